Context: an optimization exercise on an open-source flow, tuned for small area. The choices shown serve that exercise and are no tape-out recipe.
The RTL was checked by simulation tests, not by an equivalence proof against the original design.
Order is by start time. A run may have started before the one above it ended, and the first run may already hold edits.
Not every run is shown, and edits may drop behaviour that the tests do not exercise.

==> design.v <==
module proto_field_packer #(
    parameter int FIFO_DEPTH = 16,
    parameter int FIELD_W    = 5,
    parameter int DATA_W     = 64
) (
    input  logic                            clk_i,
    input  logic                            reset_ni,
    input  logic                            in_valid_i,
    input  logic [FIELD_W-1:0]              in_field_num_i,
    input  logic [7:0]                      in_byte_sel_i,
    input  logic [DATA_W-1:0]               in_val_i,
    input  logic                            in_raw_byte_i,
    input  logic                            flush_i,
    output logic                            out_valid_o,
    input  logic                            out_ready_i,
    output logic [FIELD_W-1:0]              out_field_num_o,
    output logic [7:0]                      out_byte_sel_o,
    output logic [DATA_W-1:0]               out_data_o,
    output logic                            out_last_o,
    output logic [$clog2(FIFO_DEPTH):0]     fifo_count_o,
    output logic                            overflow_o
);
    localparam int AW    = $clog2(FIFO_DEPTH);
    localparam int CW    = AW + 1;
    localparam int REC_W = FIELD_W + 8 + DATA_W + 1;
    localparam logic [CW-1:0] DEPTH_C = CW'(FIFO_DEPTH);
    localparam logic [0:0] ST_IDLE    = 1'b0;
    localparam logic [0:0] ST_PACKING = 1'b1;
    logic [1:0] rst_sync_reg;
    logic       rst_n;
    always_ff @(posedge clk_i or negedge reset_ni) begin
        if (!reset_ni) rst_sync_reg <= 2'b00;
        else           rst_sync_reg <= {rst_sync_reg[0], 1'b1};
    end
    assign rst_n = rst_sync_reg[1];
    logic [0:0]         state_reg, state_next;
    logic [FIELD_W-1:0] field_reg, field_next;
    logic [7:0]         sel_reg, sel_next;
    logic [DATA_W-1:0]  buf_reg, buf_next;
    logic [3:0]         cnt_reg, cnt_next;
    logic [DATA_W-1:0]  buf_ins;
    logic [7:0]         sel_ins;
    logic [DATA_W-1:0]  buf_new;
    genvar gi;
    generate
        for (gi = 0; gi < 8; gi++) begin : g_lane
            assign buf_ins[gi*8 +: 8] = (cnt_reg[2:0] == 3'(gi)) ? in_val_i[7:0] : buf_reg[gi*8 +: 8];
            assign sel_ins[gi]        = sel_reg[gi] | (cnt_reg[2:0] == 3'(gi));
        end
    endgenerate
    assign buf_new = {{(DATA_W-8){1'b0}}, in_val_i[7:0]};
    logic             emit_old, old_last, emit_scalar, emit_flush;
    logic [REC_W-1:0] flush_rec, second_rec, rec_a, rec_b;
    logic [1:0]       n_enq;
    always_comb begin
        state_next  = state_reg;
        field_next  = field_reg;
        sel_next    = sel_reg;
        buf_next    = buf_reg;
        cnt_next    = cnt_reg;
        emit_old    = 1'b0;
        old_last    = 1'b1;
        emit_scalar = 1'b0;
        if (in_valid_i) begin
            if (!in_raw_byte_i) begin
                emit_old    = (state_reg == ST_PACKING);
                emit_scalar = 1'b1;
                state_next  = ST_IDLE;
                sel_next    = '0;
                buf_next    = '0;
                cnt_next    = '0;
            end else if (state_reg == ST_IDLE || in_field_num_i != field_reg) begin
                emit_old   = (state_reg == ST_PACKING);
                state_next = ST_PACKING;
                field_next = in_field_num_i;
                sel_next   = 8'h01;
                buf_next   = buf_new;
                cnt_next   = 4'd1;
            end else if (cnt_reg == 4'd8) begin
                emit_old = 1'b1;
                old_last = 1'b0;
                sel_next = 8'h01;
                buf_next = buf_new;
                cnt_next = 4'd1;
            end else begin
                sel_next = sel_ins;
                buf_next = buf_ins;
                cnt_next = cnt_reg + 4'd1;
            end
        end
        flush_rec  = {field_next, sel_next, buf_next, 1'b1};
        emit_flush = flush_i && (state_next == ST_PACKING);
        if (emit_flush) begin
            state_next = ST_IDLE;
            sel_next   = '0;
            buf_next   = '0;
            cnt_next   = '0;
        end
        second_rec = emit_scalar ? {in_field_num_i, in_byte_sel_i, in_val_i, 1'b1} : flush_rec;
        rec_a      = emit_old ? {field_reg, sel_reg, buf_reg, old_last} : second_rec;
        rec_b      = second_rec;
        n_enq      = 2'(emit_old) + 2'(emit_scalar | emit_flush);
    end
    always_ff @(posedge clk_i or negedge rst_n) begin
        if (!rst_n) begin
            state_reg <= ST_IDLE;
            field_reg <= '0;
            sel_reg   <= '0;
            buf_reg   <= '0;
            cnt_reg   <= '0;
        end else begin
            state_reg <= state_next;
            field_reg <= field_next;
            sel_reg   <= sel_next;
            buf_reg   <= buf_next;
            cnt_reg   <= cnt_next;
        end
    end
    logic [REC_W-1:0] mem [FIFO_DEPTH];
    logic [AW-1:0]    wr_ptr_reg, rd_ptr_reg;
    logic [CW-1:0]    count_reg, free_slots;
    logic             overflow_reg, drop, pop;
    logic [1:0]       push_n;
    logic [REC_W-1:0] head_rec;
    assign free_slots = DEPTH_C - count_reg;
    assign drop       = free_slots < CW'(n_enq);
    assign push_n     = drop ? 2'd0 : n_enq;
    assign pop        = out_valid_o && out_ready_i;
    always_ff @(posedge clk_i) begin
        if (push_n != 2'd0) mem[wr_ptr_reg] <= rec_a;
        if (push_n == 2'd2) mem[wr_ptr_reg + AW'(1)] <= rec_b;
    end
    always_ff @(posedge clk_i or negedge rst_n) begin
        if (!rst_n) begin
            wr_ptr_reg   <= '0;
            rd_ptr_reg   <= '0;
            count_reg    <= '0;
            overflow_reg <= 1'b0;
        end else begin
            wr_ptr_reg   <= wr_ptr_reg + AW'(push_n);
            rd_ptr_reg   <= rd_ptr_reg + AW'(pop);
            count_reg    <= count_reg + CW'(push_n) - CW'(pop);
            overflow_reg <= overflow_reg | drop;
        end
    end
    assign out_valid_o  = (count_reg != '0);
    assign head_rec     = out_valid_o ? mem[rd_ptr_reg] : '0;
    assign {out_field_num_o, out_byte_sel_o, out_data_o, out_last_o} = head_rec;
    assign fifo_count_o = count_reg;
    assign overflow_o   = overflow_reg;
endmodule
==> run.sh <==
#!/bin/bash
# synth_recipe.tcl (not shown) runs the flow's synth.tcl, then flattens the netlist and writes it again
# the make line also repeats each setting of config.mk as NAME=value (left out here)
make -C /OpenROAD-flow-scripts/flow DESIGN_CONFIG=/design/flow/config.mk WORK_HOME=/design/flow/orfs CLKGATE_MAP_FILE= SYNTH_SCRIPT=/design/flow/synth_recipe.tcl finish
==> config.mk <==
export PLATFORM = sky130hd
export DESIGN_NAME = proto_field_packer
export DESIGN_NICKNAME = proto_field_packer
export VERILOG_FILES = /design/flow/design.v
export SDC_FILE = /design/flow/constraint.sdc
export NUM_CORES = 4
export LEC_CHECK = 0
export CAP_MARGIN = 20
export CORE_MARGIN = 2
export CORE_UTILIZATION = 40
export SLEW_MARGIN = 20
==> constraint.sdc <==
create_clock -name core_clock -period 6.0 [get_ports {clk_i}]
set_input_delay 1.2000 -clock core_clock [delete_from_list [all_inputs] [get_ports {clk_i}]]
set_output_delay 1.2000 -clock core_clock [all_outputs]
set_load 0.01 [all_outputs]
==> summary.md, run 1 <==
| Metric | Value |
|---|---|
| Status | `timing/DRC/antenna clean` |
| Kind of critical path | `register to primary output` |
| CP endpoint kind | `primary output` |
| Worst slew pin tran | `1220 ps` |
| Final Hold Viols | `0` |
| Synth Flop Type | `edfxtp_1` |
| Hold_buf cts | `0` |
| Placed Area | `0.0721 mm²` |
| Post-synth EDFFs | `1232` |
| Clk buf depth | `3` |
| Cts repair resizes | `0` |
| Share of layout cells above drive strength 1 | `21.1%` |
| Clock Skews | `21.5 ps` |
| Die Area | `0.172 mm²` |
| Routed Antenna Nets | `0` |
| Drt initial violations | `6277` |
| CTS tree | `done` |
| Yosys warning count | `1` |
| Area of the multi-input gates | `0.0253 mm²` |
| Crit Path Max Fanout | `34` |
| Clk pin slew, worst setup/hold paths | `60 ps` |
| Post-synthesis sequential area ratio | `59.1%` |
| Initial antenna violation count | `6` |
| Synth cell count leaders | `edfxtp_1 (1232), a22o_1 (905), mux4_2 (390), clkbuf_1 (287), o22ai_1 (209)` |
| Cell row count | `150` |
| Setup violators final | `0` |
| Yosys reg bits | `1346` |
| Unrepaired setup endpoints after global routing | `false` |
| Fin. max-slew vios | `0` |
| Clock root cell | `clkbuf_16` |
| Min Clock Period, post-route | `5250 ps` |
| Critical Path Start | `rd_ptr_reg[0]$_DFF_PN0_` |
| Synth Area per Inst | `15.0 µm²` |
| DRC Markers | `0` |
| CTS HTree Levels | `4` |
| Gr ovfl total | `0` |
| Routability Congestion | `0.855` |
| GRT Util Overall | `28.3%` |
| Largest net degree at the start of global routing | `79` |
| DR WL/cell | `36.7 µm` |
| Initial DRT Pass Iterations | `6` |
| Post-synth top area share | `54.9%` |
| Synth async-reset ratio | `7.28%` |
| Hold Path Class | `register to async pin` |
| Synth cell types | `67` |
| Cts bufs inserted | `145` |
| Max_slew headroom | `18.8%` |
| Syn Nets | `4591` |
| Critical Path Source Type | `register` |
| Synthesized area | `0.0673 mm²` |
| Crit path DAT | `4050 ps` |
| Post CTS Setup Buffer Count | `0` |
| CP required | `4800 ps` |
| Storage element area | `0.0398 mm²` |
| Core area | `0.167 mm²` |
| Top-count cell post-synth | `edfxtp_1` |
| Initial Util | `40.3%` |
| IO Pins | `168` |
| Worst R2R Start | `cnt_reg[0]$_DFFE_PN0P_` |
| DP Wirelength | `136 mm` |
| First-pass GRT wire length | `351 mm` |
| Area growth syn-to-layout | `13.9%` |
| Setup TNS | `0 ps` |
| Area contributors post-synth | `edfxtp_1 (55%), mux4_2 (13%), a22o_1 (12%)` |
| Maxcap violations | `0` |
| Layout Cell Area excl Fill | `0.0767 mm²` |
| Worst-Skew Late Latency | `810 ps` |
| Fmax | `190 MHz` |
| Final core occ | `45.9%` |
| Chip height | `414 µm` |
| Port-buffer cells | `167` |
| Total number of vias | `46800` |
| Synth area leader | `edfxtp_1` |
| Vias in the first global route | `46900` |
| Synth Instances | `4485` |
| Final Cycle Share | `87.5%` |
| Number of flip-flops in the largest register | `1248` |
| Mean number of vias per cell | `6.95` |
| Die X | `414 µm` |
| CTS Sinks | `1346` |
| Drt total wl | `247 mm` |
| Layout fillers | `14300` |
| Layout Nets | `4509` |
[critical path: stages (launching register included)]
cell and delay (ps):
dfrtp_4 810, buf_12 300, buf_12 310, mux4_2 550, mux4_2 530, and2_1 190, clkdlybuf4s50_1 470
[cell type report]
class / instances / share of cell area [%]
sequential: 1346 / 51.9
multi-input combinational: 2465 / 33.0
timing repair buffer: 403 / 5.47
clock buffer: 206 / 5.22
tap: 2204 / 3.60
clock inverter: 62 / 0.648
inverter: 42 / 0.212
antenna: 6 / 0.0196
[per-stage QoR]
step | hold WS, ps | setup WS [ps] | std cells
detailed placement | 279 | 356 | 6458
finish | 303 | 750 | 6734
global route | 316 | 592 | 6728
CTS | 287 | 597 | 6726
global placement | 267 | 228 | 6454
floorplan | 331 | -255 | 4485
[path summary, 6_finish.rpt]
kind,end,slack (ps),cells after the start
min in group core_clock,rst_sync_reg[1]$_DFF_PN0_,350,0
max reg2reg,mem[0][24]$_DFFE_PP_,1230,16
min,buf_reg[53]$_DFF_PN0_,300,0
max,out_data_o[56],750,6
max in group asynchronous,buf_reg[45]$_DFF_PN0_,4490,1
min reg2reg,buf_reg[53]$_DFF_PN0_,300,0
[per-layer routing]
metal / track usage (%) / part of all wire [%] / vias up
li1: - / - / 18600
met1: 36.4 / 37 / 24200
met2: 44.4 / 46 / 3318
met3: 6.32 / 11 / 755
met4: 15.9 / 6.4 / 6
met5: 0 / 0.018 / -
[cell families after synthesis]
logic type	Yosys count	synth area share (%)
AOI/OAI and AO/OA	1590	19.0
muxes	461	14.1
adders and majority gates	23	0.450
xor gates and xnor gates	17	0.232
other	1	0.00557
and+or+nand+nor	373	2.74
buffers and inverters	674	4.39
DFF	1346	59.1
[layout by cell type, fill, tap and decap left out, types with 8 or more instances in the layout]
master	instances
a21oi_1	30
a22o_1	905
and2_1	82
and3_1	8
buf_12	59
buf_4	171
clkbuf_1	50
clkbuf_16	148
clkbuf_8	8
clkdlybuf4s50_1	162
clkinv_1	25
clkinv_2	19
dfrtp_1	93
dfxtp_1	16
edfxtp_1	1232
ha_1	20
inv_1	39
mux2i_1	65
mux4_2	390
nand2_1	90
nand3_1	19
nand4_1	28
nor2_1	80
nor2_4	22
nor3_1	11
o211ai_1	85
o211ai_2	11
o21a_1	72
o21ai_0	11
o21ai_1	42
o21ai_2	32
o21ai_4	15
o221ai_1	24
o22a_1	16
o22ai_1	209
o2bb2ai_1	64
o32ai_1	32
xnor2_1	9
Power of run 1 is not shown: the default activity estimate is doubtful for this run.
==> run 2, diff against run 1 <==
==> design.v (replaced) <==
module proto_field_packer #(
    parameter int FIFO_DEPTH = 16,
    parameter int FIELD_W    = 5,
    parameter int DATA_W     = 64
) (
    input  logic                            clk_i,
    input  logic                            reset_ni,
    input  logic                            in_valid_i,
    input  logic [FIELD_W-1:0]              in_field_num_i,
    input  logic [7:0]                      in_byte_sel_i,
    input  logic [DATA_W-1:0]               in_val_i,
    input  logic                            in_raw_byte_i,
    input  logic                            flush_i,
    output logic                            out_valid_o,
    input  logic                            out_ready_i,
    output logic [FIELD_W-1:0]              out_field_num_o,
    output logic [7:0]                      out_byte_sel_o,
    output logic [DATA_W-1:0]               out_data_o,
    output logic                            out_last_o,
    output logic [$clog2(FIFO_DEPTH):0]     fifo_count_o,
    output logic                            overflow_o
);
    localparam int AW    = $clog2(FIFO_DEPTH);
    localparam int CW    = AW + 1;
    localparam int NS    = FIFO_DEPTH + 1;    
    localparam int NL    = DATA_W / 8;        
    localparam logic [CW-1:0] DEPTH_C = CW'(FIFO_DEPTH);
    logic [1:0] rst_sync_reg;
    logic       rst_n;
    always_ff @(posedge clk_i or negedge reset_ni) begin
        if (!reset_ni) rst_sync_reg <= 2'b00;
        else           rst_sync_reg <= {rst_sync_reg[0], 1'b1};
    end
    assign rst_n = rst_sync_reg[1];
    logic               open_reg;           
    logic [FIELD_W-1:0] field_reg;          
    logic [2:0]         nb_reg;             
    logic scalar, raw_v, same, raw_new, raw_cont, raw_app, open_item;
    logic emit_old, emit_flush, drop, pop;
    logic [1:0] n_enq, push_n;
    logic [CW-1:0] count_reg;
    assign scalar    = in_valid_i && !in_raw_byte_i;
    assign raw_v     = in_valid_i && in_raw_byte_i;
    assign same      = open_reg && (in_field_num_i == field_reg);
    assign raw_new   = raw_v && !same;                       
    assign raw_cont  = raw_v && same && (nb_reg == 3'd0);    
    assign raw_app   = raw_v && same && (nb_reg != 3'd0);    
    assign open_item = in_valid_i ? in_raw_byte_i : open_reg;
    assign emit_old  = open_reg && (scalar || raw_new || raw_cont);
    assign emit_flush = flush_i && open_item;
    assign n_enq     = 2'(emit_old) + 2'(scalar | emit_flush);
    assign drop      = (DEPTH_C - count_reg) < CW'(n_enq);
    assign push_n    = drop ? 2'd0 : n_enq;
    assign pop       = out_valid_o && out_ready_i;
    always_ff @(posedge clk_i or negedge rst_n) begin
        if (!rst_n) open_reg <= 1'b0;
        else        open_reg <= open_item && !flush_i;
    end
    always_ff @(posedge clk_i) begin
        if (raw_new) field_reg <= in_field_num_i;
        if (raw_new || raw_cont) nb_reg <= 3'd1;
        else if (raw_app)        nb_reg <= nb_reg + 3'd1;
    end
    logic [NS-1:0] wr_reg, rd_reg, wr_inc, pos_full;
    logic          overflow_reg;
    assign wr_inc   = {wr_reg[NS-2:0], wr_reg[NS-1]};
    assign pos_full = (emit_old && !drop) ? wr_inc : wr_reg;
    always_ff @(posedge clk_i or negedge rst_n) begin
        if (!rst_n) begin
            wr_reg       <= NS'(1);
            rd_reg       <= NS'(1);
            count_reg    <= '0;
            overflow_reg <= 1'b0;
        end else begin
            case (push_n)
                2'd1:    wr_reg <= wr_inc;
                2'd2:    wr_reg <= {wr_reg[NS-3:0], wr_reg[NS-1:NS-2]};
                default: wr_reg <= wr_reg;
            endcase
            if (pop) rd_reg <= {rd_reg[NS-2:0], rd_reg[NS-1]};
            count_reg    <= count_reg + CW'(push_n) - CW'(pop);
            overflow_reg <= overflow_reg | drop;
        end
    end
    logic       full_we;
    logic [7:0] bus_sel;
    logic [7:0] bus_lane [NL];
    logic [NL-1:0] app_lane;
    assign full_we    = scalar || raw_new || raw_cont;
    assign bus_lane[0] = in_val_i[7:0];
    assign bus_sel[0]  = in_raw_byte_i || in_byte_sel_i[0];
    genvar gl;
    generate
        for (gl = 1; gl < NL; gl++) begin : g_bus
            assign bus_lane[gl] = in_raw_byte_i ? (raw_app ? in_val_i[7:0] : 8'h00) : in_val_i[gl*8 +: 8];
            assign bus_sel[gl]  = in_raw_byte_i ? raw_app : in_byte_sel_i[gl];
        end
        for (gl = 0; gl < NL; gl++) begin : g_app
            assign app_lane[gl] = raw_app && (nb_reg == 3'(gl));
        end
    endgenerate
    logic [FIELD_W-1:0] s_field [NS];
    logic [7:0]         s_sel   [NS];
    logic [7:0]         s_data  [NS][NL];
    logic               s_last  [NS];
    genvar gs;
    generate
        for (gs = 0; gs < NS; gs++) begin : g_slot
            logic fw, lz;
            assign fw = full_we && pos_full[gs];
            assign lz = raw_cont && !drop && wr_reg[gs];
            always_ff @(posedge clk_i) begin
                if (fw) s_field[gs] <= in_field_num_i;
                if (fw || lz) s_last[gs] <= fw;
            end
            for (gl = 0; gl < NL; gl++) begin : g_lane
                logic en;
                assign en = fw || (wr_reg[gs] && app_lane[gl]);
                always_ff @(posedge clk_i) begin
                    if (en) begin
                        s_data[gs][gl]  <= bus_lane[gl];
                        s_sel[gs][gl]   <= bus_sel[gl];
                    end
                end
            end
        end
    endgenerate
    always_comb begin
        out_field_num_o = '0;
        out_byte_sel_o  = '0;
        out_data_o      = '0;
        out_last_o      = 1'b0;
        for (int s = 0; s < NS; s++) begin
            out_field_num_o = out_field_num_o | (s_field[s] & {FIELD_W{rd_reg[s]}});
            out_byte_sel_o  = out_byte_sel_o  | (s_sel[s]   & {8{rd_reg[s]}});
            out_last_o      = out_last_o      | (s_last[s]  & rd_reg[s]);
            for (int l = 0; l < NL; l++)
                out_data_o[l*8 +: 8] = out_data_o[l*8 +: 8] | (s_data[s][l] & {8{rd_reg[s]}});
        end
    end
    assign out_valid_o  = (count_reg != '0);
    assign fifo_count_o = count_reg;
    assign overflow_o   = overflow_reg;
endmodule
==> run 2 against run 1 <==
Sequential share of layout area up 16 points. Worst setup slack better by 360 ps. Critical path type unchanged. Clock skew about the same. Still clean on timing, DRC and antenna. Maximum frequency up 7.3%. Critical path depth unchanged. Hold slack worse by 140 ps. Via count down 34%. Design area down 21%. Synthesized cell count down 34%. Utilization up 1.0 points. Flip-flop and latch count up 31.
==> summary.md, run 2 <==
| Metric | Value |
|---|---|
| Hold_buf cts | `0` |
| Cell row count | `132` |
| Clock Skews | `21.4 ps` |
| CTS tree | `done` |
| Area growth syn-to-layout | `16.7%` |
| Gr ovfl total | `0` |
| Post-synth EDFFs | `1331` |
| Largest net degree at the start of global routing | `60` |
| Initial Util | `40.2%` |
| Register with the most flip-flops | `s_data` |
| Top-count cell post-synth | `edfxtp_1` |
| FF-to-FF setup slack | `1560 ps` |
| Routed Antenna Nets | `0` |
| Clock root cell | `clkbuf_16` |
| Routability Congestion | `0.867` |
| Synth cell count leaders | `edfxtp_1 (1331), a22oi_1 (312), a21o_1 (171), clkbuf_1 (161), a221oi_1 (156)` |
| Critical Path Source Type | `register` |
| DR WL/cell | `32.3 µm` |
| Cts repair resizes | `0` |
| Yosys warning count | `6` |
| CTS HTree Levels | `4` |
| Clk buf depth | `3` |
| Vias in the first global route | `30000` |
| Final Hold Viols | `0` |
| Area contributors post-synth | `edfxtp_1 (77%), a22oi_1 (4.5%), a221oi_1 (2.6%)` |
| Worst R2R Start | `nb_reg[0]$_SDFFE_PP1P_` |
| Synth async-reset ratio | `3.12%` |
| Commonest non-fill, non-tap cell in the layout | `edfxtp_1` |
| GRT Util Overall | `24.3%` |
| Min Clock Period, post-route | `4890 ps` |
| Post CTS Setup Buffer Count | `0` |
| CP endpoint kind | `primary output` |
| Drt initial violations | `4876` |
| Syn Nets | `3055` |
| Crit path DAT | `3690 ps` |
| Clk pin slew, worst setup/hold paths | `60 ps` |
| Synth cell types | `47` |
| DRC Markers | `0` |
| Worst r2r path cells | `13` |
| CP required | `4800 ps` |
| Critical Path Start | `rd_reg[14]$_DFFE_PN0P_` |
| Die X | `364 µm` |
| Cts bufs inserted | `141` |
| Setup violators final | `0` |
| Hold Path Class | `register to async pin` |
| Share of layout cells above drive strength 1 | `12.2%` |
| Mean number of vias per cell | `6.13` |
| Crit path to | `out_data_o[39]` |
| Worst slew pin tran | `1180 ps` |
| IO Pins | `168` |
| Worst-Skew Late Latency | `760 ps` |
| Status | `timing/DRC/antenna clean` |
| Synth Instances | `2953` |
| Most frequent cells in the layout | `edfxtp_1 (1331), a22oi_1 (312), a21o_1 (171)` |
| Synth Area per Inst | `17.5 µm²` |
| Kind of critical path | `register to primary output` |
| Initial DRT Pass Iterations | `9` |
| First-pass GRT wire length | `227 mm` |
| Fmax | `204 MHz` |
| Crit Path Max Fanout | `47` |
| Initial antenna violation count | `4` |
| Fin. max-slew vios | `0` |
| Drt total wl | `163 mm` |
| Post-synth top area share | `77.2%` |
| Final Cycle Share | `81.5%` |
| Unrepaired setup endpoints after global routing | `false` |
| Synth Flop Type | `edfxtp_1` |
| Yosys reg bits | `1377` |
| Port-buffer cells | `167` |
| Setup TNS | `0 ps` |
| CTS Sinks | `1377` |
| Die Area | `0.132 mm²` |
| Layout Nets | `3299` |
| Number of flip-flops in the largest register | `1088` |
| Post-synthesis sequential area ratio | `79.4%` |
| Maxcap violations | `0` |
| DP Wirelength | `99.5 mm` |
| Core area | `0.129 mm²` |
| Max_slew headroom | `21.2%` |
| Synthesized area | `0.0518 mm²` |
| Chip height | `364 µm` |
| Total number of vias | `30900` |
| Synth area leader | `edfxtp_1` |
| Crit Reg-Reg Endpoint | `s_data[39][4]$_DFFE_PP_` |
[run 2: final cells by class]
cell class              count  area [µm²]
clock inverters            72         772
diodes                      4        10.0
multi-input cells        1273        9390
fillers                 10900       68500
flip-flops and latches   1377       41200
clock buffers             177        3740
well taps                1742        2180
repair buffers            318        2880
inverters                  86         323
[run 2: per-stage QoR]
| stage | worst slack [ps] | area [µm²] | utilization, % | hold WS (ps) | cells |
|---|---|---|---|---|---|
| after global placement | 678 | 55900 | 43.3 | 335 | 4795 |
| final | 1110 | 60500 | 46.9 | 166 | 5049 |
| after detailed placement | 634 | 55900 | 43.3 | 344 | 4795 |
| after floorplan | 1560 | 51800 | - | 331 | 2953 |
| after CTS | 1100 | 60400 | 46.8 | 358 | 5044 |
| after global routing | 1000 | 60500 | 46.9 | 181 | 5046 |
[run 2: logic make-up (layout without fill, tap and decap cells)]
family | Yosys count | after routing | synth area share (%)
other cells | 1 | 5 | 0.00724
buf+inv | 303 | 653 | 2.57
xor+xnor | 10 | 10 | 0.169
simple gates | 310 | 310 | 3.03
flops | 1377 | 1377 | 79.4
mux | 35 | 35 | 0.742
fa+ha+maj | 19 | 19 | 0.473
compound gates | 898 | 898 | 13.6
[run 2: worst min-delay path by stage]
stage / start / end / slack [ps]
2_1_floorplan: rst_sync_reg[0]$_DFF_PN0_ / rst_sync_reg[1]$_DFF_PN0_ / 330
3_5_place_dp: rst_sync_reg[0]$_DFF_PN0_ / rst_sync_reg[1]$_DFF_PN0_ / 340
3_3_place_gp: rst_sync_reg[0]$_DFF_PN0_ / rst_sync_reg[1]$_DFF_PN0_ / 340
6_report: rst_sync_reg[1]$_DFF_PN0_ / open_reg$_DFF_PN0_ / 170
5_1_grt: rst_sync_reg[1]$_DFF_PN0_ / rd_reg[8]$_DFFE_PN0P_ / 180
4_1_cts: rst_sync_reg[0]$_DFF_PN0_ / rst_sync_reg[1]$_DFF_PN0_ / 360
[run 2: per-layer routing]
layer | global-route usage, % | vias to the layer above | routed length [µm]
met2 | 37.5 | 1995 | 74700
met4 | 8.45 | 2 | 5810
met5 | 0 | - | 8
met3 | 5.33 | 297 | 17400
li1 | - | 12700 | -
met1 | 34.1 | 15900 | 65200
[run 2: worst max-delay path, cell delays in order, from the launching register on]
cell and delay, ps:
dfrtp_4 930, buf_4 570, a22o_1 270, a221oi_1 70, and3_1 200, nand3_1 270
clkdlybuf4s50_1 610
Power of run 2 is not shown: the default activity estimate is doubtful for this run.
==> run 3, diff against run 2 <==
--- a/config.mk
+++ b/config.mk
@@ -9,3 +9,5 @@
 export CORE_MARGIN = 2
-export CORE_UTILIZATION = 40
+export CORE_UTILIZATION = 65
+export CTS_BUF_LIST = sky130_fd_sc_hd__clkbuf_8
+export CTS_CLUSTER_SIZE = 30
 export SLEW_MARGIN = 20
==> run 3 against run 2 <==
Maximum frequency decreased by 4.8%. Global-route usage increased by 14 points. Still clean on timing, DRC and antenna. Count of clock-buffer cells in the layout increased by 35. Sequential share of layout area increased by 1.8 points. Design area decreased by 2.6%. Critical endpoint is now s_data[49][7]$_DFFE_PP_. Critical path type is now input pin to register. Synthesized area unchanged. Final cell count decreased by 11%. Critical path depth increased by 6. Hold slack got worse by 11 ps. Worst setup slack got worse by 250 ps. Synthesized cell count unchanged.
==> summary.md, run 3 <==
| Metric | Value |
|---|---|
| CTS HTree Levels | `4` |
| Clock root cell | `clkbuf_8` |
| Initial Util | `65.6%` |
| Drt total wl | `156 mm` |
| Fin. max-slew vios | `0` |
| Max_slew headroom | `22.2%` |
| Kind of critical path | `input pin to register` |
| Die Area | `0.0820 mm²` |
| Status | `timing/DRC/antenna clean` |
| Final Cycle Share | `85.6%` |
| Clk buf depth | `3` |
| Synth async-reset ratio | `3.12%` |
| Final Hold Viols | `0` |
| Initial antenna violation count | `6` |
| Most frequent cells in the layout | `edfxtp_1 (1331), a22oi_1 (312), clkbuf_8 (212)` |
| GRT Util Overall | `38.2%` |
| Layout Nets | `3348` |
| Yosys reg bits | `1377` |
| Crit-path cells | `clkdlybuf4s50_1 > xnor2_1 > and4_1 > a41oi_1 > ha_1 > inv_1 > ha_1 > a21oi_1 > a41oi_4 > and3_1 > buf_4 > a21o_1` |
| Unrepaired setup endpoints after global routing | `false` |
| Synth Area per Inst | `17.5 µm²` |
| Worst slew pin tran | `1170 ps` |
| Synthesized area | `0.0518 mm²` |
| Clock Skews | `31.2 ps` |
| Die X | `286 µm` |
| Top-count cell post-synth | `edfxtp_1` |
| Port-buffer cells | `167` |
| Routability Congestion | `0.900` |
| Mean number of vias per cell | `7.12` |
| Layout fillers | `4748` |
| CP required | `6480 ps` |
| Initial DRT Pass Iterations | `7` |
| Storage element area | `0.0412 mm²` |
| DR WL/cell | `34.8 µm` |
| Post CTS Setup Buffer Count | `0` |
| Cts bufs inserted | `206` |
| Register with the most flip-flops | `s_data` |
| Min Clock Period, post-route | `5140 ps` |
| Area contributors post-synth | `edfxtp_1 (77%), a22oi_1 (4.5%), a221oi_1 (2.6%)` |
| Synth Flop Type | `edfxtp_1` |
| Synth cell count leaders | `edfxtp_1 (1331), a22oi_1 (312), a21o_1 (171), clkbuf_1 (161), a221oi_1 (156)` |
| Fmax | `195 MHz` |
| Crit Path Max Fanout | `26` |
| Setup violators final | `0` |
| Crit-path max cell delay | `970 ps` |
| Commonest non-fill, non-tap cell in the layout | `edfxtp_1` |
| Gr ovfl total | `0` |
| Crit path DAT | `5620 ps` |
| Vias in the first global route | `31100` |
| Area of the multi-input gates | `0.00938 mm²` |
| CP endpoint kind | `register` |
| Post-synth EDFFs | `1331` |
| Total number of vias | `31900` |
| First-pass GRT wire length | `219 mm` |
| Routed Antenna Nets | `0` |
| CTS tree | `done` |
| Largest net degree at the start of global routing | `74` |
| Number of flip-flops in the largest register | `1088` |
| Post-synth top area share | `77.2%` |
| Synth cell types | `47` |
| Worst r2r path cells | `12` |
| Drt initial violations | `5630` |
| Clk pin slew, worst setup/hold paths | `70 ps` |
| DRC Markers | `0` |
| Area growth syn-to-layout | `13.7%` |
| Hold_buf cts | `0` |
| Setup TNS | `0 ps` |
| Hold Path Class | `register to async pin` |
| Core area | `0.0790 mm²` |
| Slowest-stage cell, CP | `and3_1` |
| Cell mode on critical path | `ha_1` |
| Worst-Skew Late Latency | `860 ps` |
| Maxcap violations | `0` |
| IO Pins | `168` |
| Syn Nets | `3055` |
| Chip height | `286 µm` |
| Cell row count | `103` |
| Post-synthesis sequential area ratio | `79.4%` |
| Critical Path Source Type | `input pin` |
| Synth Instances | `2953` |
| DP Wirelength | `93.6 mm` |
| Share of layout cells above drive strength 1 | `12.9%` |
| CTS Sinks | `1377` |
| Synth area leader | `edfxtp_1` |
| Yosys warning count | `6` |
| Cts repair resizes | `0` |
## run 3: changes by cell type in the layout (fill, tap and decap cells not counted), sizes merged
cell	previous run	this run
clkinv	49	82
bufinv	13	11
clkbuf	177	212
inv	94	158
diode	4	10
buf	152	136
## run 3: logic make-up (layout without fill, tap and decap cells)
kind of cell,count (synthesis),after routing,share of synthesized area [%]
AND/OR/NAND/NOR,310,310,3.03
adder cells (fa/ha/maj),19,19,0.473
flip-flops,1377,1377,79.4
AO/OA/AOI/OAI,898,898,13.6
buffers and inverters,303,767,2.57
multiplexers,35,35,0.742
other,1,11,0.00724
XOR/XNOR,10,10,0.169
## run 3: metrics by stage
step	instances	area (µm²)	util (%)	hold WS, ps	worst slack (ps)
floorplan	2953	51800	-	331	1560
global placement	4087	54900	69.5	336	191
detailed placement	4087	54900	69.5	346	264
CTS	4466	58800	74.5	368	967
global route	4469	58900	74.5	177	873
finish	4477	58900	74.5	156	862
## run 3: worst max-delay path: cells and delay by family
family	cells	cell delay [ps]
xor+xnor	1	280
fa+ha+maj	2	380
compound gates	4	1600
buf+inv	3	800
simple gates	2	1330
## run 3: cell type report
cell class	instances	share of cell area [%]
Sequential cell	1377	69.9
Multi-Input combinational cell	1273	15.9
Clock buffer	212	4.95
Timing Repair Buffer	302	4.61
Tap cell	1050	2.23
Clock inverter	167	1.76
Inverter	86	0.548
Antenna cell	10	0.0425
## run 3: final timing paths
kind	start	to	slack [ps]
setup / recovery	in_field_num_i[1]	s_data[49][7]$_DFFE_PP_	860
hold / removal	rst_sync_reg[1]$_DFF_PN0_	overflow_reg$_DFF_PN0_	160
setup reg to reg	nb_reg[0]$_SDFFE_PP1P_	s_data[49][7]$_DFFE_PP_	1180
hold reg to reg	rst_sync_reg[1]$_DFF_PN0_	overflow_reg$_DFF_PN0_	160
max in group asynchronous	rst_sync_reg[1]$_DFF_PN0_	wr_reg[0]$_DFFE_PN1P_	5260
min in group core_clock	rst_sync_reg[0]$_DFF_PN0_	rst_sync_reg[1]$_DFF_PN0_	360
## run 3: layer usage
layer	wire [µm]	GRT usage, %	vias to the layer above
met5	58	0	-
met4	7130	17.4	8
met3	21600	11.0	448
met2	71900	57.9	2681
met1	55300	52.1	15900
li1	-	-	12800
Power of run 3 is not shown: the default activity estimate is doubtful for this run.
==> run 4, diff against run 3 <==
--- a/design.v
+++ b/design.v
@@ -63,10 +63,19 @@
     end
-    logic [NS-1:0] wr_reg, rd_reg, wr_inc, pos_full;
+    localparam int PW = $clog2(NS);
+    logic [PW-1:0] wr_reg, wr_p1, wr_p2;
+    logic [NS-1:0] wr_oh, rd_oh, wr_inc, pos_full;
     logic          overflow_reg;
-    assign wr_inc   = {wr_reg[NS-2:0], wr_reg[NS-1]};
-    assign pos_full = (emit_old && !drop) ? wr_inc : wr_reg;
+    assign wr_p1 = (wr_reg == PW'(NS-1)) ? '0 : wr_reg + PW'(1);
+    assign wr_p2 = (wr_reg == PW'(NS-1)) ? PW'(1) : (wr_reg == PW'(NS-2)) ? '0 : wr_reg + PW'(2);
+    always_comb begin
+        for (int s = 0; s < NS; s++) begin
+            wr_oh[s] = (wr_reg == PW'(s));
+        end
+    end
+    assign wr_inc   = {wr_oh[NS-2:0], wr_oh[NS-1]};
+    assign pos_full = (emit_old && !drop) ? wr_inc : wr_oh;
     always_ff @(posedge clk_i or negedge rst_n) begin
         if (!rst_n) begin
-            wr_reg       <= NS'(1);
-            rd_reg       <= NS'(1);
+            wr_reg       <= '0;
+            rd_oh        <= NS'(1);
             count_reg    <= '0;
@@ -75,7 +84,7 @@
             case (push_n)
-                2'd1:    wr_reg <= wr_inc;
-                2'd2:    wr_reg <= {wr_reg[NS-3:0], wr_reg[NS-1:NS-2]};
+                2'd1:    wr_reg <= wr_p1;
+                2'd2:    wr_reg <= wr_p2;
                 default: wr_reg <= wr_reg;
             endcase
-            if (pop) rd_reg <= {rd_reg[NS-2:0], rd_reg[NS-1]};
+            if (pop) rd_oh <= {rd_oh[NS-2:0], rd_oh[NS-1]};
             count_reg    <= count_reg + CW'(push_n) - CW'(pop);
@@ -110,3 +119,3 @@
             assign fw = full_we && pos_full[gs];
-            assign lz = raw_cont && !drop && wr_reg[gs];
+            assign lz = raw_cont && !drop && wr_oh[gs];
             always_ff @(posedge clk_i) begin
@@ -117,3 +126,3 @@
                 logic en;
-                assign en = fw || (wr_reg[gs] && app_lane[gl]);
+                assign en = fw || (wr_oh[gs] && app_lane[gl]);
                 always_ff @(posedge clk_i) begin
@@ -133,7 +142,7 @@
         for (int s = 0; s < NS; s++) begin
-            out_field_num_o = out_field_num_o | (s_field[s] & {FIELD_W{rd_reg[s]}});
-            out_byte_sel_o  = out_byte_sel_o  | (s_sel[s]   & {8{rd_reg[s]}});
-            out_last_o      = out_last_o      | (s_last[s]  & rd_reg[s]);
+            out_field_num_o = out_field_num_o | (s_field[s] & {FIELD_W{rd_oh[s]}});
+            out_byte_sel_o  = out_byte_sel_o  | (s_sel[s]   & {8{rd_oh[s]}});
+            out_last_o      = out_last_o      | (s_last[s]  & rd_oh[s]);
             for (int l = 0; l < NL; l++)
-                out_data_o[l*8 +: 8] = out_data_o[l*8 +: 8] | (s_data[s][l] & {8{rd_reg[s]}});
+                out_data_o[l*8 +: 8] = out_data_o[l*8 +: 8] | (s_data[s][l] & {8{rd_oh[s]}});
         end
--- a/config.mk
+++ b/config.mk
@@ -10,3 +10,3 @@
 export CORE_UTILIZATION = 65
-export CTS_BUF_LIST = sky130_fd_sc_hd__clkbuf_8
+export CTS_CLUSTER_DIAMETER = 60
 export CTS_CLUSTER_SIZE = 30
==> run 4 against run 3 <==
Synthesized cell count up 1.7%. Flip-flop and latch count down 12. Final cell count fell by 0.94%. Design area fell by 0.10%. Still clean. Maximum frequency down 5.3%. Sequential share of layout area down 0.44 points.
==> summary.md, run 4 <==
| Metric | Value |
|---|---|
| Commonest non-fill, non-tap cell in the layout | `edfxtp_1` |
| Clock Skews | `40.0 ps` |
| Fin. max-slew vios | `0` |
| Kind of critical path | `input pin to register` |
| Crit-path max cell delay | `910 ps` |
| Maxcap violations | `0` |
| Crit Path Max Fanout | `17` |
| Placed Area | `0.0556 mm²` |
| Most frequent cells in the layout | `edfxtp_1 (1331), a22oi_1 (312), buf_4 (249)` |
| Min Clock Period, post-route | `5430 ps` |
| Cell Count, Final, Fillers Out | `4435` |
| Vias in the first global route | `31300` |
| Register with the most flip-flops | `s_data` |
| Synth async-reset ratio | `2.27%` |
| CP delay by family, top | `compound AO/OA/AOI/OAI gates` |
| Crit-path cells | `clkdlybuf4s50_1 > xnor2_1 > nand2_1 > o31a_1 > and2_1 > ha_1 > inv_1 > ha_1 > nor2b_2 > o211a_1 > buf_4 > a21oi_1 > o21ai_2 > o21ai_1 > buf_4` |
| Yosys warning count | `6` |
| CTS HTree Levels | `3` |
| Cell row count | `103` |
| Storage element area | `0.0409 mm²` |
| Worst-Skew Late Latency | `690 ps` |
| Fmax | `184 MHz` |
| Critical Path Source Type | `input pin` |
| CP bufs+invs | `4` |
| Status | `timing/DRC/antenna clean` |
| Clk pin slew, worst setup/hold paths | `100 ps` |
| Share of layout cells above drive strength 1 | `13.7%` |
| Total number of vias | `32200` |
| Yosys reg bits | `1365` |
| Dpl ws | `-161 ps` |
| Max_slew headroom | `19.2%` |
| Drt initial violations | `5802` |
| Hold Path Class | `register to async pin` |
| CTS tree | `done` |
| Gr ovfl total | `0` |
| Clock root cell | `clkbuf_16` |
| CTS Sinks | `1365` |
| DP Wirelength | `89.5 mm` |
| Synth Instances | `3003` |
| Port-buffer cells | `167` |
| Initial Util | `65.4%` |
| Synthesized area | `0.0514 mm²` |
| Synth cell count leaders | `edfxtp_1 (1331), a22oi_1 (312), o21ai_0 (195), clkbuf_1 (158), a221oi_1 (156)` |
| Slowest-stage cell, CP | `o21ai_2` |
| Cts bufs inserted | `83` |
| Synth area leader | `edfxtp_1` |
| Worst slew pin tran | `1210 ps` |
| Setup violators final | `0` |
| CP endpoint kind | `register` |
| Cts repair resizes | `0` |
| Clk buf depth | `3` |
| Post-synthesis sequential area ratio | `79.4%` |
| Hold_buf cts | `0` |
| Layout Nets | `3416` |
| CP required | `6430 ps` |
| Area of the multi-input gates | `0.00938 mm²` |
| Synth Flop Type | `edfxtp_1` |
| Final Hold Viols | `0` |
| Final worst slack | `572 ps` |
| Synth cell types | `68` |
| Area contributors post-synth | `edfxtp_1 (78%), a22oi_1 (4.6%), a221oi_1 (2.7%)` |
| Routability Congestion | `0.937` |
| Unrepaired setup endpoints after global routing | `false` |
| Top-count cell post-synth | `edfxtp_1` |
| Synth Area per Inst | `17.1 µm²` |
| Cell total after placement | `4272` |
| Layout Cell Area excl Fill | `0.0588 mm²` |
| Die Area | `0.0813 mm²` |
| WHS | `276 ps` |
| Mean number of vias per cell | `7.25` |
| GRT Util Overall | `38.0%` |
| Post CTS Setup Buffer Count | `0` |
| First-pass GRT wire length | `219 mm` |
| Post-synth EDFFs | `1331` |
| Syn Nets | `3112` |
| Area growth syn-to-layout | `14.5%` |
| IO Pins | `168` |
| Largest net degree at the start of global routing | `70` |
| DR WL/cell | `34.9 µm` |
| Post-synth top area share | `77.8%` |
| Initial DRT Pass Iterations | `7` |
| Final Cycle Share | `90.5%` |
| Number of flip-flops in the largest register | `1088` |
| Chip height | `285 µm` |
| Crit path DAT | `5860 ps` |
| Core area | `0.0786 mm²` |
| Initial antenna violation count | `4` |
| Drt total wl | `155 mm` |
| DRC Markers | `0` |
| Layout fillers | `4689` |
| Die X | `285 µm` |
| Routed Antenna Nets | `0` |
run 4: cells by family after synthesis:
family                     after synthesis  synth area share (%)
xor gates and xnor gates                12                 0.219
muxes                                   18                 0.392
buffers and inverters                  317                  2.38
other                                    1               0.00730
AOI/OAI and AO/OA                      912                  13.3
adders and majority gates               26                 0.648
DFF                                   1365                  79.4
and+or+nand+nor                        352                  3.68
run 4: final timing paths:
check,endpoint,from,slack [ps],depth (start not counted)
max,s_data[117][4]$_DFFE_PP_,in_field_num_i[4],570,15
min,rd_oh[2]$_DFFE_PN0P_,rst_sync_reg[1]$_DFF_PN0_,280,1
max reg2reg,s_data[117][4]$_DFFE_PP_,nb_reg[0]$_SDFFE_PP1P_,1090,16
min reg2reg,rd_oh[2]$_DFFE_PN0P_,rst_sync_reg[1]$_DFF_PN0_,280,1
max in group asynchronous,rst_sync_reg[0]$_DFF_PN0_,reset_ni,5220,1
min in group core_clock,rst_sync_reg[1]$_DFF_PN0_,rst_sync_reg[0]$_DFF_PN0_,360,0
run 4: metal layers:
layer | routed length (µm) | global-route usage, % | up-vias
li1 | - | - | 13000
met1 | 56600 | 54.4 | 16200
met2 | 70900 | 56.8 | 2582
met3 | 20700 | 9.08 | 364
met4 | 6580 | 16.6 | 4
met5 | 32 | 0 | -
run 4: per-stage QoR:
| step | TNS, ps | utilization (%) |
|---|---|---|
| after floorplan | 0 | - |
| after global placement | -65.0 | 70.7 |
| after detailed placement | -1580 | 70.7 |
| after CTS | 0 | 74.8 |
| after global routing | 0 | 74.8 |
| final | 0 | 74.8 |
run 4: worst reg2reg max path, cell delays in order, from the launching register on:
cell and delay (ps):
dfxtp_1 360, inv_1 100, ha_1 270, nand2b_1 170, nand2_1 130, o31a_1 140
and2_1 130, ha_1 180, inv_1 70, ha_1 200, nor2b_2 560, o211a_1 300
buf_4 260, a21oi_1 120, o21ai_2 910, o21ai_1 460, buf_4 310
run 4: area by class of cell:
type                       instances  share of cell area, %
antenna                            9                 0.0383
clock buffer                      86                   3.66
clock inverter                    68                   1.80
inverter                         117                  0.747
multi-input combinational       1321                   15.9
sequential                      1365                   69.5
tap                             1050                   2.23
timing repair buffer             419                   6.11
Power of run 4 is not shown: the default activity estimate is doubtful for this run.
==> run 5, diff against run 4 <==
==> flow/run.sh (new file) <==
#!/bin/bash
# Standard ORFS layout with two changes: the CTS adds no dummy loads, and ports get buf_1 buffers.
set -euo pipefail
bash standard.sh \
  "CTS_ARGS=-sink_clustering_enable -repair_clock_nets -dont_use_dummy_load -sink_clustering_size 30 -sink_clustering_max_diameter 60" \
  "BUFFER_PORTS_ARGS=-buffer_cell sky130_fd_sc_hd__buf_1" \
  finish > make_finish.log 2>&1
==> standard.sh (new file) <==
#!/bin/bash
# synth_recipe.tcl (not shown) runs the flow's synth.tcl, then flattens the netlist and writes it again
# the make line also repeats each setting of config.mk as NAME=value (left out here)
make -C /OpenROAD-flow-scripts/flow DESIGN_CONFIG=/design/flow/config.mk WORK_HOME=/design/flow/orfs CLKGATE_MAP_FILE= SYNTH_SCRIPT=/design/flow/synth_recipe.tcl "${@:-finish}"
--- a/config.mk
+++ b/config.mk
@@ -10,4 +10,2 @@
 export CORE_UTILIZATION = 65
-export CTS_CLUSTER_DIAMETER = 60
-export CTS_CLUSTER_SIZE = 30
 export SLEW_MARGIN = 20
removed: run.sh
==> run 5 against run 4 <==
Critical path depth stayed put. Synthesized cell count unchanged. Design area down 4.5%. First-iteration DRC count fell by 3.6%. Synthesized area is the same. Maximum frequency increased by 4.4%. Die area did not move. Critical path type unchanged.
==> summary.md, run 5 <==
| Metric | Value |
|---|---|
| Status | `timing/DRC/antenna clean` |
| Area of the multi-input gates | `0.00939 mm²` |
| CP bufs+invs | `5` |
| CP delay by family, top | `compound AO/OA/AOI/OAI gates` |
| Core area | `0.0786 mm²` |
| Area growth syn-to-layout | `9.36%` |
| Storage element area | `0.0409 mm²` |
| Routability Congestion | `0.902` |
| Clock root cell | `clkbuf_16` |
| CP required | `6210 ps` |
| Die Area | `0.0813 mm²` |
| XOR/XNOR Fraction of Synth Area | `0.219%` |
| Initial DRT Pass Iterations | `10` |
| Mean number of vias per cell | `7.34` |
| Total number of vias | `31700` |
| Gr ovfl total | `0` |
| Slowest-stage cell, CP | `o21ai_2` |
| Post-synth EDFFs | `1331` |
| Post-synthesis simple-gate area fraction | `3.68%` |
| GRT Util Overall | `37.5%` |
| Share of layout cells above drive strength 1 | `10.8%` |
| Kind of critical path | `input pin to register` |
| Adder-cell area share of the yosys netlist | `0.648%` |
| Worst slew pin tran | `1260 ps` |
| Crit Path Max Fanout | `19` |
| DP Wirelength | `87.6 mm` |
| Worst-Skew Late Latency | `680 ps` |
| Hold_buf cts | `0` |
| Compound-Gate Fraction of Synth Area | `13.3%` |
| Largest family of logic cells by synthesized area | `compound AO/OA/AOI/OAI gates` |
| Post-synthesis mux area share | `0.392%` |
| Drt total wl | `153 mm` |
| Synth cell count leaders | `edfxtp_1 (1331), a22oi_1 (312), o21ai_0 (195), clkbuf_1 (158), a221oi_1 (156)` |
| Critical Path Start | `in_field_num_i[3]` |
| CTS tree | `done` |
| Post-synth top area share | `77.8%` |
| Cts repair resizes | `0` |
| Largest net degree at the start of global routing | `62` |
| Final Hold Viols | `0` |
| Synth Instances | `3003` |
| Synth cell types | `68` |
| Fmax | `192 MHz` |
| CTS HTree Levels | `3` |
| Worst R2R Start | `field_reg[3]$_DFFE_PP_` |
| CTS Sinks | `1365` |
| Syn Nets | `3112` |
| Yosys warning count | `6` |
| Chip height | `285 µm` |
| Register with the most flip-flops | `s_data` |
| Area contributors post-synth | `edfxtp_1 (78%), a22oi_1 (4.6%), a221oi_1 (2.7%)` |
| First-pass GRT wire length | `216 mm` |
| Post-synthesis sequential area ratio | `79.4%` |
| Synth area leader | `edfxtp_1` |
| DR WL/cell | `35.4 µm` |
| Final Cycle Share | `86.6%` |
| Layout fillers | `4998` |
| Fin. max-slew vios | `0` |
| Synth Area per Inst | `17.1 µm²` |
| Cell row count | `103` |
| Vias in the first global route | `30700` |
| Initial antenna violation count | `7` |
| Drt initial violations | `5591` |
| CP endpoint kind | `register` |
| Max_slew headroom | `15.5%` |
| Synthesized area | `0.0514 mm²` |
| Setup TNS | `0 ps` |
| Synth Flop Type | `edfxtp_1` |
| Most frequent cells in the layout | `edfxtp_1 (1331), a22oi_1 (312), buf_4 (208)` |
| Maxcap violations | `0` |
| Hold Path Class | `register to async pin` |
| Die X | `285 µm` |
| Commonest non-fill, non-tap cell in the layout | `edfxtp_1` |
| Clk buf depth | `3` |
| Critical Path Source Type | `input pin` |
| Port-buffer cells | `167` |
| Routed Antenna Nets | `0` |
| Crit path DAT | `5400 ps` |
| Top-count cell post-synth | `edfxtp_1` |
| Cts bufs inserted | `78` |
| Yosys reg bits | `1365` |
| Clock Skews | `65.9 ps` |
| Initial Util | `65.4%` |
| DRC Markers | `0` |
| Crit-path max cell delay | `980 ps` |
| Unrepaired setup endpoints after global routing | `false` |
| Clk pin slew, worst setup/hold paths | `100 ps` |
| Synth async-reset ratio | `2.27%` |
| Min Clock Period, post-route | `5200 ps` |
| Post CTS Setup Buffer Count | `0` |
| Number of flip-flops in the largest register | `1088` |
| Layout Nets | `3368` |
| Setup violators final | `0` |
| IO Pins | `168` |
| Crit-path cells | `buf_1 > buf_4 > xnor2_1 > nand4_2 > o31a_1 > and2_1 > ha_1 > inv_1 > ha_1 > clkinv_1 > o211a_1 > buf_4 > a21oi_1 > o21ai_2 > o21ai_1` |
-- run 5: changes by cell type in the layout (fill, tap and decap cells not counted), moves of 8 or more --
cell	before	now
clkdlybuf4s50_1	166	0
inv_12	11	0
buf_4	249	208
inv_8	12	0
inv_6	8	0
clkbuf_16	86	78
clkinv_8	10	0
buf_1	0	166
-- run 5: stage by stage --
step	setup WS, ps	utilization, %	cells	area, µm²	hold WS [ps]
after CTS	993	71.4	4307	56200	292
after detailed placement	325	69.0	4229	54200	281
after floorplan	1320	-	3003	51400	331
after global placement	479	68.9	4229	54200	271
final	803	71.5	4319	56200	279
after global routing	727	71.5	4311	56200	307
-- run 5: final timing paths --
check	end	slack, ps	cells past startpoint
worst min-delay path	rd_oh[16]$_DFFE_PN0P_	280	1
min in group core_clock	rst_sync_reg[1]$_DFF_PN0_	360	0
worst max register to register	s_data[45][0]$_DFFE_PP_	1140	13
max in group asynchronous	rd_oh[5]$_DFFE_PN0P_	5330	1
worst min register to register	rd_oh[16]$_DFFE_PN0P_	280	1
worst max-delay path	s_data[45][0]$_DFFE_PP_	800	15
-- run 5: layer usage --
metal  routed length (µm)  up-vias  GRT usage (%)  part of all wire, %
li1                     -    12800              -                    -
met1                56300    16000           54.0                   37
met2                70900     2518           57.9                   46
met3                20400      333           8.30                   13
met4                 5410        4           12.9                  3.5
met5                   22        -              0                0.014
-- run 5: logic make-up (layout without fill, tap and decap cells) --
group | Yosys count | in the layout
flops | 1365 | 1365
compound gates | 912 | 912
simple gates | 352 | 352
buf+inv | 317 | 571
fa+ha+maj | 26 | 26
mux | 18 | 18
xor+xnor | 12 | 12
other cells | 1 | 13
-- run 5: cell type report --
cell class / instances / area share (%)
tap: 1050 / 2.34
sequential: 1365 / 72.7
multi-input combinational: 1321 / 16.7
clock buffer: 78 / 3.47
timing repair buffer: 376 / 3.93
inverter: 117 / 0.781
antenna: 12 / 0.0534
Power of run 5 is not shown: the default activity estimate is doubtful for this run.
==> run 6, diff against run 5 <==
==> design.v: back to that of run 2 <==
--- a/config.mk
+++ b/config.mk
@@ -7,5 +7,5 @@
 export LEC_CHECK = 0
-export CAP_MARGIN = 20
+export CAP_MARGIN = 5
 export CORE_MARGIN = 2
 export CORE_UTILIZATION = 65
-export SLEW_MARGIN = 20
+export SLEW_MARGIN = 5
==> run 6 against run 5 <==
Flip-flop and latch count grew 12. Die area increased by 0.78%. Critical path depth shrank 3. Via count down 1.6%. Critical path type unchanged. Largest cell class unchanged. Highest routed layer is now met4.
==> summary.md, run 6 <==
| Metric | Value |
|---|---|
| Die Area | `0.0820 mm²` |
| GRT Util Overall | `38.0%` |
| Routed Antenna Nets | `0` |
| Core area | `0.0790 mm²` |
| Final Cycle Share | `81.4%` |
| Setup TNS | `0 ps` |
| Top sig layer | `met4` |
| Routed met1 length | `55.6 mm` |
| CTS Sinks | `1377` |
| WL met3 | `21.8 mm` |
| Area contributors post-synth | `edfxtp_1 (77%), a22oi_1 (4.5%), a221oi_1 (2.6%)` |
| Drt initial violations | `5069` |
| Post-synth EDFFs | `1331` |
| Kind of critical path | `input pin to register` |
| Synth Area per Inst | `17.5 µm²` |
| Drt total wl | `155 mm` |
| Port-buffer cells | `167` |
| Post-synth top area share | `77.2%` |
| Commonest non-fill, non-tap cell in the layout | `edfxtp_1` |
| Synthesized area | `0.0518 mm²` |
| Clock Skews | `59.6 ps` |
| CP endpoint kind | `register` |
| Unrepaired setup endpoints after global routing | `false` |
| Initial antenna violation count | `7` |
| DR WL/cell | `37.1 µm` |
| Post CTS Setup Buffer Count | `0` |
| Max_slew headroom | `6.30%` |
| DRC Markers | `0` |
| Hold_buf cts | `0` |
| Chip height | `286 µm` |
| Area growth syn-to-layout | `7.92%` |
| Synth Instances | `2953` |
| Clk buf depth | `3` |
| Synth area leader | `edfxtp_1` |
| Fmax | `205 MHz` |
| Die X | `286 µm` |
| Register with the most flip-flops | `s_data` |
| Min Clock Period, post-route | `4880 ps` |
| Share of layout cells above drive strength 1 | `8.94%` |
| Routability Congestion | `0.883` |
| Syn Nets | `3055` |
| Critical Path Source Type | `input pin` |
| Final Hold Viols | `0` |
| Crit path DAT | `5140 ps` |
| Vias in the first global route | `30000` |
| Layout Nets | `3236` |
| Status | `timing/DRC/antenna clean` |
| Initial DRT Pass Iterations | `10` |
| Synth cell count leaders | `edfxtp_1 (1331), a22oi_1 (312), a21o_1 (171), clkbuf_1 (161), a221oi_1 (156)` |
| Post-synthesis sequential area ratio | `79.4%` |
| Hold Path Class | `input pin to async pin` |
| First-pass GRT wire length | `219 mm` |
| Cts repair resizes | `0` |
| Largest net degree at the start of global routing | `68` |
| Mean number of vias per cell | `7.45` |
| Clk pin slew, worst setup/hold paths | `80 ps` |
| Layout fillers | `5033` |
| Fin. max-slew vios | `0` |
| Worst slew pin tran | `1400 ps` |
| Synth Flop Type | `edfxtp_1` |
| Yosys warning count | `6` |
| Initial Util | `65.6%` |
| Worst r2r path cells | `12` |
| Setup violators final | `0` |
| CTS HTree Levels | `3` |
| Maxcap violations | `0` |
| DP Wirelength | `97.1 mm` |
| Synth cell types | `47` |
| Worst-Skew Late Latency | `670 ps` |
| CP required | `6260 ps` |
| Cell row count | `103` |
| CTS tree | `done` |
| Total number of vias | `31200` |
| IO Pins | `168` |
| Crit Path Max Fanout | `26` |
| Clock root cell | `clkbuf_16` |
| Cts bufs inserted | `78` |
| Most frequent cells in the layout | `edfxtp_1 (1331), a22oi_1 (312), a21o_1 (171)` |
| Number of flip-flops in the largest register | `1088` |
| Synth async-reset ratio | `3.12%` |
| Top-count cell post-synth | `edfxtp_1` |
| Yosys reg bits | `1377` |
| Met2 WL | `71.9 mm` |
| Gr ovfl total | `0` |
run 6: changes by cell type after synthesis, moves of 18 or more:
cell and delta:
a21o_1 +169, a21oi_1 -18, buf_6 +18, inv_1 -30, o21ai_0 -113
run 6: through the flow:
stage          area [µm²]  hold WS [ps]  cells  util (%)  setup WS (ps)
6_report            55900           329   4188      70.8           1120
3_5_place_dp        53900           346   4104      68.3            621
2_1_floorplan       51800           331   2953         -           1560
4_1_cts             55900           313   4182      70.7           1270
3_3_place_gp        53900           336   4104      68.3            618
5_1_grt             55900           336   4182      70.7           1030
run 6: layer usage:
layer | track usage [%] | up-vias
li1 | - | 12400
met1 | 54.5 | 15800
met2 | 57.9 | 2646
met3 | 9.24 | 322
met4 | 14.0 | 0
met5 | 0 | -
run 6: worst paths after layout:
kind / start / end / slack [ps]
hold / removal: reset_ni / rst_sync_reg[0]$_DFF_PN0_ / 330
min in group core_clock: rst_sync_reg[0]$_DFF_PN0_ / rst_sync_reg[1]$_DFF_PN0_ / 360
setup reg to reg: nb_reg[0]$_SDFFE_PP1P_ / s_data[42][3]$_DFFE_PP_ / 1150
hold reg to reg: rst_sync_reg[1]$_DFF_PN0_ / count_reg[4]$_DFF_PN0_ / 360
setup / recovery: in_field_num_i[2] / s_data[42][3]$_DFFE_PP_ / 1120
max in group asynchronous: rst_sync_reg[1]$_DFF_PN0_ / rd_reg[10]$_DFFE_PN0P_ / 5150
run 6: area by class of cell:
type,count,area (µm²),area share (%)
inverter,86,323,0.577
antenna,6,15.0,0.0269
multi-input combinational,1273,9370,16.8
tap,1050,1310,2.35
sequential,1377,41200,73.6
timing repair buffer,318,1760,3.15
clock buffer,78,1950,3.49
run 6: kinds of logic after synthesis:
family,count (synthesis),share of synthesized area [%]
DFF,1377,79.4
AOI/OAI and AO/OA,898,13.6
and+or+nand+nor,310,3.03
buffers and inverters,303,2.57
muxes,35,0.742
adders and majority gates,19,0.473
xor gates and xnor gates,10,0.169
other,1,0.00724
run 6: critical path, cell delays in order:
cell     delay, ps
buf_1          100
xnor2_1        140
and4_1         260
a41oi_1        210
ha_1           200
inv_1           50
ha_1           270
a21oi_1        100
a41oi_4        970
and3_1         920
buf_4          240
a21o_1         430
Power of run 6 is not shown: the default activity estimate is doubtful for this run.
==> run 7, diff against run 6 <==
--- a/config.mk
+++ b/config.mk
@@ -7,5 +7,6 @@
 export LEC_CHECK = 0
-export CAP_MARGIN = 5
+export CAP_MARGIN = 20
 export CORE_MARGIN = 2
 export CORE_UTILIZATION = 65
-export SLEW_MARGIN = 5
+export GPL_TIMING_DRIVEN = 0
+export SLEW_MARGIN = 20
==> run 7 against run 6 <==
Design area increased by 0.62%. Register-to-register slack better by 30 ps. First-iteration DRC count is 41% higher. Worst setup slack got worse by 960 ps. Synthesized cell count did not move. Still clean on timing, DRC and antenna. Synthesized area did not move. Hold slack worse by 110 ps. Critical path depth is 5 lower. Non-clock buffer count rose by 97. Highest routed layer is now met5. Final cell count is 2.4% higher. Largest cell class unchanged. Maximum frequency down 16%. Die area did not move.
==> summary.md, run 7 <==
| Metric | Value |
|---|---|
| Drt initial violations | `7157` |
| Maxcap violations | `0` |
| DP Wirelength | `123 mm` |
| Synth async-reset ratio | `3.12%` |
| Met2 WL | `81.0 mm` |
| Hold_buf cts | `0` |
| Hold Path Class | `register to async pin` |
| Clk pin slew, worst setup/hold paths | `100 ps` |
| Max_slew headroom | `10.3%` |
| Number of flip-flops in the largest register | `1088` |
| Status | `timing/DRC/antenna clean` |
| Register with the most flip-flops | `s_data` |
| Fmax | `171 MHz` |
| Chip height | `286 µm` |
| Clock root cell | `clkbuf_16` |
| GRT Util Overall | `46.2%` |
| WL met3 | `32.5 mm` |
| Crit path DAT | `4640 ps` |
| DR WL/cell | `44.2 µm` |
| Top sig layer | `met5` |
| Setup violators final | `0` |
| Crit Reg-Reg Endpoint | `wr_reg[14]$_DFFE_PN0P_` |
| CP endpoint kind | `primary output` |
| Yosys reg bits | `1377` |
| Post-synth EDFFs | `1331` |
| Top-count cell post-synth | `edfxtp_1` |
| Worst r2r path cells | `16` |
| CTS tree | `done` |
| Synthesized area | `0.0518 mm²` |
| Total number of vias | `33500` |
| CP required | `4800 ps` |
| Yosys warning count | `6` |
| Final Hold Viols | `0` |
| Worst slew pin tran | `1350 ps` |
| Drt total wl | `189 mm` |
| Synth Area per Inst | `17.5 µm²` |
| Final core occ | `71.2%` |
| DRC Markers | `0` |
| Core area | `0.0790 mm²` |
| Initial Util | `65.6%` |
| Routed met1 length | `61.6 mm` |
| Mean number of vias per cell | `7.80` |
| Final Cycle Share | `97.4%` |
| Synth Flop Type | `edfxtp_1` |
| Synth Instances | `2953` |
| Cts repair resizes | `0` |
| Worst R2R Start | `field_reg[3]$_DFFE_PP_` |
| First-pass GRT wire length | `250 mm` |
| Synth area leader | `edfxtp_1` |
| Cell Count, Final, Fillers Out | `4290` |
| Port-buffer cells | `167` |
| Share of layout cells above drive strength 1 | `8.36%` |
| Largest net degree at the start of global routing | `31` |
| Unrepaired setup endpoints after global routing | `false` |
| Initial antenna violation count | `6` |
| Kind of critical path | `register to primary output` |
| Routability Congestion | `0.996` |
| Final worst slack | `156 ps` |
| Critical Path Source Type | `register` |
| Fin. max-slew vios | `0` |
| Initial DRT Pass Iterations | `10` |
| Commonest non-fill, non-tap cell in the layout | `edfxtp_1` |
| Cell mode on critical path | `clkbuf_1` |
| Syn Nets | `3055` |
| Area growth syn-to-layout | `8.59%` |
| Post-synthesis sequential area ratio | `79.4%` |
| Crit Path Max Fanout | `10` |
| Crit-path cells | `clkbuf_1 > clkbuf_2 > clkbuf_1 > buf_2 > a222oi_1 > nand3_1 > buf_1` |
| FF-to-FF setup slack | `1180 ps` |
| Layout Nets | `3333` |
| Dpl ws | `-808 ps` |
| Post-synth top area share | `77.2%` |
| Cell total after placement | `4200` |
| Routed Antenna Nets | `0` |
| Clk buf depth | `3` |
| Setup TNS | `0 ps` |
| Area contributors post-synth | `edfxtp_1 (77%), a22oi_1 (4.5%), a221oi_1 (2.6%)` |
| Clock Skews | `67.0 ps` |
| Post CTS Setup Buffer Count | `0` |
| Min Clock Period, post-route | `5840 ps` |
| Synth cell types | `47` |
| CTS HTree Levels | `3` |
| CTS Sinks | `1377` |
| Most frequent cells in the layout | `edfxtp_1 (1331), a22oi_1 (312), buf_1 (179)` |
| Gr ovfl total | `0` |
| Vias in the first global route | `30700` |
| Layout fillers | `5086` |
| Worst-Skew Late Latency | `690 ps` |
| IO Pins | `168` |
| Die X | `286 µm` |
| Crit-path max cell delay | `870 ps` |
| Die Area | `0.0820 mm²` |
| Cell row count | `103` |
| Cts bufs inserted | `78` |
| Slowest-stage cell, CP | `clkbuf_1` |
| Synth cell count leaders | `edfxtp_1 (1331), a22oi_1 (312), a21o_1 (171), clkbuf_1 (161), a221oi_1 (156)` |
==> run 7: cell count changes in the layout (fill, tap and decap cells not counted), sizes merged <==
cell,before,now
buf,318,254
clkbuf,78,239
diode,6,11
==> run 7: per-layer routing <==
metal,global-route usage (%),vias up
met5,1.40,-
met4,27.8,8
met3,19.4,669
met2,65.3,3463
met1,60.2,16700
li1,-,12600
==> run 7: how the worst max path moves through the flow <==
stage / startpoint / cells after the start / end / slack [ps]
global placement: in_raw_byte_i / 16 / wr_reg[13]$_DFFE_PN0P_ / -1160
global route: in_field_num_i[1] / 17 / wr_reg[13]$_DFFE_PN0P_ / 80
CTS: rd_reg[15]$_DFFE_PN0P_ / 7 / out_data_o[13] / 390
floorplan: in_field_num_i[2] / 16 / wr_reg[13]$_DFFE_PN0P_ / 1560
detailed placement: in_raw_byte_i / 16 / wr_reg[14]$_DFFE_PN0P_ / -810
finish: rd_reg[15]$_DFFE_PN0P_ / 7 / out_data_o[13] / 160
==> run 7: through the flow <==
stage | hold slack (ps) | cell area [µm²]
floorplan | 331 | 51800
global placement | 343 | 53700
detailed placement | 289 | 54200
CTS | 251 | 56200
global route | 260 | 56200
finish | 222 | 56200
==> run 7: cells by family after synthesis <==
| group | count (synthesis) | share of synthesized area (%) |
|---|---|---|
| xor gates and xnor gates | 10 | 0.169 |
| other | 1 | 0.00724 |
| buffers and inverters | 303 | 2.57 |
| DFF | 1377 | 79.4 |
| muxes | 35 | 0.742 |
| adders and majority gates | 19 | 0.473 |
| AOI/OAI and AO/OA | 898 | 13.6 |
| and+or+nand+nor | 310 | 3.03 |
==> run 7: area by class of cell <==
cell class                      count  area, µm²  share of cell area [%]
Clock buffer                       78       1950                    3.47
Antenna cell                       11       27.5                  0.0489
Inverter                           86        323                   0.574
Buffer                            216       1110                    1.98
Sequential cell                  1377      41100                    73.1
Timing Repair Buffer              199       1030                    1.82
Multi-Input combinational cell   1273       9380                    16.7
Tap cell                         1050       1310                    2.34
==> run 7: critical path, delay by kind of cell (launching register included) <==
| family | cells | cell delay [ps] |
|---|---|---|
| AOI/OAI and AO/OA | 1 | 150 |
| and+or+nand+nor | 1 | 210 |
| buffers and inverters | 5 | 3210 |
| DFF | 1 | 350 |
Power of run 7 is not shown: the default activity estimate is doubtful for this run.
==> run 8, diff against run 7 <==
--- a/flow/run.sh
+++ b/flow/run.sh
@@ -1,4 +1,15 @@
 #!/bin/bash
-# Standard ORFS layout with two changes: the CTS adds no dummy loads, and ports get buf_1 buffers.
+# Standard ORFS layout with three changes:
+#  - after the standard synthesis, the combinational logic is re-mapped for area (flow/resyn.tcl);
+#    every register keeps its instance name and cell type;
+#  - the CTS adds no dummy loads and clusters up to 30 sinks per buffer;
+#  - ports get buf_1 buffers.
 set -euo pipefail
+HERE=$(pwd)
+R=$HERE/orfs/results/$FLOW_PLATFORM/proto_field_packer/base
+bash standard.sh synth > make_synth.log 2>&1
+cp $R/1_2_yosys.v $HERE/standard_synth.v
+RESYN_IN=$HERE/standard_synth.v RESYN_OUT=$R/1_2_yosys.v RESYN_ABC=$HERE/flow/area.abc \
+  yosys -c $HERE/flow/resyn.tcl > yosys_resyn.log 2>&1
+rm -f $R/1_synth.odb $R/1_synth.sdc
 bash standard.sh \
==> flow/area.abc (new file) <==
&get -n
&st
&syn2
&dch -f
&nf -R 1000 -a
&put
==> flow/resyn.tcl (new file) <==
# Re-maps the combinational logic of the standard synthesis netlist for area.
# Registers, tie cells and their instance names are kept exactly as the standard synthesis made them.
yosys -import
set lib $::env(FLOW_HOME)/platforms/sky130hd/lib/sky130_fd_sc_hd__tt_025C_1v80.lib
set top $::env(FLOW_TOP)
set in  $::env(RESYN_IN)
set out $::env(RESYN_OUT)
set abc_script $::env(RESYN_ABC)

read_liberty -ignore_miss_func $lib
read_verilog -defer $in
hierarchy -top $top
# Keep every sequential cell and the tie cells as they are.
set keep {}
foreach cell {dfxtp dfrtp dfstp dfrbp dfsbp dfbbp dfbbn dfrtn dfxbp edfxtp edfxbp sdfxtp sdfrtp sdfstp sedfxtp dlxtp dlxtn dlxbn dlxbp dlrtp dlrtn conb} {
  lappend keep "sky130_fd_sc_hd__${cell}_*"
}
foreach pat $keep { catch { setattr -mod -set blackbox 1 =$pat } }
flatten
delete t:\$scopeinfo
opt_clean -purge
set du {}
foreach c {sky130_fd_sc_hd__probe_p_8 sky130_fd_sc_hd__probec_p_8 sky130_fd_sc_hd__lpflow_*} { lappend du -dont_use $c }
abc -liberty $lib {*}$du -script $abc_script
opt_clean -purge
setundef -zero
hilomap -singleton -hicell sky130_fd_sc_hd__conb_1 HI -locell sky130_fd_sc_hd__conb_1 LO
insbuf -buf sky130_fd_sc_hd__buf_4 A X
splitnets
opt_clean -purge
tee -o resyn_stat.txt stat -liberty $lib
select -module $top
write_verilog -noattr -nohex -nodec -selected $out
--- a/config.mk
+++ b/config.mk
@@ -10,3 +10,2 @@
 export CORE_UTILIZATION = 65
-export GPL_TIMING_DRIVEN = 0
 export SLEW_MARGIN = 20
==> run 8 against run 7 <==
Clock skew rose by 22 ps. First-iteration DRC count fell by 4.4%. Synthesized cell count fell by 6.3%. Critical path type is now input pin to register.
==> summary.md, run 8 <==
| Metric | Value |
|---|---|
| Layout fillers | `4752` |
| Initial DRT Pass Iterations | `9` |
| Share of layout cells above drive strength 1 | `7.82%` |
| Commonest non-fill, non-tap cell in the layout | `edfxtp_1` |
| Clk pin slew, worst setup/hold paths | `80 ps` |
| Setup violators final | `0` |
| CTS tree | `done` |
| Synth Area per Inst | `18.0 µm²` |
| Post CTS Setup Buffer Count | `0` |
| Port-buffer cells | `167` |
| CTS Sinks | `1377` |
| WHS | `359 ps` |
| Routability Congestion | `0.902` |
| CP endpoint kind | `register` |
| Initial antenna violation count | `7` |
| Clock root cell | `clkbuf_16` |
| First-pass GRT wire length | `214 mm` |
| Gr ovfl total | `0` |
| Dpl ws | `174 ps` |
| CTS HTree Levels | `3` |
| Min Clock Period, post-route | `5470 ps` |
| GRT Util Overall | `39.1%` |
| Status | `timing/DRC/antenna clean` |
| Drt total wl | `153 mm` |
| DR WL/cell | `37.0 µm` |
| Fin. max-slew vios | `0` |
| DP Wirelength | `89.7 mm` |
| DRC Markers | `0` |
| Maxcap violations | `0` |
| Cell row count | `101` |
| Area growth syn-to-layout | `10.1%` |
| Final worst slack | `526 ps` |
| Most frequent cells in the layout | `edfxtp_1 (1331), nand2_1 (505), a222oi_1 (365)` |
| CP required | `6250 ps` |
| Layout Cell Area excl Fill | `0.0548 mm²` |
| Drt initial violations | `6845` |
| Clock Skews | `89.0 ps` |
| Placed Area | `0.0528 mm²` |
| Cts repair resizes | `0` |
| Worst slew pin tran | `1190 ps` |
| Clk buf depth | `3` |
| Final Cycle Share | `91.2%` |
| Synthesized area | `0.0497 mm²` |
| Max_slew headroom | `20.8%` |
| Crit path DAT | `5730 ps` |
| Syn Nets | `2851` |
| Initial Util | `65.6%` |
| Routed Antenna Nets | `0` |
| Die X | `281 µm` |
| Vias in the first global route | `29600` |
| Cts bufs inserted | `78` |
| Worst-Skew Late Latency | `700 ps` |
| Core area | `0.0758 mm²` |
| Final Hold Viols | `0` |
| Synth Instances | `2768` |
| Unrepaired setup endpoints after global routing | `false` |
| Kind of critical path | `input pin to register` |
| Crit Path Max Fanout | `19` |
| Hold_buf cts | `0` |
| Largest net degree at the start of global routing | `63` |
| Yosys warning count | `6` |
| Critical Path Source Type | `input pin` |
| Total number of vias | `31000` |
| Die Area | `0.0787 mm²` |
| Hold Path Class | `register to register` |
| Fmax | `183 MHz` |
| Chip height | `281 µm` |
| IO Pins | `168` |
| Setup TNS | `0 ps` |
| Register with the most flip-flops | `s_data` |
| Mean number of vias per cell | `7.48` |
| Layout Nets | `3242` |
| Number of flip-flops in the largest register | `1088` |
## run 8: area by class of cell
class | count | area (µm²) | area share, %
diodes | 8 | 20.0 | 0.0366
clock buffers | 78 | 1950 | 3.56
inverters | 59 | 221 | 0.404
multi-input cells | 1327 | 8370 | 15.3
flip-flops and latches | 1377 | 41200 | 75.2
well taps | 978 | 1220 | 2.23
repair buffers | 316 | 1800 | 3.29
## run 8: through the flow
step	cells	util, %
2_1_floorplan	2768	-
3_3_place_gp	4056	69.6
3_5_place_dp	4057	69.6
4_1_cts	4135	72.2
5_1_grt	4138	72.2
6_report	4143	72.2
## run 8: worst paths after layout
check	startpoint	endpoint	slack, ps	cells after the start
max in group asynchronous	rst_sync_reg[1]$_DFF_PN0_	rd_reg[7]$_DFFE_PN0P_	4880	0
hold reg to reg	rst_sync_reg[0]$_DFF_PN0_	rst_sync_reg[1]$_DFF_PN0_	360	0
setup reg to reg	field_reg[2]$_DFFE_PP_	s_data[107][2]$_DFFE_PP_	1430	13
min in group asynchronous	reset_ni	rst_sync_reg[0]$_DFF_PN0_	390	1
hold / removal	rst_sync_reg[0]$_DFF_PN0_	rst_sync_reg[1]$_DFF_PN0_	360	0
setup / recovery	in_field_num_i[4]	s_data[107][2]$_DFFE_PP_	530	14
## run 8: routing by layer
layer	GRT usage, %	routed length (µm)
met1	54.3	53100
met2	58.4	68900
met3	12.3	24500
met4	16.0	6850
met5	0	0
## run 8: critical path: stages
cell,delay (ps)
buf_1,790
xor2_1,150
nor4_1,410
buf_4,190
a41oi_1,140
and2_0,230
xnor2_1,140
o31ai_1,530
nand2_1,160
nor2_1,150
buf_4,230
nand2_1,570
buf_4,380
nand2_1,400
Power of run 8 is not shown: the default activity estimate is doubtful for this run.
==> run 9, diff against run 8 <==
--- a/config.mk
+++ b/config.mk
@@ -7,5 +7,5 @@
 export LEC_CHECK = 0
-export CAP_MARGIN = 20
+export CAP_MARGIN = 10
 export CORE_MARGIN = 2
 export CORE_UTILIZATION = 65
-export SLEW_MARGIN = 20
+export SLEW_MARGIN = 10
==> run 9 against run 8 <==
Via count is essentially flat. Die area is the same. Worst setup slack lost 4.6 ps. Register-to-register slack is essentially flat. Sequential share of layout area grew 0.052 points. Non-clock buffer count shrank 1. Flip-flop and latch count is the same. Final cell count shrank 0.12%. Global-route usage shrank 0.069 points. Count of clock-buffer cells in the layout is the same. Maximum frequency is essentially flat.
==> summary.md, run 9 <==
| Metric | Value |
|---|---|
| Status | `timing/DRC/antenna clean` |
| Cts bufs inserted | `78` |
| Port-buffer cells | `167` |
| CTS Sinks | `1377` |
| Critical Path Source Type | `input pin` |
| Fmax | `183 MHz` |
| Layout Nets | `3241` |
| Crit Reg-Reg Endpoint | `s_data[61][4]$_DFFE_PP_` |
| Synthesized area | `0.0497 mm²` |
| Hold_buf cts | `0` |
| Clk buf depth | `3` |
| IO Pins | `168` |
| Synth Area per Inst | `18.0 µm²` |
| Worst R2R Start | `field_reg[2]$_DFFE_PP_` |
| CP endpoint kind | `register` |
| Fin. max-slew vios | `0` |
| Final Hold Viols | `0` |
| Most frequent cells in the layout | `edfxtp_1 (1331), nand2_1 (505), a222oi_1 (365)` |
| Register with the most flip-flops | `s_data` |
| Kind of critical path | `input pin to register` |
| Hold Path Class | `register to register` |
| First-pass GRT wire length | `213 mm` |
| Worst-Skew Late Latency | `670 ps` |
| Clock Skews | `56.8 ps` |
| Initial antenna violation count | `4` |
| Hold Path Sink | `rst_sync_reg[1]$_DFF_PN0_` |
| CTS HTree Levels | `3` |
| Drt initial violations | `6737` |
| Setup violators final | `0` |
| Synth Instances | `2768` |
| Cts repair resizes | `0` |
| Clk pin slew, worst setup/hold paths | `80 ps` |
| Drt total wl | `153 mm` |
| Maxcap violations | `0` |
| Worst r2r path cells | `13` |
| Yosys warning count | `6` |
| Crit Path Max Fanout | `19` |
| Crit path DAT | `5740 ps` |
| Vias in the first global route | `29800` |
| Unrepaired setup endpoints after global routing | `false` |
| DP Wirelength | `89.5 mm` |
| Chip height | `281 µm` |
| Min Clock Period, post-route | `5480 ps` |
| Core area | `0.0758 mm²` |
| Commonest non-fill, non-tap cell in the layout | `edfxtp_1` |
| Routability Congestion | `0.902` |
| Cell row count | `101` |
| GRT Util Overall | `39.0%` |
| Worst slew pin tran | `1310 ps` |
| DRC Markers | `0` |
| Share of layout cells above drive strength 1 | `7.79%` |
| Final core occ | `72.2%` |
| Area growth syn-to-layout | `10.0%` |
| Layout Cell Area excl Fill | `0.0547 mm²` |
| DR WL/cell | `37.0 µm` |
| Die Area | `0.0787 mm²` |
| Setup TNS | `0 ps` |
| Total number of vias | `31000` |
| Final Cycle Share | `91.3%` |
| Hold_sp | `rst_sync_reg[0]$_DFF_PN0_` |
| Gr ovfl total | `0` |
| Mean number of vias per cell | `7.49` |
| Number of flip-flops in the largest register | `1088` |
| CP required | `6260 ps` |
| Routed Antenna Nets | `0` |
| FF-to-FF setup slack | `1420 ps` |
| Placed Area | `0.0528 mm²` |
| Largest net degree at the start of global routing | `65` |
| Initial DRT Pass Iterations | `8` |
| Syn Nets | `2851` |
| Clock root cell | `clkbuf_16` |
| Die X | `281 µm` |
| CTS tree | `done` |
| Max_slew headroom | `12.5%` |
| Hold depth | `0` |
| Initial Util | `65.6%` |
| Post CTS Setup Buffer Count | `0` |
[run 9: cell type report]
type | count | area (µm²)
timing repair buffer | 315 | 1780
fill | 4807 | 21100
multi-input combinational | 1327 | 8370
clock buffer | 78 | 1950
tap | 978 | 1220
sequential | 1377 | 41200
antenna | 4 | 10.0
inverter | 59 | 221
[run 9: metal layers]
| layer | routed length, µm | part of all wire [%] | global-route usage, % |
|---|---|---|---|
| met1 | 53900 | 35 | 55.0 |
| met2 | 69300 | 45 | 58.7 |
| met4 | 6440 | 4.2 | 15.8 |
| met5 | 0 | 0 | 0 |
| met3 | 23400 | 15 | 10.8 |
[run 9: worst max-delay path by stage]
| stage | startpoint | to | cells after the start |
|---|---|---|---|
| floorplan | in_field_num_i[2] | s_data[100][0]$_DFFE_PP_ | 10 |
| global placement | in_field_num_i[2] | s_data[61][1]$_DFFE_PP_ | 14 |
| detailed placement | in_field_num_i[4] | s_data[61][3]$_DFFE_PP_ | 14 |
| CTS | in_field_num_i[4] | s_data[61][4]$_DFFE_PP_ | 14 |
| global route | in_field_num_i[2] | s_data[61][4]$_DFFE_PP_ | 14 |
| finish | in_field_num_i[4] | s_data[61][4]$_DFFE_PP_ | 14 |
[run 9: critical path, stage by stage]
cell	delay (ps)
buf_1	770
xor2_1	160
nor4_1	440
buf_4	200
a41oi_1	150
and2_0	230
xnor2_1	140
o31ai_1	520
nand2_1	150
nor2_1	160
buf_4	230
nand2_1	540
buf_4	370
nand2_1	450
[run 9: metrics by stage]
stage / cells / setup slack [ps] / hold WS (ps)
final: 4138 / 521 / 342
after global placement: 4056 / 149 / 342
after floorplan: 2768 / 1820 / 331
after detailed placement: 4056 / 183 / 339
after global routing: 4135 / 333 / 365
after CTS: 4134 / 822 / 351
Power of run 9 is not shown: the default activity estimate is doubtful for this run.
==> run 10, diff against run 9 <==
--- a/flow/run.sh
+++ b/flow/run.sh
@@ -4,3 +4,3 @@
 #    every register keeps its instance name and cell type;
-#  - the CTS adds no dummy loads and clusters up to 30 sinks per buffer;
+#  - the CTS adds no dummy loads and clusters up to 16 sinks per clkbuf_8;
 #  - ports get buf_1 buffers.
@@ -15,3 +15,3 @@
 bash standard.sh \
-  "CTS_ARGS=-sink_clustering_enable -repair_clock_nets -dont_use_dummy_load -sink_clustering_size 30 -sink_clustering_max_diameter 60" \
+  "CTS_ARGS=-sink_clustering_enable -repair_clock_nets -dont_use_dummy_load -sink_clustering_size 16 -sink_clustering_max_diameter 40 -buf_list sky130_fd_sc_hd__clkbuf_8" \
   "BUFFER_PORTS_ARGS=-buffer_cell sky130_fd_sc_hd__buf_1" \
--- a/config.mk
+++ b/config.mk
@@ -7,5 +7,5 @@
 export LEC_CHECK = 0
-export CAP_MARGIN = 10
+export CAP_MARGIN = 20
 export CORE_MARGIN = 2
 export CORE_UTILIZATION = 65
-export SLEW_MARGIN = 10
+export SLEW_MARGIN = 20
==> run 10 against run 9 <==
Critical endpoint is now s_data[110][2]$_DFFE_PP_. Global-route usage grew 0.38 points. Sequential share of layout area fell by 0.15 points. Clock skew rose by 64 ps. Count of clock-buffer cells in the layout is 68 higher. Non-clock buffer count grew 1. Hold slack lost 99 ps.
==> summary.md, run 10 <==
| Metric | Value |
|---|---|
| Crit-path max cell delay | `770 ps` |
| Core area | `0.0758 mm²` |
| Number of flip-flops in the largest register | `1088` |
| Area growth syn-to-layout | `10.3%` |
| WHS | `243 ps` |
| Layout Cell Area excl Fill | `0.0548 mm²` |
| Critical Path Source Type | `input pin` |
| Drt total wl | `154 mm` |
| Largest net degree at the start of global routing | `63` |
| Clock Skews | `120 ps` |
| Cts repair resizes | `0` |
| Port-buffer cells | `167` |
| Mean number of vias per cell | `7.41` |
| Vias in the first global route | `30100` |
| Total number of vias | `31300` |
| IO Pins | `168` |
| Die Area | `0.0787 mm²` |
| Most frequent cells in the layout | `edfxtp_1 (1331), nand2_1 (505), a222oi_1 (365)` |
| Min Clock Period, post-route | `5300 ps` |
| Cell mode on critical path | `nand2_1` |
| Share of layout cells above drive strength 1 | `9.77%` |
| Initial Util | `65.6%` |
| Crit Reg-Reg Endpoint | `s_data[110][2]$_DFFE_PP_` |
| Fin. max-slew vios | `0` |
| Worst R2R Start | `field_reg[3]$_DFFE_PP_` |
| Final Hold Viols | `0` |
| Die X | `281 µm` |
| Worst slew pin tran | `1200 ps` |
| CTS Sinks | `1377` |
| Synthesized area | `0.0497 mm²` |
| CP required | `6390 ps` |
| Worst-Skew Late Latency | `850 ps` |
| Status | `timing/DRC/antenna clean` |
| Syn Nets | `2851` |
| DRC Markers | `0` |
| Commonest non-fill, non-tap cell in the layout | `edfxtp_1` |
| Placed Area | `0.0528 mm²` |
| CP bufs+invs | `3` |
| Yosys warning count | `6` |
| DR WL/cell | `36.6 µm` |
| Register with the most flip-flops | `s_data` |
| Drt initial violations | `6514` |
| Routed Antenna Nets | `0` |
| Unrepaired setup endpoints after global routing | `false` |
| GRT Util Overall | `39.4%` |
| Crit-path cells | `buf_1 > xor2_1 > nor4_1 > buf_4 > a41oi_1 > and2_0 > xnor2_1 > o31ai_1 > nand2_1 > nor2_1 > buf_4 > nand2_1 > nand2_1` |
| Setup TNS | `0 ps` |
| Slowest-stage cell, CP | `buf_1` |
| Storage element area | `0.0412 mm²` |
| Cell row count | `101` |
| Hold Path Class | `input pin to async pin` |
| Area of the multi-input gates | `0.00837 mm²` |
| Initial antenna violation count | `9` |
| Kind of critical path | `input pin to register` |
| Fmax | `189 MHz` |
| CP endpoint kind | `register` |
| Crit Path Max Fanout | `19` |
| Maxcap violations | `0` |
| DP Wirelength | `89.7 mm` |
| Layout fillers | `4747` |
| Worst r2r path cells | `12` |
| Max_slew headroom | `20.3%` |
| Clk buf depth | `3` |
| Layout Nets | `3310` |
| FF-to-FF setup slack | `1520 ps` |
| Chip height | `281 µm` |
| First-pass GRT wire length | `215 mm` |
| Final core occ | `72.3%` |
| Crit path DAT | `5690 ps` |
| Post CTS Setup Buffer Count | `0` |
| CTS tree | `done` |
| Clock root cell | `clkbuf_8` |
| Cts bufs inserted | `146` |
| Final Cycle Share | `88.3%` |
| Synth Instances | `2768` |
| Routability Congestion | `0.902` |
| Gr ovfl total | `0` |
| Hold_buf cts | `0` |
| CP delay by family, top | `simple AND/OR/NAND/NOR gates` |
| Initial DRT Pass Iterations | `10` |
| CTS HTree Levels | `4` |
| Setup violators final | `0` |
| Clk pin slew, worst setup/hold paths | `60 ps` |
| Synth Area per Inst | `18.0 µm²` |
run 10: final cells by class:
| class | instances | share of cell area, % |
|---|---|---|
| Inverter | 59 | 0.404 |
| Timing Repair Buffer | 316 | 3.29 |
| Sequential cell | 1377 | 75.1 |
| Tap cell | 978 | 2.23 |
| Multi-Input combinational cell | 1327 | 15.3 |
| Clock buffer | 146 | 3.66 |
| Antenna cell | 15 | 0.0684 |
run 10: layer usage:
layer,vias to the layer above,share of wire [%],GRT usage (%)
li1,12500,-,-
met1,15500,34,54.1
met2,2795,45,57.9
met3,444,16,13.9
met4,6,4.7,16.8
met5,-,0.069,0.813
run 10: how the worst max path moves through the flow:
stage,start,end,cells past startpoint
CTS,in_field_num_i[4],s_data[33][3]$_DFFE_PP_,14
floorplan,in_field_num_i[2],s_data[100][0]$_DFFE_PP_,10
global route,in_field_num_i[2],s_data[53][6]$_DFFE_PP_,14
detailed placement,in_field_num_i[4],s_data[107][1]$_DFFE_PP_,14
finish,in_field_num_i[3],s_data[110][2]$_DFFE_PP_,13
global placement,in_field_num_i[2],s_data[61][1]$_DFFE_PP_,14
run 10: metrics by stage:
step | cells | worst slack, ps
after CTS | 4203 | 1020
after floorplan | 2768 | 1820
final | 4218 | 700
after detailed placement | 4057 | 174
after global placement | 4056 | 149
after global routing | 4208 | 569
run 10: worst register-to-register path, cell delays in order (launching register included):
cell and delay (ps):
edfxtp_1 390, xor2_1 150, nor4_1 440, buf_4 190, a41oi_1 140, and2_0 230, xnor2_1 140, o31ai_1 530
nand2_1 160, nor2_1 150, buf_4 230, nand2_1 590, nand2_1 740
Power of run 10 is not shown: the default activity estimate is doubtful for this run.
==> run 11, diff against run 10 <==
==> design.v: back to that of run 4 <==
--- a/flow/run.sh
+++ b/flow/run.sh
@@ -4,3 +4,3 @@
 #    every register keeps its instance name and cell type;
-#  - the CTS adds no dummy loads and clusters up to 16 sinks per clkbuf_8;
+#  - the CTS adds no dummy loads and clusters up to 30 sinks per buffer;
 #  - ports get buf_1 buffers.
@@ -15,3 +15,3 @@
 bash standard.sh \
-  "CTS_ARGS=-sink_clustering_enable -repair_clock_nets -dont_use_dummy_load -sink_clustering_size 16 -sink_clustering_max_diameter 40 -buf_list sky130_fd_sc_hd__clkbuf_8" \
+  "CTS_ARGS=-sink_clustering_enable -repair_clock_nets -dont_use_dummy_load -sink_clustering_size 30 -sink_clustering_max_diameter 60" \
   "BUFFER_PORTS_ARGS=-buffer_cell sky130_fd_sc_hd__buf_1" \
==> run 11 against run 10 <==
Via count is 2.5% lower. Synthesized area down 1.1%. Flip-flop and latch count down 12. Final cell count down 4.8%. Register-to-register slack lost 80 ps. Maximum frequency increased by 5.8%. Non-clock buffer count up 37. Die area decreased by 1.1%. Count of clock-buffer cells in the layout down 71. Utilization is 0.52 points higher. Sequential share of layout area about the same. Critical path type unchanged.
==> summary.md, run 11 <==
| Metric | Value |
|---|---|
| Initial antenna violation count | `5` |
| Routability Congestion | `0.912` |
| CP required | `6200 ps` |
| Hold_buf cts | `0` |
| Gr ovfl total | `0` |
| Layout Nets | `3123` |
| Post CTS Setup Buffer Count | `0` |
| Fmax | `200 MHz` |
| Worst slew pin tran | `1160 ps` |
| Syn Nets | `2698` |
| Initial Util | `65.9%` |
| Port-buffer cells | `167` |
| Crit path DAT | `5210 ps` |
| Clock Skews | `65.1 ps` |
| Core area | `0.0747 mm²` |
| Commonest non-fill, non-tap cell in the layout | `edfxtp_1` |
| Synthesized area | `0.0492 mm²` |
| DR WL/cell | `37.4 µm` |
| Setup violators final | `0` |
| FF-to-FF setup slack | `1440 ps` |
| Top sig layer | `met4` |
| Crit-path max cell delay | `930 ps` |
| Max_slew headroom | `22.3%` |
| Crit-path cells | `buf_1 > buf_4 > xnor2_1 > nand4_1 > nor3_1 > buf_4 > nand3_1 > nand3_1 > or2_0 > nand2_1 > nand4_1 > nand2_1 > nor2_1 > o21ai_1 > o21ai_1` |
| Largest net degree at the start of global routing | `61` |
| Clk pin slew, worst setup/hold paths | `90 ps` |
| Clk buf depth | `3` |
| DRC Markers | `0` |
| Chip height | `279 µm` |
| Fin. max-slew vios | `0` |
| CP endpoint kind | `register` |
| First-pass GRT wire length | `211 mm` |
| CTS Sinks | `1365` |
| Kind of critical path | `input pin to register` |
| Status | `timing/DRC/antenna clean` |
| Synth Instances | `2615` |
| Hold Path Class | `register to async pin` |
| Setup TNS | `0 ps` |
| Vias in the first global route | `29500` |
| Register with the most flip-flops | `s_data` |
| Die X | `279 µm` |
| Number of flip-flops in the largest register | `1088` |
| Share of layout cells above drive strength 1 | `9.64%` |
| Critical Path Source Type | `input pin` |
| Area growth syn-to-layout | `10.6%` |
| Drt total wl | `150 mm` |
| IO Pins | `168` |
| Final core occ | `72.8%` |
| Initial DRT Pass Iterations | `8` |
| Routed Antenna Nets | `0` |
| Synth Area per Inst | `18.8 µm²` |
| Worst R2R Start | `field_reg[2]$_DFFE_PP_` |
| Min Clock Period, post-route | `5010 ps` |
| CTS tree | `done` |
| Final Cycle Share | `83.5%` |
| Met2 WL | `69.7 mm` |
| WL met3 | `21.8 mm` |
| Unrepaired setup endpoints after global routing | `false` |
| Slowest-stage cell, CP | `o21ai_1` |
| Crit Path Max Fanout | `19` |
| Worst-Skew Late Latency | `670 ps` |
| Drt initial violations | `6453` |
| Total number of vias | `30500` |
| CTS HTree Levels | `3` |
| Die Area | `0.0779 mm²` |
| Most frequent cells in the layout | `edfxtp_1 (1331), a222oi_1 (357), buf_4 (185)` |
| Cts bufs inserted | `75` |
| Routed met1 length | `52.2 mm` |
| Crit Reg-Reg Endpoint | `s_data[129][0]$_DFFE_PP_` |
| Mean number of vias per cell | `7.60` |
| DP Wirelength | `87.8 mm` |
| Worst r2r path cells | `13` |
| Yosys warning count | `6` |
| Cell row count | `100` |
| Maxcap violations | `0` |
| Cts repair resizes | `0` |
| GRT Util Overall | `38.5%` |
| Clock root cell | `clkbuf_16` |
| Final Hold Viols | `0` |
[run 11: worst max-delay path: cells and delay by family]
kind / cells / cell delay, ps
AO/OA/AOI/OAI: 2 / 1620
XOR/XNOR: 1 / 110
buffers and inverters: 3 / 490
AND/OR/NAND/NOR: 9 / 1780
[run 11: how the worst max path moves through the flow]
stage,startpoint,end,slack (ps),cells past startpoint
4_1_cts,in_field_num_i[2],s_data[128][3]$_DFFE_PP_,1270,16
5_1_grt,in_field_num_i[1],s_data[129][0]$_DFFE_PP_,870,15
2_1_floorplan,in_field_num_i[2],s_data[100][0]$_DFFE_PP_,1610,12
3_3_place_gp,in_field_num_i[1],s_data[129][4]$_DFFE_PP_,610,15
6_report,in_field_num_i[1],s_data[129][0]$_DFFE_PP_,990,15
3_5_place_dp,in_field_num_i[2],s_data[128][1]$_DFFE_PP_,610,16
[run 11: per-stage QoR]
step	instance area [µm²]	worst slack (ps)	cells	hold slack, ps
5_1_grt	54400	874	4007	279
4_1_cts	54400	1270	4007	251
3_5_place_dp	52500	614	3932	296
6_report	54400	993	4015	240
2_1_floorplan	49200	1610	2615	331
3_3_place_gp	52500	612	3930	263
[run 11: cell type report]
class,instances,area [µm²]
diodes,8,20.0
clock buffers,75,1880
fillers,4582,20300
inverters,93,349
multi-input cells,1152,8050
flip-flops and latches,1365,40900
well taps,969,1210
repair buffers,353,2040
[run 11: metal layers]
layer	vias to the layer above	global-route usage, %
li1	12200	-
met1	15300	54.3
met2	2682	59.2
met3	359	9.50
met4	0	14.9
met5	-	0
Power of run 11 is not shown: the default activity estimate is doubtful for this run.
==> run 12, diff against run 11 <==
--- a/flow/run.sh
+++ b/flow/run.sh
@@ -4,3 +4,3 @@
 #    every register keeps its instance name and cell type;
-#  - the CTS adds no dummy loads and clusters up to 30 sinks per buffer;
+#  - the CTS adds no dummy loads and clusters up to 14 sinks per clkbuf_8;
 #  - ports get buf_1 buffers.
@@ -15,3 +15,3 @@
 bash standard.sh \
-  "CTS_ARGS=-sink_clustering_enable -repair_clock_nets -dont_use_dummy_load -sink_clustering_size 30 -sink_clustering_max_diameter 60" \
+  "CTS_ARGS=-sink_clustering_enable -repair_clock_nets -dont_use_dummy_load -sink_clustering_size 14 -sink_clustering_max_diameter 100 -buf_list sky130_fd_sc_hd__clkbuf_8" \
   "BUFFER_PORTS_ARGS=-buffer_cell sky130_fd_sc_hd__buf_1" \
==> run 12 against run 11 <==
Still clean on timing, DRC and antenna. Non-clock buffer count stayed put. Hold slack improved by 12 ps. Count of clock-buffer cells in the layout is 32 higher. Largest cell class unchanged.
==> summary.md, run 12 <==
| Metric | Value |
|---|---|
| Synth Instances | `2615` |
| Number of flip-flops in the largest register | `1088` |
| Initial DRT Pass Iterations | `9` |
| WHS | `252 ps` |
| Die Area | `0.0779 mm²` |
| CTS Sinks | `1365` |
| CTS HTree Levels | `3` |
| Crit-path max cell delay | `980 ps` |
| Cell row count | `100` |
| CP bufs+invs | `3` |
| Critical path depth in cells | `15` |
| Chip height | `279 µm` |
| Initial antenna violation count | `5` |
| Yosys warning count | `6` |
| Die X | `279 µm` |
| Max_slew headroom | `17.1%` |
| Unrepaired setup endpoints after global routing | `false` |
| CP required | `6280 ps` |
| Setup TNS | `0 ps` |
| Cts repair resizes | `0` |
| Critical Path Source Type | `input pin` |
| Hold_buf cts | `0` |
| Fmax | `198 MHz` |
| Fin. max-slew vios | `0` |
| Register with the most flip-flops | `s_data` |
| Status | `timing/DRC/antenna clean` |
| Setup violators final | `0` |
| Worst-Skew Late Latency | `760 ps` |
| Final Hold Viols | `0` |
| Worst slew pin tran | `1230 ps` |
| Routability Congestion | `0.912` |
| CTS tree | `done` |
| Clk buf depth | `3` |
| Layout Nets | `3155` |
| Crit Path Max Fanout | `19` |
| Gr ovfl total | `0` |
| Syn Nets | `2698` |
| Crit path DAT | `5340 ps` |
| First-pass GRT wire length | `211 mm` |
| Slowest-stage cell, CP | `o21ai_1` |
| DRC Markers | `0` |
| Min Clock Period, post-route | `5060 ps` |
| Drt total wl | `150 mm` |
| Largest net degree at the start of global routing | `61` |
| Port-buffer cells | `167` |
| Mean number of vias per cell | `7.55` |
| GRT Util Overall | `38.6%` |
| Share of layout cells above drive strength 1 | `10.6%` |
| Clk pin slew, worst setup/hold paths | `90 ps` |
| Drt initial violations | `6671` |
| Crit-path cells | `buf_1 > buf_4 > xnor2_1 > nand4_1 > nor3_1 > buf_4 > nand3_1 > nand3_1 > or2_0 > nand2_1 > nand4_1 > nand2_1 > nor2_1 > o21ai_1 > o21ai_1` |
| Synthesized area | `0.0492 mm²` |
| Most frequent cells in the layout | `edfxtp_1 (1331), a222oi_1 (357), buf_4 (185)` |
| CP delay by family, top | `simple AND/OR/NAND/NOR gates` |
| Clock root cell | `clkbuf_8` |
| DR WL/cell | `37.2 µm` |
| Total number of vias | `30500` |
| DP Wirelength | `87.8 mm` |
| Maxcap violations | `0` |
| Area growth syn-to-layout | `9.76%` |
| Cell Count, Final, Fillers Out | `4041` |
| Kind of critical path | `input pin to register` |
| Worst r2r path cells | `12` |
| Commonest non-fill, non-tap cell in the layout | `edfxtp_1` |
| Cell total after placement | `3932` |
| Post CTS Setup Buffer Count | `0` |
| Vias in the first global route | `29800` |
| Routed Antenna Nets | `0` |
| Hold Path Class | `input pin to async pin` |
| IO Pins | `168` |
| Core area | `0.0747 mm²` |
| CP endpoint kind | `register` |
| Cts bufs inserted | `107` |
| Clock Skews | `48.1 ps` |
| Final Cycle Share | `84.3%` |
| Synth Area per Inst | `18.8 µm²` |
| Initial Util | `65.9%` |
run 12: metal layers:
layer,vias to the layer above,wire (µm),track usage [%]
met4,6,6590,15.1
met5,-,34,0
met1,15200,52400,54.5
met3,389,22100,9.59
li1,12200,-,-
met2,2685,69300,59.1
run 12: final cells by class:
class                           count  area [µm²]
Antenna cell                        2        5.00
Clock buffer                      107        1470
Fill cell                        4631       20700
Inverter                           93         349
Multi-Input combinational cell   1152        8050
Sequential cell                  1365       40900
Tap cell                          969        1210
Timing Repair Buffer              353        2040
run 12: worst paths after layout:
kind / startpoint / to / slack (ps)
max in group asynchronous: rst_sync_reg[1]$_DFF_PN0_ / rd_oh[4]$_DFFE_PN0P_ / 5370
worst max-delay path: in_field_num_i[2] / s_data[129][0]$_DFFE_PP_ / 940
min in group core_clock: rst_sync_reg[0]$_DFF_PN0_ / rst_sync_reg[1]$_DFF_PN0_ / 360
worst min register to register: rst_sync_reg[1]$_DFF_PN0_ / open_reg$_DFF_PN0_ / 260
worst min-delay path: reset_ni / rst_sync_reg[1]$_DFF_PN0_ / 250
worst max register to register: open_reg$_DFF_PN0_ / s_data[129][0]$_DFFE_PP_ / 1300
run 12: through the flow:
step	area [µm²]	util [%]	setup slack, ps
6_report	54000	72.3	942
5_1_grt	54000	72.3	879
4_1_cts	54000	72.2	1370
3_5_place_dp	52500	70.3	614
3_3_place_gp	52500	70.2	612
2_1_floorplan	49200	-	1610
Power of run 12 is not shown: the default activity estimate is doubtful for this run.
==> run 13, diff against run 12 <==
--- a/flow/run.sh
+++ b/flow/run.sh
@@ -4,3 +4,3 @@
 #    every register keeps its instance name and cell type;
-#  - the CTS adds no dummy loads and clusters up to 14 sinks per clkbuf_8;
+#  - the CTS adds no dummy loads and clusters up to 26 sinks per buffer;
 #  - ports get buf_1 buffers.
@@ -15,3 +15,3 @@
 bash standard.sh \
-  "CTS_ARGS=-sink_clustering_enable -repair_clock_nets -dont_use_dummy_load -sink_clustering_size 14 -sink_clustering_max_diameter 100 -buf_list sky130_fd_sc_hd__clkbuf_8" \
+  "CTS_ARGS=-sink_clustering_enable -repair_clock_nets -dont_use_dummy_load -sink_clustering_size 26 -sink_clustering_max_diameter 100" \
   "BUFFER_PORTS_ARGS=-buffer_cell sky130_fd_sc_hd__buf_1" \
==> run 13 against run 12 <==
Synthesized area unchanged. Utilization about the same. Synthesized cell count unchanged. Sequential share of layout area about the same. Register-to-register slack better by 180 ps. Routed wire length down 0.60%. Non-clock buffer count unchanged. Count of clock-buffer cells in the layout down 49. First-iteration DRC count up 0.91%.
==> summary.md, run 13 <==
| Metric | Value |
|---|---|
| DR WL/cell | `37.4 µm` |
| Critical path depth in cells | `16` |
| Cts repair resizes | `0` |
| Most frequent cells in the layout | `edfxtp_1 (1331), a222oi_1 (357), buf_4 (185)` |
| Post CTS Setup Buffer Count | `0` |
| CP delay by family, top | `simple AND/OR/NAND/NOR gates` |
| Crit Path Max Fanout | `19` |
| Initial Util | `65.9%` |
| Hold Path Class | `register to async pin` |
| Max_slew headroom | `20.5%` |
| Final Hold Viols | `0` |
| Placed Area | `0.0525 mm²` |
| Crit Reg-Reg Endpoint | `s_sel[16][0]$_DFFE_PP_` |
| Cts bufs inserted | `58` |
| Maxcap violations | `0` |
| Layout fillers | `4621` |
| Crit path DAT | `5220 ps` |
| Die Area | `0.0779 mm²` |
| CP endpoint kind | `register` |
| Worst-Skew Late Latency | `690 ps` |
| Port-buffer cells | `167` |
| Mean number of vias per cell | `7.57` |
| Slowest-stage cell, CP | `o21ai_1` |
| Synth Instances | `2615` |
| Setup TNS | `0 ps` |
| Drt initial violations | `6732` |
| DP Wirelength | `87.8 mm` |
| Routability Congestion | `0.912` |
| GRT Util Overall | `38.4%` |
| DRC Markers | `0` |
| Layout Cell Area excl Fill | `0.0540 mm²` |
| Unrepaired setup endpoints after global routing | `false` |
| Clk pin slew, worst setup/hold paths | `110 ps` |
| Min Clock Period, post-route | `4920 ps` |
| Area of the multi-input gates | `0.00805 mm²` |
| Fin. max-slew vios | `0` |
| Clock root cell | `clkbuf_16` |
| Hold_buf cts | `0` |
| Crit-path max cell delay | `900 ps` |
| Final Cycle Share | `82.0%` |
| CTS tree | `done` |
| Drt total wl | `150 mm` |
| Largest net degree at the start of global routing | `61` |
| Area growth syn-to-layout | `9.75%` |
| Routed Antenna Nets | `0` |
| Cell row count | `100` |
| Status | `timing/DRC/antenna clean` |
| Kind of critical path | `input pin to register` |
| FF-to-FF setup slack | `1480 ps` |
| Worst slew pin tran | `1190 ps` |
| Worst R2R Start | `open_reg$_DFF_PN0_` |
| Total number of vias | `30300` |
| CP required | `6300 ps` |
| Storage element area | `0.0409 mm²` |
| Die X | `279 µm` |
| Vias in the first global route | `29400` |
| Synth Area per Inst | `18.8 µm²` |
| Yosys warning count | `6` |
| IO Pins | `168` |
| Clock Skews | `42.2 ps` |
| Initial DRT Pass Iterations | `11` |
| Syn Nets | `2698` |
| Layout Nets | `3106` |
| Initial antenna violation count | `5` |
| CTS HTree Levels | `2` |
| Fmax | `203 MHz` |
| Crit path to | `s_sel[16][0]$_DFFE_PP_` |
| Clk buf depth | `3` |
| Core area | `0.0747 mm²` |
| Number of flip-flops in the largest register | `1088` |
| Critical Path Source Type | `input pin` |
| Chip height | `279 µm` |
| CP bufs+invs | `5` |
| WHS | `291 ps` |
| Share of layout cells above drive strength 1 | `9.10%` |
| Gr ovfl total | `0` |
| Commonest non-fill, non-tap cell in the layout | `edfxtp_1` |
| Setup violators final | `0` |
| Cell mode on critical path | `buf_4` |
| First-pass GRT wire length | `210 mm` |
| Crit-path cells | `buf_1 > buf_4 > xnor2_1 > nand4_1 > nor3_1 > buf_4 > nand3_1 > nand3_1 > or2_0 > nand2_1 > nand4_1 > nand2_1 > nor2_1 > o21ai_1 > buf_4 > clkinv_1` |
| Register with the most flip-flops | `s_data` |
| Critical Path Start | `in_field_num_i[1]` |
| Final core occ | `72.3%` |
| CTS Sinks | `1365` |
| Worst r2r path cells | `13` |
| Synthesized area | `0.0492 mm²` |
-- run 13: through the flow --
stage                     instances  setup WS (ps)
after floorplan                2615           1610
after global placement         3930            612
after detailed placement       3932            614
after CTS                      3990           1320
after global routing           3995            885
final                          3999           1080
-- run 13: how the worst min path moves through the flow --
stage	end	startpoint	cells past startpoint	slack (ps)
floorplan	rst_sync_reg[1]$_DFF_PN0_	rst_sync_reg[0]$_DFF_PN0_	0	330
CTS	rst_sync_reg[0]$_DFF_PN0_	reset_ni	1	280
global placement	rd_oh[5]$_DFFE_PN0P_	rst_sync_reg[1]$_DFF_PN0_	1	260
global route	rst_sync_reg[0]$_DFF_PN0_	reset_ni	1	300
detailed placement	rd_oh[5]$_DFFE_PN0P_	rst_sync_reg[1]$_DFF_PN0_	1	300
finish	open_reg$_DFF_PN0_	rst_sync_reg[1]$_DFF_PN0_	1	290
-- run 13: layout make-up --
type	instances	share of cell area, %
diodes	9	0.0417
clock buffers	58	2.69
inverters	93	0.647
multi-input cells	1152	14.9
flip-flops and latches	1365	75.7
well taps	969	2.25
repair buffers	353	3.77
-- run 13: metal layers --
layer / global-route usage, % / wire length [µm] / up-vias
met5: 0 / 0 / -
met1: 53.9 / 52400 / 15200
li1: - / - / 12100
met3: 9.42 / 21400 / 369
met2: 59.0 / 69300 / 2640
met4: 15.1 / 6460 / 0
Power of run 13 is not shown: the default activity estimate is doubtful for this run.
==> run 14, diff against run 13 <==
--- a/config.mk
+++ b/config.mk
@@ -9,3 +9,3 @@
 export CORE_MARGIN = 2
-export CORE_UTILIZATION = 65
+export CORE_UTILIZATION = 75
 export SLEW_MARGIN = 20
==> run 14 against run 13 <==
First-iteration DRC count up 21%. Register-to-register slack worse by 240 ps. Critical path depth down 2. Die area down 13%. Final cell count down 3.4%. Utilization up 11 points. Maximum frequency down 4.9%. Clock skew up 20 ps. Flip-flop and latch count unchanged. Still clean. Global-route usage up 6.2 points. Synthesized area unchanged.
==> summary.md, run 14 <==
| Metric | Value |
|---|---|
| Fin. max-slew vios | `0` |
| GRT Util Overall | `44.6%` |
| Layout Nets | `3081` |
| Routability Congestion | `0.967` |
| Worst slew pin tran | `1200 ps` |
| Min Clock Period, post-route | `5170 ps` |
| Max_slew headroom | `19.4%` |
| Slowest-stage cell, CP | `o21ai_1` |
| Syn Nets | `2698` |
| Synth Instances | `2615` |
| Fmax | `193 MHz` |
| DRC Markers | `0` |
| Setup TNS | `0 ps` |
| Crit-path max cell delay | `610 ps` |
| Setup violators final | `0` |
| CTS tree | `done` |
| Drt initial violations | `8114` |
| DR WL/cell | `38.8 µm` |
| Layout fillers | `3086` |
| Die Area | `0.0677 mm²` |
| Cell mode on critical path | `nand3_1` |
| First-pass GRT wire length | `210 mm` |
| Share of layout cells above drive strength 1 | `8.68%` |
| Die X | `260 µm` |
| Storage element area | `0.0409 mm²` |
| Initial DRT Pass Iterations | `12` |
| Largest net degree at the start of global routing | `58` |
| Crit Path Max Fanout | `9` |
| CP endpoint kind | `register` |
| CTS Sinks | `1365` |
| Area of the multi-input gates | `0.00809 mm²` |
| Unrepaired setup endpoints after global routing | `false` |
| Number of flip-flops in the largest register | `1088` |
| Initial Util | `76.0%` |
| CP delay by family, top | `simple AND/OR/NAND/NOR gates` |
| Chip height | `260 µm` |
| Post CTS Setup Buffer Count | `0` |
| Clk buf depth | `3` |
| Critical Path Source Type | `input pin` |
| Hold Path Class | `register to async pin` |
| Initial antenna violation count | `4` |
| Drt total wl | `150 mm` |
| Commonest non-fill, non-tap cell in the layout | `edfxtp_1` |
| Met2 WL | `67.7 mm` |
| CP required | `6290 ps` |
| Layout Cell Area excl Fill | `0.0537 mm²` |
| Kind of critical path | `input pin to register` |
| Total number of vias | `31300` |
| Cell row count | `93` |
| CP bufs+invs | `2` |
| Synthesized area | `0.0492 mm²` |
| Cell Count, Final, Fillers Out | `3865` |
| IO Pins | `168` |
| Top sig layer | `met5` |
| Vias in the first global route | `30300` |
| Final Cycle Share | `86.2%` |
| Cts repair resizes | `0` |
| Clock root cell | `clkbuf_16` |
| Routed Antenna Nets | `0` |
| Status | `timing/DRC/antenna clean` |
| Cell total after placement | `3791` |
| Mean number of vias per cell | `8.11` |
| Synth Area per Inst | `18.8 µm²` |
| Gr ovfl total | `0` |
| Cts bufs inserted | `58` |
| WL met3 | `27.5 mm` |
| Maxcap violations | `0` |
| Most frequent cells in the layout | `edfxtp_1 (1331), a222oi_1 (357), buf_1 (166)` |
| Final Hold Viols | `0` |
| Register with the most flip-flops | `s_data` |
| Core area | `0.0647 mm²` |
| Port-buffer cells | `167` |
| Placed Area | `0.0522 mm²` |
| CTS HTree Levels | `2` |
| Crit path DAT | `5460 ps` |
| Worst-Skew Late Latency | `690 ps` |
| Clock Skews | `62.2 ps` |
| Yosys warning count | `6` |
| DP Wirelength | `88.0 mm` |
| Routed met1 length | `45.5 mm` |
| Clk pin slew, worst setup/hold paths | `100 ps` |
| Area growth syn-to-layout | `9.20%` |
| Hold_buf cts | `0` |
| Crit-path cells | `buf_1 > xnor2_1 > nand4_1 > nor3_1 > nand3_1 > nand3_1 > or2_0 > nand2_1 > nand4_1 > and2_0 > xnor2_1 > nand3_1 > buf_4 > o21ai_1` |
-- run 14: changes by cell type in the layout (fill, tap and decap cells not counted), sizes merged --
cell | previous run | this run
diode | 9 | 14
buf | 353 | 326
clkbuf | 58 | 60
-- run 14: per-stage QoR --
step           setup slack (ps)  utilization (%)  hold WS (ps)
2_1_floorplan              1610                -           331
3_3_place_gp                714             80.6           130
3_5_place_dp                611             80.6           130
4_1_cts                    1250             82.9           138
5_1_grt                     813             83.0           159
6_report                    830             83.0           128
-- run 14: per-layer routing --
metal  global-route usage (%)  up-vias
li1                         -    12100
met1                     59.4    15100
met2                     66.1     3593
met3                     15.3      564
met4                     24.4        4
met5                        0        -
-- run 14: layout make-up --
class                   instances  area share, %
multi-input cells            1152           15.1
clock buffers                  58           2.70
diodes                         14         0.0652
repair buffers                328           3.47
inverters                      93          0.650
flip-flops and latches       1365           76.1
well taps                     855           1.99
-- run 14: worst paths after layout --
check	from	endpoint	slack [ps]	cells past startpoint
worst max-delay path	in_field_num_i[2]	s_data[1][2]$_DFFE_PP_	830	14
worst min-delay path	rst_sync_reg[1]$_DFF_PN0_	count_reg[3]$_DFF_PN0_	130	0
worst max register to register	open_reg$_DFF_PN0_	s_data[1][2]$_DFFE_PP_	1240	12
worst min register to register	rst_sync_reg[1]$_DFF_PN0_	count_reg[3]$_DFF_PN0_	130	0
max in group asynchronous	rst_sync_reg[1]$_DFF_PN0_	rd_oh[0]$_DFFE_PN1P_	5220	1
min in group core_clock	rst_sync_reg[0]$_DFF_PN0_	rst_sync_reg[1]$_DFF_PN0_	370	0
Power of run 14 is not shown: the default activity estimate is doubtful for this run.

[port drivers added, routing unchanged]
How much do the figures lean on ideal ports? The routed layouts below were timed once more, with nothing changed but the port constraints. Step 1, drivers: a clkbuf_16 drives clk_i and a buf_2 each remaining input, both assumed. Step 2 times the ports against the registers' clock, not the clock port: input delays grow and output delays shrink by t, the midpoint of the rising clock arrivals with the driver on. a / b / c = ideal / step 1 / step 2; a / b = the first two.
| run | t, ns | slack for setup (ns) | clock arrival spread, ns |
|---|---|---|---|
| run 1 | 0.875 | 0.750 / 0.669 / 0.200 | 0.027 / 0.027 |
| run 2 | 0.823 | 1.109 / 1.033 / 0.529 | 0.022 / 0.022 |
| run 3 | 0.905 | 0.862 / 0.813 / 0.000 | 0.034 / 0.035 |
| run 4 | 0.736 | 0.572 / 0.614 / -0.123 | 0.040 / 0.041 |
| run 5 | 0.711 | 0.803 / 0.849 / 0.138 | 0.085 / 0.085 |
| run 6 | 0.704 | 1.116 / 1.152 / 0.454 | 0.064 / 0.065 |
| run 7 | 0.726 | 0.156 / 0.086 / -0.439 | 0.069 / 0.069 |
| run 8 | 0.725 | 0.526 / 0.567 / -0.157 | 0.089 / 0.089 |
| run 9 | 0.713 | 0.521 / 0.549 / -0.163 | 0.066 / 0.065 |
| run 10 | 0.857 | 0.700 / 0.742 / -0.115 | 0.121 / 0.121 |
| run 11 | 0.699 | 0.993 / 1.031 / 0.332 | 0.072 / 0.072 |
| run 12 | 0.805 | 0.942 / 0.984 / 0.178 | 0.055 / 0.055 |
| run 13 | 0.737 | 1.082 / 1.121 / 0.384 | 0.047 / 0.048 |
| run 14 | 0.728 | 0.830 / 0.876 / 0.147 | 0.071 / 0.071 |
Met with ideal ports but missed after step 2: setup timing in 5 of these runs. For run 3, which loses most, drivers alone change the setup slack by -0.049 ns; drivers and shift together by -0.862 ns.
